This is an optimization exercise on Yosys and OpenROAD, whose aim is small area, not a production implementation. At most, simulation tests tie the RTL to the original design; equivalence was not proved. The runs stand in the order in which they began. Some may have run side by side, so a run need not build on the results above it, and the first need not be the original design. Not every run is shown, and edits may drop behaviour that the tests do not exercise. The RTL of runs 3 and 4 was laid out without a check of its function. The clock port is modelled as an ideal driver; clocking choices that lean on that would not hold on a real chip.

==> design/flow/design.v <==
package lcdseq_pkg;
  localparam logic [3:0] ACT_CHAR      = 4'd0;
  localparam logic [3:0] ACT_COMMAND   = 4'd1;
  localparam logic [3:0] ACT_CLEAR     = 4'd2;
  localparam logic [3:0] ACT_CURSOR    = 4'd3;
  localparam logic [3:0] ACT_SHOW_BYTE = 4'd4;
  localparam logic [3:0] ACT_SHOW_WORD = 4'd5;
  localparam logic [3:0] ACT_INIT      = 4'd6;
  localparam logic [3:0] ACT_CURS_ON   = 4'd7;
  localparam logic [3:0] ACT_CURS_OFF  = 4'd8;
  localparam logic [1:0] WAIT_SHORT = 2'd0;
  localparam logic [1:0] WAIT_CLEAR = 2'd1;
  localparam logic [1:0] WAIT_POWER = 2'd2;
  localparam logic [7:0] LINE0_BASE   = 8'h80;
  localparam logic [7:0] LINE1_BASE   = 8'hc0;
  localparam logic [7:0] CMD_CLEAR    = 8'h01;
  localparam logic [7:0] CMD_HOME     = 8'h02;
  localparam logic [7:0] CMD_CURS_ON  = 8'h0f;
  localparam logic [7:0] CMD_CURS_OFF = 8'h0c;
  localparam logic [3:0] ASCII_DIGIT_HI = 4'h3;
  typedef enum logic [1:0] {
    KIND_BYTE,
    KIND_INIT,
    KIND_DIGITS
  } kind_t;
  typedef enum logic [1:0] {
    SEG_WAIT,
    SEG_BODY,
    SEG_CLR
  } seg_t;
  typedef struct packed {
    kind_t       kind;
    logic        rs;
    logic [7:0]  byte_val;
    logic [15:0] value;
    logic [2:0]  body_cnt;
    logic        pre_wait;
    logic        post_clear;
  } entry_t;
  typedef struct packed {
    logic       strobe;
    logic       rs;
    logic [3:0] nib;
    logic [1:0] wait_class;
    logic       last;
  } step_t;
  function automatic logic [7:0] init_cmd(input logic [2:0] idx);
    case (idx)
      3'd0:    init_cmd = 8'h33;
      3'd1:    init_cmd = 8'h32;
      3'd2:    init_cmd = 8'h2c;
      3'd3:    init_cmd = 8'h06;
      3'd4:    init_cmd = 8'h0c;
      default: init_cmd = 8'h0c;
    endcase
  endfunction
  function automatic logic [16:0] dig_recip(input logic [2:0] k);
    case (k)
      3'd0:    dig_recip = 17'd1;
      3'd1:    dig_recip = 17'd52429;
      3'd2:    dig_recip = 17'd656;
      3'd3:    dig_recip = 17'd16778;
      3'd4:    dig_recip = 17'd107375;
      default: dig_recip = 17'd1;
    endcase
  endfunction
  function automatic logic [4:0] dig_shift(input logic [2:0] k);
    case (k)
      3'd0:    dig_shift = 5'd0;
      3'd1:    dig_shift = 5'd19;
      3'd2:    dig_shift = 5'd16;
      3'd3:    dig_shift = 5'd24;
      3'd4:    dig_shift = 5'd30;
      default: dig_shift = 5'd0;
    endcase
  endfunction
  function automatic logic [13:0] pow10(input logic [2:0] k);
    case (k)
      3'd0:    pow10 = 14'd1;
      3'd1:    pow10 = 14'd10;
      3'd2:    pow10 = 14'd100;
      3'd3:    pow10 = 14'd1000;
      3'd4:    pow10 = 14'd10000;
      default: pow10 = 14'd1;
    endcase
  endfunction
endpackage
import lcdseq_pkg::*;
module lcdseq_front (
  input  logic [3:0]          action,
  input  logic [7:0]          data_byte,
  input  logic [5:0]          column,
  input  logic                row,
  input  logic [15:0]         number,
  output lcdseq_pkg::entry_t  ent,
  output logic                ent_valid
);
  always_comb begin
    ent            = '0;
    ent.kind       = KIND_BYTE;
    ent.rs         = 1'b0;
    ent.byte_val   = data_byte;
    ent.value      = number;
    ent.body_cnt   = 3'd1;
    ent.pre_wait   = 1'b0;
    ent.post_clear = 1'b0;
    ent_valid      = 1'b1;
    case (action)
      ACT_CHAR: begin
        ent.rs = 1'b1;
      end
      ACT_COMMAND: begin
        ent.rs = 1'b0;
      end
      ACT_CLEAR: begin
        ent.body_cnt   = 3'd0;
        ent.post_clear = 1'b1;
      end
      ACT_CURSOR: begin
        ent.byte_val = (row ? LINE1_BASE : LINE0_BASE) + {2'b00, column};
      end
      ACT_SHOW_BYTE: begin
        ent.kind     = KIND_DIGITS;
        ent.rs       = 1'b1;
        ent.value    = {8'h00, number[7:0]};
        ent.body_cnt = 3'd3;
      end
      ACT_SHOW_WORD: begin
        ent.kind     = KIND_DIGITS;
        ent.rs       = 1'b1;
        ent.body_cnt = 3'd5;
      end
      ACT_INIT: begin
        ent.kind       = KIND_INIT;
        ent.body_cnt   = 3'd5;
        ent.pre_wait   = 1'b1;
        ent.post_clear = 1'b1;
      end
      ACT_CURS_ON: begin
        ent.byte_val = CMD_CURS_ON;
      end
      ACT_CURS_OFF: begin
        ent.byte_val = CMD_CURS_OFF;
      end
      default: begin
        ent_valid = 1'b0;   
      end
    endcase
  end
endmodule
import lcdseq_pkg::*;
module lcdseq_fifo #(
  parameter int DEPTH = 2
) (
  input  logic                         clk,
  input  logic                         rst_n,
  input  logic                         push,
  input  lcdseq_pkg::entry_t           push_ent,
  input  logic                         pop,
  output lcdseq_pkg::entry_t           head,
  output logic                         head_valid,
  output logic                         full,
  output logic [$clog2(DEPTH+1)-1:0]   count
);
  localparam int AW = (DEPTH > 1) ? $clog2(DEPTH) : 1;
  localparam int CW = $clog2(DEPTH + 1);
  localparam int EW = $bits(push_ent);
  logic [EW-1:0]   mem [0:DEPTH-1];
  logic [AW-1:0]   wr_ptr_r, wr_ptr_nxt;
  logic [AW-1:0]   rd_ptr_r, rd_ptr_nxt;
  logic [CW-1:0]   cnt_r, cnt_nxt;
  assign head       = mem[rd_ptr_r];
  assign head_valid = (cnt_r != '0);
  assign full       = (cnt_r == CW'(DEPTH));
  assign count      = cnt_r;
  always_comb begin
    wr_ptr_nxt = wr_ptr_r;
    rd_ptr_nxt = rd_ptr_r;
    cnt_nxt    = cnt_r;
    if (push) begin
      wr_ptr_nxt = (wr_ptr_r == AW'(DEPTH - 1)) ? '0 : wr_ptr_r + AW'(1);
    end
    if (pop) begin
      rd_ptr_nxt = (rd_ptr_r == AW'(DEPTH - 1)) ? '0 : rd_ptr_r + AW'(1);
    end
    case ({push, pop})
      2'b10:   cnt_nxt = cnt_r + CW'(1);
      2'b01:   cnt_nxt = cnt_r - CW'(1);
      default: cnt_nxt = cnt_r;
    endcase
  end
  always_ff @(posedge clk) begin
    if (!rst_n) begin
      wr_ptr_r <= '0;
      rd_ptr_r <= '0;
      cnt_r    <= '0;
    end else begin
      wr_ptr_r <= wr_ptr_nxt;
      rd_ptr_r <= rd_ptr_nxt;
      cnt_r    <= cnt_nxt;
    end
  end
  always_ff @(posedge clk) begin
    if (push) begin
      mem[wr_ptr_r] <= push_ent;
    end
  end
endmodule
import lcdseq_pkg::*;
module lcdseq_back (
  input  logic                clk,
  input  logic                rst_n,
  input  lcdseq_pkg::entry_t  head,
  input  logic                head_valid,
  output logic                pop,
  output logic                out_valid,
  input  logic                out_stall,
  output lcdseq_pkg::step_t   out_step
);
  lcdseq_pkg::entry_t      cur_r;
  logic        cur_valid_r, cur_valid_nxt;
  lcdseq_pkg::seg_t        seg_r, seg_nxt;
  logic [2:0]  cnt_r, cnt_nxt;
  logic        lo_r, lo_nxt;
  logic [15:0] rem_r;
  logic [3:0]  q_r;
  logic        out_valid_r;
  lcdseq_pkg::step_t       out_step_r;
  lcdseq_pkg::step_t       step;
  logic        adv;
  logic        body_end;
  logic [7:0]  body_byte;
  logic [7:0]  clr_byte;
  logic [2:0]  place;
  logic [32:0] prod;
  logic [32:0] prod_sh;
  logic [17:0] sub_prod;
  lcdseq_pkg::seg_t        start_seg;
  assign adv       = cur_valid_r && (!out_valid_r || !out_stall);
  assign body_end  = (cnt_r == cur_r.body_cnt - 3'd1);
  assign place     = cur_r.body_cnt - 3'd1 - cnt_r;
  assign prod      = rem_r * lcdseq_pkg::dig_recip(place);
  assign prod_sh   = prod >> lcdseq_pkg::dig_shift(place);
  assign sub_prod  = q_r * lcdseq_pkg::pow10(place);
  assign start_seg = head.pre_wait ? SEG_WAIT :
                     ((head.body_cnt != 3'd0) ? SEG_BODY : SEG_CLR);
  always_comb begin
    case (cur_r.kind)
      KIND_INIT:   body_byte = lcdseq_pkg::init_cmd(cnt_r);
      KIND_DIGITS: body_byte = {ASCII_DIGIT_HI, q_r};
      default:     body_byte = cur_r.byte_val;
    endcase
    clr_byte = cnt_r[0] ? CMD_HOME : CMD_CLEAR;
    step     = '0;
    case (seg_r)
      SEG_WAIT: begin
        step.strobe     = 1'b0;
        step.rs         = 1'b0;
        step.nib        = 4'h0;
        step.wait_class = WAIT_POWER;
        step.last       = 1'b0;
      end
      SEG_BODY: begin
        step.strobe     = 1'b1;
        step.rs         = cur_r.rs;
        step.nib        = lo_r ? body_byte[3:0] : body_byte[7:4];
        step.wait_class = WAIT_SHORT;
        step.last       = lo_r && body_end && !cur_r.post_clear;
      end
      SEG_CLR: begin
        step.strobe     = 1'b1;
        step.rs         = 1'b0;
        step.nib        = lo_r ? clr_byte[3:0] : clr_byte[7:4];
        step.wait_class = lo_r ? WAIT_CLEAR : WAIT_SHORT;
        step.last       = lo_r && cnt_r[0];
      end
      default: begin
        step = '0;
      end
    endcase
  end
  always_comb begin
    seg_nxt       = seg_r;
    cnt_nxt       = cnt_r;
    lo_nxt        = lo_r;
    cur_valid_nxt = cur_valid_r;
    pop           = 1'b0;
    if (adv) begin
      case (seg_r)
        SEG_WAIT: begin
          seg_nxt = SEG_BODY;
          cnt_nxt = 3'd0;
          lo_nxt  = 1'b0;
        end
        SEG_BODY: begin
          if (!lo_r) begin
            lo_nxt = 1'b1;
          end else if (body_end) begin
            seg_nxt = SEG_CLR;
            cnt_nxt = 3'd0;
            lo_nxt  = 1'b0;
          end else begin
            cnt_nxt = cnt_r + 3'd1;
            lo_nxt  = 1'b0;
          end
        end
        SEG_CLR: begin
          if (!lo_r) begin
            lo_nxt = 1'b1;
          end else begin
            cnt_nxt = cnt_r + 3'd1;
            lo_nxt  = 1'b0;
          end
        end
        default: begin
          seg_nxt = SEG_WAIT;
        end
      endcase
      if (step.last) begin
        cur_valid_nxt = 1'b0;
      end
    end
    if ((!cur_valid_r || (adv && step.last)) && head_valid) begin
      pop           = 1'b1;
      cur_valid_nxt = 1'b1;
      seg_nxt       = start_seg;
      cnt_nxt       = 3'd0;
      lo_nxt        = 1'b0;
    end
  end
  always_ff @(posedge clk) begin
    if (!rst_n) begin
      cur_valid_r <= 1'b0;
      seg_r       <= SEG_WAIT;
      cnt_r       <= 3'd0;
      lo_r        <= 1'b0;
      out_valid_r <= 1'b0;
    end else begin
      cur_valid_r <= cur_valid_nxt;
      seg_r       <= seg_nxt;
      cnt_r       <= cnt_nxt;
      lo_r        <= lo_nxt;
      if (adv) begin
        out_valid_r <= 1'b1;
      end else if (!out_stall) begin
        out_valid_r <= 1'b0;
      end
    end
  end
  always_ff @(posedge clk) begin
    if (pop) begin
      cur_r <= head;
    end
    if (adv) begin
      out_step_r <= step;
    end
    if (pop) begin
      rem_r <= head.value;
    end else if (adv && seg_r == SEG_BODY && cur_r.kind == KIND_DIGITS && lo_r) begin
      rem_r <= rem_r - sub_prod[15:0];
    end
    if (adv && seg_r == SEG_BODY && !lo_r) begin
      q_r <= prod_sh[3:0];
    end
  end
  assign out_valid = out_valid_r;
  assign out_step  = out_step_r;
endmodule
import lcdseq_pkg::*;
module char_lcd_nibble_command_sequencer #(
  parameter int QDEPTH = 2
) (
  input  logic        clk,
  input  logic        rst_n,
  input  logic        in_valid,
  output logic        in_stall,
  input  logic [3:0]  in_action,
  input  logic [7:0]  in_data_byte,
  input  logic [5:0]  in_column,
  input  logic        in_row,
  input  logic [15:0] in_number,
  output logic        out_valid,
  input  logic        out_stall,
  output logic        out_strobe_res,
  output logic        out_register_select,
  output logic [3:0]  out_nibble,
  output logic [1:0]  out_wait_class,
  output logic        out_last
);
  localparam int CW = $clog2(QDEPTH + 1);
  lcdseq_pkg::entry_t         ent;
  logic           ent_valid;
  lcdseq_pkg::entry_t         head;
  logic           head_valid;
  logic           q_full;
  logic           q_push;
  logic           q_pop;
  logic [CW-1:0]  q_cnt;
  lcdseq_pkg::step_t          step;
  lcdseq_front u_front (
    .action    (in_action),
    .data_byte (in_data_byte),
    .column    (in_column),
    .row       (in_row),
    .number    (in_number),
    .ent       (ent),
    .ent_valid (ent_valid)
  );
  assign in_stall = q_full;
  assign q_push   = in_valid && !q_full && ent_valid;
  lcdseq_fifo #(
    .DEPTH (QDEPTH)
  ) u_fifo (
    .clk        (clk),
    .rst_n      (rst_n),
    .push       (q_push),
    .push_ent   (ent),
    .pop        (q_pop),
    .head       (head),
    .head_valid (head_valid),
    .full       (q_full),
    .count      (q_cnt)
  );
  lcdseq_back u_back (
    .clk        (clk),
    .rst_n      (rst_n),
    .head       (head),
    .head_valid (head_valid),
    .pop        (q_pop),
    .out_valid  (out_valid),
    .out_stall  (out_stall),
    .out_step   (step)
  );
  assign out_strobe_res      = step.strobe;
  assign out_register_select = step.rs;
  assign out_nibble          = step.nib;
  assign out_wait_class      = step.wait_class;
  assign out_last            = step.last;
endmodule
==> design/flow/run.sh <==
#!/bin/bash
# synth_recipe.tcl (not shown) runs the flow's synth.tcl, then flattens the netlist and writes it again
# the make line also repeats each setting of config.mk as NAME=value (left out here)
make -C /OpenROAD-flow-scripts/flow DESIGN_CONFIG=/design/flow/config.mk WORK_HOME=/design/flow/orfs CLKGATE_MAP_FILE= SYNTH_SCRIPT=/design/flow/synth_recipe.tcl finish
==> design/flow/config.mk <==
export PLATFORM = sky130hd
export DESIGN_NAME = char_lcd_nibble_command_sequencer
export DESIGN_NICKNAME = char_lcd_nibble_command_sequencer
export VERILOG_FILES = /design/flow/design.v
export SDC_FILE = /design/flow/constraint.sdc
export NUM_CORES = 4
export LEC_CHECK = 0
export CAP_MARGIN = 20
export CORE_MARGIN = 2
export CORE_UTILIZATION = 40
export SLEW_MARGIN = 20
==> design/flow/constraint.sdc <==
create_clock -name core_clock -period 10.0 [get_ports {clk}]
set_input_delay 2.0000 -clock core_clock [delete_from_list [all_inputs] [get_ports {clk}]]
set_output_delay 2.0000 -clock core_clock [all_outputs]
set_load 0.01 [all_outputs]
==> reports/results.tsv, run 1 <==
stage	metric	value	unit
status	status	complete, no violations	
routing	Post-route DRC	0	
setup_path	Worst setup EP type	flop	
clocking	CTS resizes	0	
setup_path	CP Launch Type	flop	
routing	Via density	5.13	
global_route	GRT Total Usage	19.9	%
timing	Fin. Hold Viols	0	
synth	Synth Instances	1536	
setup_path	critical path class	reg -> reg	
die	cell row count	71	
flow_run	Max-cap violations	0	
global_route	GR Util met2	32.1	%
die	top-level I/O count	50	
die	Starting Density	40.6	%
final_layout	share of cells above drive strength 1	5.94	%
routing	Initial DRC Count	625	
place	RePlAce Congestion	0.904	
die	Die X	200	um
global_route	M3 GR Usage	3.61	%
timing	Worst Clk Skew	11.7	ps
routing	routed via count	10700	
timing	Max-slew headroom	40.6	%
timing	Setup Viol. Count Final	0	
global_route	grt met1 use	27.4	%
clocking	clk root buf	clkbuf_16	
final_layout	# nets final	1993	
die	die height	200	um
synth	Mean Syn Cell Area	9.98	um^2
clocking	Max Root-Sink Buffers	2	
global_route	first-pass GRT wire length	60800	um
timing	fin. max-slew vios	0	
routing	detail-routed net length per standard cell	18.0	um
global_route	largest net degree at the start of global routing	40	
synth	Cell variety after synth	72	
worst_hold_path	worst min-delay path class	reg -> reg	
die	Die Area	39900	um^2
setup_path	Worst Path Max Fanout	39	
setup_path	Data required, critical path	10170	ps
clocking	CTS Hold Bufs	0	
synth	Cell Area, Synth	15300	um^2
synth	Synth async-reset ratio	0	%
clocking	post-CTS setup buffer count	0	
setup_path	Arr. time, crit path	8820	ps
synth	total number of yosys warnings	3	
clocking	CTS clk-pin slew, worst paths	70	ps
place	Port Buffers	49	
timing	RSZ-0062 raised after global routing	no	
final_layout	Synth-to-Final Area Change	10.2	%
global_route	vias in the first global route	11400	
timing	Worst Tran Pin Value	879	ps
die	core box area	37800	um^2
clocking	TritonCTS Buffers	17	
final_layout	most frequent cells in the layout	inv_1 (304), fa_1 (225), ha_1 (159)	
final_layout	most common cell after layout, fill and taps aside	inv_1	
place	hpwl dp	30800	um
routing	post-route ant nets	0	
timing	post-route setup TNS	0	ps
routing	wirelength, routed	37600	um
synth	Post-synth EDFFs	106	
routing	Detailed Routing Iterations Pass 1	5	
timing	period utilization	86.5	%
synth	Seq/Total Area, Yosys	22.5	%
timing	Final Critical Period	8650	ps
synth	Synth Register Bits	119	
clocking	# clock sinks	119	
global_route	initial antenna violation count	0	
clocking	CTS tree	done	
global_route	global route total overflow	0	
timing	Max Freq	116	MHz
synth	Top FF cell, synth	edfxtp_1	
clocking	clock latency on the worst-skew pair	420	ps
synth	syn nets	1959	
clocking	H-tree depth	4	
final_layout	ant diodes	0	
global_route	GRT Max-Usage Layer	met2	
cells in the mapped netlist (all sizes together) (4+ instances only):
master	count	share of area, %
nand4	5	0.20
clkbuf	31	0.76
a21boi	7	0.34
mux2	15	1.1
a21oi	63	2.1
edfxtp	106	21
or2	16	0.65
and2	44	1.8
and3	23	0.97
o211ai	6	0.29
o21ai	64	2.1
nor2b	27	1.1
ha	159	13
or3	4	0.16
xor2	16	0.91
mux2i	17	1.1
inv	309	7.6
nor3	20	0.65
o21bai	5	0.24
buf	13	0.69
fa	225	29
nor3b	5	0.24
nor2	75	1.9
nand2	131	3.5
xnor2	19	1.3
a31oi	8	0.33
nand3b	4	0.20
nand2b	12	0.49
a211oi	15	0.73
dfxtp	13	1.7
a21o	14	0.69
nand3	24	0.78
o21a	5	0.24
cell families after synthesis:
logic type / synth area share (%)
flops: 22.5
simple gates: 12.9
mux: 2.21
compound gates: 8.76
xor+xnor: 2.33
buf+inv: 9.04
fa+ha+maj: 42.3
state kept, by name, summed over array words and instances (netlist names), named ones only:
signal	count
u_back.out_step_r	9
u_back.q_r	4
u_fifo.cnt_r	2
u_back.cur_valid_r	1
u_fifo.rd_ptr_r	1
u_fifo.mem	62
u_back.seg_r	2
u_back.cnt_r	3
u_fifo.wr_ptr_r	1
u_back.rem_r	16
u_back.lo_r	1
u_back.out_valid_r	1
u_back.cur_r	15
metrics by stage:
stage          hold slack [ps]  util [%]  cell area, um^2  setup slack (ps)  instances
2_1_floorplan              464         -            15300              2440       1536
3_3_place_gp               509      43.2            16300              1640       2062
3_5_place_dp               511      43.2            16300              1470       2062
4_1_cts                    525      44.8            16900              1440       2094
5_1_grt                    559      44.8            16900              1090       2094
6_report                   519      44.8            16900              1350       2094
routing by layer:
layer,share of wire (%),vias to the layer above
li1,-,5066
met1,46,5320
met2,46,299
met3,5.3,63
met4,2.4,0
met5,0,-
critical path, stage by stage (launching register included):
cell	delay [ps]
edfxtp_1	360
inv_1	50
ha_1	310
fa_1	460
xnor2_4	450
and3_4	570
or2_1	430
buf_4	320
and2_1	200
fa_1	410
inv_1	80
fa_1	430
fa_1	500
fa_1	570
fa_1	430
fa_1	480
inv_1	40
ha_1	340
a21oi_1	220
a21boi_0	120
a311oi_1	480
a31oi_1	390
xor2_1	250
a22o_1	210
a221o_1	270
worst paths after layout:
path	depth (start not counted)	slack, ps	endpoint	start
min reg2reg	1	520	u_back.out_valid_r	u_back.cur_valid_r
min	1	520	u_back.out_valid_r	u_back.cur_valid_r
max reg2reg	24	1350	u_back.q_r[3]	u_back.cur_r[2]
max	24	1350	u_back.q_r[3]	u_back.cur_r[2]
layout make-up:
type	count	area (um^2)
Fill cell	3582	20900
Inverter	310	1160
Clock inverter	15	143
Sequential cell	119	3440
Multi-Input combinational cell	1063	10500
Timing Repair Buffer	59	566
Clock buffer	17	425
Tap cell	511	639
Power of run 1 is left out: the tool's default activity adds up to more than one toggle a clock period on the data nets, which glitch-free logic cannot reach.
==> inputs of run 2 (changes only) <==
==> design/flow/design.v (replaced) <==
package lcdseq_pkg;
  localparam logic [3:0] ACT_CHAR      = 4'd0;
  localparam logic [3:0] ACT_COMMAND   = 4'd1;
  localparam logic [3:0] ACT_CLEAR     = 4'd2;
  localparam logic [3:0] ACT_CURSOR    = 4'd3;
  localparam logic [3:0] ACT_SHOW_BYTE = 4'd4;
  localparam logic [3:0] ACT_SHOW_WORD = 4'd5;
  localparam logic [3:0] ACT_INIT      = 4'd6;
  localparam logic [3:0] ACT_CURS_ON   = 4'd7;
  localparam logic [3:0] ACT_CURS_OFF  = 4'd8;
  localparam int F_DIG   = 0;   
  localparam int F_INIT  = 1;   
  localparam int F_RS    = 2;   
  localparam int F_CLEAR = 3;   
endpackage
module lcdseq_front (
  input  logic [3:0]  action,
  input  logic [7:0]  data_byte,
  input  logic [5:0]  column,
  input  logic        row,
  input  logic [15:0] number,
  output logic [16:0] ent,
  output logic        ent_valid
);
  logic [7:0] hi;
  logic [7:0] lo;
  logic       word;
  always_comb begin
    word      = 1'b0;
    hi        = 8'h00;
    lo        = data_byte;
    ent_valid = 1'b1;
    case (action)
      lcdseq_pkg::ACT_CHAR:      hi[lcdseq_pkg::F_RS] = 1'b1;
      lcdseq_pkg::ACT_COMMAND:   ;
      lcdseq_pkg::ACT_CLEAR: begin
        hi[lcdseq_pkg::F_INIT]  = 1'b1;
        hi[lcdseq_pkg::F_CLEAR] = 1'b1;
      end
      lcdseq_pkg::ACT_CURSOR:    lo = {1'b1, row, column};
      lcdseq_pkg::ACT_SHOW_BYTE: begin
        hi[lcdseq_pkg::F_DIG] = 1'b1;
        lo = number[7:0];
      end
      lcdseq_pkg::ACT_SHOW_WORD: begin
        word = 1'b1;
        {hi, lo} = number;
      end
      lcdseq_pkg::ACT_INIT:      hi[lcdseq_pkg::F_INIT] = 1'b1;
      lcdseq_pkg::ACT_CURS_ON:   lo = 8'h0f;
      lcdseq_pkg::ACT_CURS_OFF:  lo = 8'h0c;
      default:                   ent_valid = 1'b0;
    endcase
  end
  assign ent = {word, hi, lo};
endmodule
module lcdseq_fifo #(
  parameter int EW = 17
) (
  input  logic          clk,
  input  logic          rst_n,
  input  logic          push,
  input  logic [EW-1:0] push_ent,
  input  logic          pop,
  output logic [EW-1:0] head,
  output logic          head_valid,
  output logic          full
);
  logic [EW-1:0] s0, s1;
  logic          ne_r, full_r;
  assign head       = s0;
  assign head_valid = ne_r;
  assign full       = full_r;
  always_ff @(posedge clk) begin
    if (!rst_n) begin
      ne_r   <= 1'b0;
      full_r <= 1'b0;
    end else begin
      if (push && !pop) begin
        ne_r   <= 1'b1;
        full_r <= ne_r;
      end else if (pop && !push) begin
        ne_r   <= full_r;
        full_r <= 1'b0;
      end
    end
  end
  always_ff @(posedge clk) begin
    if (!full_r) begin
      s1 <= push_ent;
    end
    if (pop || !ne_r) begin
      s0 <= full_r ? s1 : push_ent;
    end
  end
endmodule
module lcdseq_back (
  input  logic        clk,
  input  logic        rst_n,
  input  logic [16:0] head,
  input  logic        head_valid,
  output logic        pop,
  output logic        out_valid,
  input  logic        out_stall,
  output logic [8:0]  out_step      
);
  logic [16:0] cur_r;
  logic [3:0]  idx_r;
  logic        ov_r;
  logic        o_strobe, o_rs, o_wc0, o_last;
  logic [3:0]  o_nib;
  logic        busy, adv, last, take;
  logic        word, is_dig, is_init;
  logic [7:0]  hi, lo;
  logic [3:0]  start;
  logic [3:0]  digit;
  logic        s_strobe, s_rs, s_wc0;
  logic [3:0]  s_nib;
  logic [15:0] num;
  assign busy = (idx_r != 4'd0);
  assign adv  = busy && (!ov_r || !out_stall);
  assign last = (idx_r == 4'd15);
  assign take = !busy || (adv && last);
  assign pop  = take && head_valid;
  assign word    = cur_r[16];
  assign hi      = cur_r[15:8];
  assign lo      = cur_r[7:0];
  assign is_dig  = word || hi[lcdseq_pkg::F_DIG];
  assign is_init = !word && hi[lcdseq_pkg::F_INIT];
  assign num     = {hi & {8{word}}, lo};
  always_comb begin
    if (head[16])                        start = 4'd6;
    else if (head[8 + lcdseq_pkg::F_DIG])  start = 4'd10;
    else if (head[8 + lcdseq_pkg::F_INIT]) start = head[8 + lcdseq_pkg::F_CLEAR] ? 4'd12 : 4'd1;
    else                                 start = 4'd14;
  end
  lcdseq_digit u_digit (
    .num   (num),
    .place (~idx_r[3:1]),
    .digit (digit)
  );
  always_comb begin
    s_strobe = 1'b1;
    s_rs     = 1'b0;
    s_wc0    = 1'b0;
    s_nib    = 4'h0;
    if (is_dig) begin
      s_rs  = 1'b1;
      s_nib = idx_r[0] ? digit : 4'h3;
    end else if (is_init) begin
      case (idx_r)
        4'd1:    s_strobe = 1'b0;
        4'd2, 4'd3, 4'd4: s_nib = 4'h3;
        4'd5, 4'd6: s_nib = 4'h2;
        4'd7, 4'd11: s_nib = 4'hc;
        4'd9:    s_nib = 4'h6;
        4'd13: begin s_nib = 4'h1; s_wc0 = 1'b1; end
        4'd15: begin s_nib = 4'h2; s_wc0 = 1'b1; end
        default: s_nib = 4'h0;
      endcase
    end else begin
      s_rs  = hi[lcdseq_pkg::F_RS];
      s_nib = idx_r[0] ? lo[3:0] : lo[7:4];
    end
  end
  always_ff @(posedge clk) begin
    if (!rst_n) begin
      idx_r <= 4'd0;
      ov_r  <= 1'b0;
    end else begin
      if (pop)      idx_r <= start;
      else if (adv) idx_r <= idx_r + 4'd1;
      if (adv)             ov_r <= 1'b1;
      else if (!out_stall) ov_r <= 1'b0;
    end
  end
  always_ff @(posedge clk) begin
    if (take) cur_r <= head;
    if (adv) begin
      o_strobe <= s_strobe;
      o_rs     <= s_rs;
      o_nib    <= s_nib;
      o_wc0    <= s_wc0;
      o_last   <= last;
    end
  end
  assign out_valid = ov_r;
  assign out_step  = {o_strobe, o_rs, o_nib, !o_strobe, o_wc0, o_last};
endmodule
module lcdseq_digit (
  input  logic [15:0] num,
  input  logic [2:0]  place,
  output logic [3:0]  digit
);
  logic [35:0] s;
  always_comb begin
    s = {20'd0, num};
    for (int i = 0; i < 16; i++) begin
      for (int k = 0; k < 5; k++) begin
        if (s[16 + 4*k +: 4] >= 4'd5) s[16 + 4*k +: 4] = s[16 + 4*k +: 4] + 4'd3;
      end
      s = s << 1;
    end
    case (place)
      3'd0:    digit = s[19:16];
      3'd1:    digit = s[23:20];
      3'd2:    digit = s[27:24];
      3'd3:    digit = s[31:28];
      default: digit = s[35:32];
    endcase
  end
endmodule
module char_lcd_nibble_command_sequencer (
  input  logic        clk,
  input  logic        rst_n,
  input  logic        in_valid,
  output logic        in_stall,
  input  logic [3:0]  in_action,
  input  logic [7:0]  in_data_byte,
  input  logic [5:0]  in_column,
  input  logic        in_row,
  input  logic [15:0] in_number,
  output logic        out_valid,
  input  logic        out_stall,
  output logic        out_strobe_res,
  output logic        out_register_select,
  output logic [3:0]  out_nibble,
  output logic [1:0]  out_wait_class,
  output logic        out_last
);
  logic [16:0] ent, head;
  logic        ent_valid, head_valid, q_full, q_push, q_pop;
  logic [8:0]  step;
  lcdseq_front u_front (
    .action    (in_action),
    .data_byte (in_data_byte),
    .column    (in_column),
    .row       (in_row),
    .number    (in_number),
    .ent       (ent),
    .ent_valid (ent_valid)
  );
  assign in_stall = q_full;
  assign q_push   = in_valid && !q_full && ent_valid;
  lcdseq_fifo u_fifo (
    .clk        (clk),
    .rst_n      (rst_n),
    .push       (q_push),
    .push_ent   (ent),
    .pop        (q_pop),
    .head       (head),
    .head_valid (head_valid),
    .full       (q_full)
  );
  lcdseq_back u_back (
    .clk        (clk),
    .rst_n      (rst_n),
    .head       (head),
    .head_valid (head_valid),
    .pop        (q_pop),
    .out_valid  (out_valid),
    .out_stall  (out_stall),
    .out_step   (step)
  );
  assign {out_strobe_res, out_register_select, out_nibble, out_wait_class, out_last} = step;
endmodule
==> run 2 against run 1 <==
Net effect: sequential cell count fell by 47; hold slack got worse by 100 ps; wire length fell by 37%; setup slack got worse by 1200 ps; count of clock-buffer cells in the layout fell by 7; cell count fell by 28%; sequential share of layout area fell by 3.4 points; fmax fell by 12%; final area fell by 35%; critical path depth rose by 36; die area fell by 44%; clock skew fell by 3.0 ps; critical path type unchanged.
==> reports/results.tsv, run 2 <==
stage	metric	value	unit	change
status	status	complete, no violations		unchanged
synth	Synth Instances	1082		was 1536
timing	Final Critical Period	9830	ps	was 8650 ps
timing	RSZ-0062 raised after global routing	yes		was no
global_route	GRT Total Usage	19.9	%	about the same
synth	syn nets	1153		was 1959
routing	routed via count	8887		was 10700
routing	Post-route DRC	0		unchanged
clocking	clock latency on the worst-skew pair	340	ps	was 420 ps
setup_path	Worst setup EP type	flop		unchanged
final_layout	ant diodes	0		unchanged
setup_path	Worst Path Max Fanout	4		was 39
synth	Post-synth top cells	nor2_1 (100), nand2_1 (98), a21oi_1 (66)		was inv_1 (304), fa_1 (225), ha_1 (159)
clocking	# clock sinks	72		was 119
final_layout	largest registers	u_back.cur_r: 17 flops, u_fifo.s0: 17 flops, u_fifo.s1: 17 flops		was u_fifo.mem: 62 flops, u_back.rem_r: 16 flops, u_back.cur_r: 15 flops
setup_path	most used cell, CP	buf_4		was fa_1
flow_run	Max-cap violations	0		unchanged
setup_path	worst reg2reg path startpoint	u_back.cur_r[13]		was u_back.cur_r[2]
setup_path	Data required, critical path	10160	ps	was 10170 ps
synth	Post-synth EDFFs	42		was 106
setup_path	CP Launch Type	flop		unchanged
setup_path	slowest stage delay, CP	460	ps	was 570 ps
die	die height	150	um	was 200 um
final_layout	most frequent cells in the layout	buf_4 (125), nor2_1 (94), nand2_1 (91)		was inv_1 (304), fa_1 (225), ha_1 (159)
clocking	H-tree depth	3		was 4
routing	detail-routed net length per standard cell	15.8	um	was 18.0 um
clocking	CTS tree	done		unchanged
final_layout	post-route insts no fill	1501		was 2094
worst_hold_path	hold path cells	0		was 1
place	RePlAce Congestion	0.892		was 0.904
global_route	vias in the first global route	7935		was 11400
clocking	clk root buf	clkbuf_16		unchanged
setup_path	critical path class	reg -> reg		unchanged
setup_path	Worst R2R End	u_back.o_nib[2]		was u_back.q_r[3]
timing	fin. max-slew vios	0		unchanged
die	Starting Density	40.6	%	about the same
timing	Worst Clk Skew	8.65	ps	was 11.7 ps
routing	wirelength, routed	23800	um	was 37600 um
synth	Synth Register Bits	72		was 119
timing	Worst Tran Pin Value	833	ps	was 879 ps
timing	post-route setup TNS	0	ps	unchanged
global_route	first-pass GRT wire length	37600	um	was 60800 um
synth	Cell Area, Synth	8500	um^2	was 15300 um^2
synth	Top FF cell, synth	edfxtp_1		unchanged
timing	Max-slew headroom	44.4	%	was 40.6%
setup_path	R2R setup slack	170	ps	was 1350 ps
die	core box area	21000	um^2	was 37800 um^2
clocking	CTS Hold Bufs	0		unchanged
final_layout	# nets final	1292		was 1993
global_route	largest net degree at the start of global routing	34		was 40
die	top-level I/O count	50		unchanged
routing	Initial DRC Count	769		was 625
synth	Synth async-reset ratio	0	%	unchanged
timing	Fin. Hold Viols	0		unchanged
synth	Cell variety after synth	116		was 72
routing	post-route ant nets	0		unchanged
setup_path	number of cells on the worst reg-to-reg path	60		was 24
die	cell row count	53		was 71
place	hpwl dp	17000	um	was 30800 um
clocking	CTS clk-pin slew, worst paths	60	ps	was 70 ps
timing	period utilization	98.3	%	was 86.5%
routing	Detailed Routing Iterations Pass 1	5		unchanged
place	pre-CTS setup slack	-380	ps	was 1470 ps
timing	PnR worst setup slack	168	ps	was 1350 ps
final_layout	share of cells above drive strength 1	26.7	%	was 5.94%
routing	Via density	5.92		was 5.13
worst_hold_path	worst hold path endpoint	u_back.cur_r[2]		was u_back.out_valid_r
die	Die X	150	um	was 200 um
synth	leading area contributor after synthesis	edfxtp_1		was fa_1
synth	Mean Syn Cell Area	7.86	um^2	was 9.98 um^2
worst_hold_path	worst hold path startpoint	u_fifo.s0[2]		was u_back.cur_valid_r
global_route	global route total overflow	0		unchanged
synth	Synth area leaders	edfxtp_1 (15%), dfxtp_1 (7.1%), ha_1 (4.7%)		was fa_1 (29%), edfxtp_1 (21%), ha_1 (13%)
clocking	Max Root-Sink Buffers	2		unchanged
timing	Max Freq	102	MHz	was 116 MHz
die	Die Area	22400	um^2	was 39900 um^2
worst_hold_path	worst min-delay path class	reg -> reg		unchanged
synth	most frequent cell after synthesis	nor2_1		was inv_1
timing	Setup Viol. Count Final	0		unchanged
setup_path	Slowest cell on crit path	or4_1		was and3_4
synth	top-area cell type share of the netlist area	14.8	%	was 29.4%
clocking	TritonCTS Buffers	9		was 17
place	Port Buffers	49		unchanged
global_route	initial antenna violation count	0		unchanged
place	placed cells	1412		was 2062
synth	Seq/Total Area, Yosys	21.9	%	was 22.5%
final_layout	Synth-to-Final Area Change	29.1	%	was 10.2%
setup_path	Arr. time, crit path	9990	ps	was 8820 ps
final_layout	most common cell after layout, fill and taps aside	buf_4		was inv_1
synth	total number of yosys warnings	4		was 3
## run 2: cell count changes after synthesis, moves of 11 or more
| cell | delta |
|---|---|
| inv_1 | -248 |
| and2_1 | -19 |
| nor3_1 | +17 |
| a211o_1 | +11 |
| nand2_1 | -27 |
| nor2_1 | +27 |
| ha_1 | -127 |
| nor2b_1 | -11 |
| nor4_1 | +14 |
| o22ai_1 | +17 |
| fa_1 | -225 |
| dfxtp_1 | +17 |
| edfxtp_1 | -64 |
| a31oi_1 | +16 |
## run 2: per-stage QoR
stage | utilization (%) | area (um^2) | hold WS (ps)
floorplan | - | 8700 | 400
finish | 52.4 | 11000 | 417
detailed placement | 46.3 | 9690 | 406
global placement | 46.3 | 9690 | 401
CTS | 48.8 | 10200 | 417
global route | 52.4 | 11000 | 428
## run 2: worst max-delay path by stage
stage | start | end | cells after the start
floorplan | u_back.cur_r[13] | u_back.o_nib[2] | 61
global placement | u_back.cur_r[13] | u_back.o_nib[2] | 58
CTS | u_back.cur_r[13] | u_back.o_nib[2] | 52
detailed placement | u_back.cur_r[13] | u_back.o_nib[2] | 59
global route | u_back.cur_r[13] | u_back.o_nib[2] | 59
finish | u_back.cur_r[13] | u_back.o_nib[2] | 60
## run 2: routing by layer
layer,up-vias,GRT usage [%],wire (um)
met3,21,1.80,1030
met1,4135,28.0,11100
li1,4457,-,-
met2,274,33.1,11400
met4,0,4.72,318
met5,-,0,0
## run 2: cell families (layout without fill, tap and decap cells)
kind of cell	count (synthesis)	after routing	synth area share [%]
AND/OR/NAND/NOR	418	418	25.4
AO/OA/AOI/OAI	393	393	35.3
buffers and inverters	112	256	5.79
flip-flops	72	72	21.9
adder cells (fa/ha/maj)	32	32	4.71
multiplexers	31	31	4.12
XOR/XNOR	24	24	2.74
## run 2: worst max-delay path, delay by kind of cell, from the launching register on
kind                     cells  cell delay, ps
buffers and inverters       13            1330
flip-flops                   1             390
AO/OA/AOI/OAI               19            3410
adder cells (fa/ha/maj)      9            1640
XOR/XNOR                     3             450
AND/OR/NAND/NOR             16            2430
## run 2: area by class of cell
type | count | area, um^2
Clock buffer | 10 | 229
Fill cell | 2006 | 9980
Clock inverter | 6 | 41.3
Inverter | 60 | 230
Multi-Input combinational cell | 898 | 6770
Timing Repair Buffer | 180 | 1500
Sequential cell | 72 | 1860
Tap cell | 275 | 344
## run 2: what timing repair did
| action | 4_1_cts | 5_1_grt |
|---|---|---|
| endpoints found under the setup margin | 4 | 4 |
| resized for setup | 12 | 84 |
| pin swaps | 20 | 61 |
| setup buffers | 25 | 48 |
Power of run 2 is left out for the same reason.
==> inputs of run 3 (changes only) <==
--- a/design/flow/design.v
+++ b/design/flow/design.v
@@ -104,50 +104,63 @@
   input  logic        out_stall,
   output logic [8:0]  out_step      
 );
-  logic [16:0] cur_r;
+  logic [15:0] r_r;                   
+  logic        dig_r, init_r, rs_r;
+  logic [1:0]  dq_r;                  
   logic [3:0]  idx_r;
   logic        ov_r;
   logic        o_strobe, o_rs, o_wc0, o_last;
   logic [3:0]  o_nib;
   logic        busy, adv, last, take;
-  logic        word, is_dig, is_init;
-  logic [7:0]  hi, lo;
   logic [3:0]  start;
-  logic [3:0]  digit;
   logic        s_strobe, s_rs, s_wc0;
   logic [3:0]  s_nib;
-  logic [15:0] num;
+  logic [2:0]  place;
+  logic [15:0] c1, c2, r1, r2;
+  logic        b1, b2;
   assign busy = (idx_r != 4'd0);
   assign adv  = busy && (!ov_r || !out_stall);
   assign last = (idx_r == 4'd15);
   assign take = !busy || (adv && last);
   assign pop  = take && head_valid;
-  assign word    = cur_r[16];
-  assign hi      = cur_r[15:8];
-  assign lo      = cur_r[7:0];
-  assign is_dig  = word || hi[lcdseq_pkg::F_DIG];
-  assign is_init = !word && hi[lcdseq_pkg::F_INIT];
-  assign num     = {hi & {8{word}}, lo};
-  always_comb begin
-    if (head[16])                        start = 4'd6;
+  always_comb begin
+    if (head[16])                          start = 4'd6;
     else if (head[8 + lcdseq_pkg::F_DIG])  start = 4'd10;
     else if (head[8 + lcdseq_pkg::F_INIT]) start = head[8 + lcdseq_pkg::F_CLEAR] ? 4'd12 : 4'd1;
-    else                                 start = 4'd14;
-  end
-  lcdseq_digit u_digit (
-    .num   (num),
-    .place (~idx_r[3:1]),
-    .digit (digit)
-  );
+    else                                   start = 4'd14;
+  end
+  assign place = ~idx_r[3:1];
+  always_comb begin
+    case (place)
+      3'd0:    begin c1 = 16'd2;     c2 = 16'd1;     end
+      3'd1:    begin c1 = 16'd20;    c2 = 16'd10;    end
+      3'd2:    begin c1 = 16'd200;   c2 = 16'd100;   end
+      3'd3:    begin c1 = 16'd2000;  c2 = 16'd1000;  end
+      default: begin c1 = 16'd20000; c2 = 16'd10000; end
+    endcase
+    if (!idx_r[0]) begin
+      c1 = (place == 3'd4) ? 16'hffff : {c1[13:0], 2'b00};
+      c2 = {c2[13:0], 2'b00};
+    end
+  end
+  logic [16:0] t1, t2;
+  always_comb begin
+    t1 = {1'b0, r_r} - {1'b0, c1};
+    b1 = !t1[16] && !(place == 3'd4 && !idx_r[0]);
+    r1 = b1 ? t1[15:0] : r_r;
+    t2 = {1'b0, r1} - {1'b0, c2};
+    b2 = !t2[16];
+    r2 = b2 ? t2[15:0] : r1;
+  end
   always_comb begin
     s_strobe = 1'b1;
     s_rs     = 1'b0;
     s_wc0    = 1'b0;
     s_nib    = 4'h0;
-    if (is_dig) begin
+    if (dig_r) begin
       s_rs  = 1'b1;
-      s_nib = idx_r[0] ? digit : 4'h3;
-    end else if (is_init) begin
+      s_nib = idx_r[0] ? {dq_r, b1, b2} : 4'h3;
+    end else if (init_r) begin
       case (idx_r)
         4'd1:    s_strobe = 1'b0;
         4'd2, 4'd3, 4'd4: s_nib = 4'h3;
@@ -159,8 +172,8 @@
         default: s_nib = 4'h0;
       endcase
     end else begin
-      s_rs  = hi[lcdseq_pkg::F_RS];
-      s_nib = idx_r[0] ? lo[3:0] : lo[7:4];
+      s_rs  = rs_r;
+      s_nib = idx_r[0] ? r_r[3:0] : r_r[7:4];
     end
   end
   always_ff @(posedge clk) begin
@@ -175,8 +188,16 @@
     end
   end
   always_ff @(posedge clk) begin
-    if (take) cur_r <= head;
+    if (take) begin
+      r_r    <= {head[15:8] & {8{head[16]}}, head[7:0]};
+      dig_r  <= head[16] || head[8 + lcdseq_pkg::F_DIG];
+      init_r <= !head[16] && head[8 + lcdseq_pkg::F_INIT];
+      rs_r   <= head[8 + lcdseq_pkg::F_RS];
+    end else if (adv && dig_r) begin
+      r_r <= r2;
+    end
     if (adv) begin
+      dq_r     <= {b1, b2};
       o_strobe <= s_strobe;
       o_rs     <= s_rs;
       o_nib    <= s_nib;
@@ -186,29 +207,6 @@
   end
   assign out_valid = ov_r;
   assign out_step  = {o_strobe, o_rs, o_nib, !o_strobe, o_wc0, o_last};
-endmodule
-module lcdseq_digit (
-  input  logic [15:0] num,
-  input  logic [2:0]  place,
-  output logic [3:0]  digit
-);
-  logic [35:0] s;
-  always_comb begin
-    s = {20'd0, num};
-    for (int i = 0; i < 16; i++) begin
-      for (int k = 0; k < 5; k++) begin
-        if (s[16 + 4*k +: 4] >= 4'd5) s[16 + 4*k +: 4] = s[16 + 4*k +: 4] + 4'd3;
-      end
-      s = s << 1;
-    end
-    case (place)
-      3'd0:    digit = s[19:16];
-      3'd1:    digit = s[23:20];
-      3'd2:    digit = s[27:24];
-      3'd3:    digit = s[31:28];
-      default: digit = s[35:32];
-    endcase
-  end
 endmodule
 module char_lcd_nibble_command_sequencer (
   input  logic        clk,
--- a/design/flow/config.mk
+++ b/design/flow/config.mk
@@ -5,6 +5,7 @@
 export SDC_FILE = /design/flow/constraint.sdc
 export NUM_CORES = 4
 export LEC_CHECK = 0
+export ABC_AREA = 1
 export CAP_MARGIN = 20
 export CORE_MARGIN = 2
 export CORE_UTILIZATION = 40
==> run 3 against run 2 <==
Net effect: still clean on timing, DRC and antenna; setup slack gained 4400 ps; core utilization shrank 3.7 points; sequential share of layout area grew 14 points; cell count shrank 37%; sequential cell count grew 4; hold slack gained 55 ps; final area shrank 41%; wire length shrank 42%; count of clock-buffer cells in the layout shrank 1; global-route usage grew 0.076 points.
==> reports/results.tsv, run 3 <==
stage	metric	value	unit	change
synth	top-area cell type share of the netlist area	25.4	%	was 14.8%
worst_hold_path	worst hold path endpoint	u_fifo.s1[8]		was u_back.cur_r[2]
synth	Post-synth top cells	nand2_1 (196), inv_1 (81), nand3_1 (61)		was nor2_1 (100), nand2_1 (98), a21oi_1 (66)
synth	Synth async-reset ratio	0	%	unchanged
setup_path	CP Launch Type	flop		unchanged
timing	Setup Viol. Count Final	0		unchanged
setup_path	R2R setup slack	4530	ps	was 170 ps
timing	post-route setup TNS	0	ps	unchanged
place	Port Buffers	49		unchanged
final_layout	fill count	1350		was 2006
place	RePlAce Congestion	0.921		was 0.892
clocking	# clock sinks	76		was 72
final_layout	# nets final	844		was 1292
timing	Fin. Hold Viols	0		unchanged
clocking	CTS clk-pin slew, worst paths	60	ps	about the same
timing	Final Critical Period	5470	ps	was 9830 ps
synth	Top FF cell, synth	edfxtp_1		unchanged
global_route	first-pass GRT wire length	22700	um	was 37600 um
clocking	post-CTS setup buffer count	0		was 25
setup_path	Data required, critical path	10100	ps	was 10160 ps
worst_hold_path	worst hold path startpoint	u_fifo.s1[8]		was u_fifo.s0[2]
clocking	CTS Hold Bufs	0		unchanged
place	hpwl dp	11000	um	was 17000 um
clocking	clk root buf	clkbuf_16		unchanged
timing	Max-slew headroom	36.6	%	was 44.4%
synth	syn nets	798		was 1153
synth	leading area contributor after synthesis	edfxtp_1		unchanged
routing	Detailed Routing Iterations Pass 1	5		unchanged
timing	period utilization	54.7	%	was 98.3%
synth	Synth area leaders	edfxtp_1 (25%), nand2_1 (14%), dfxtp_1 (11%)		was edfxtp_1 (15%), dfxtp_1 (7.1%), ha_1 (4.7%)
synth	XOR/XNOR share of the synthesized area	3.71	%	was 2.74%
timing	fin. max-slew vios	0		unchanged
die	Die X	121	um	was 150 um
global_route	global route total overflow	0		unchanged
synth	total number of yosys warnings	3		was 4
final_layout	largest registers	u_fifo.s0: 17 flops, u_fifo.s1: 17 flops, u_back.r_r: 16 flops		was u_back.cur_r: 17 flops, u_fifo.s0: 17 flops, u_fifo.s1: 17 flops
global_route	initial antenna violation count	0		unchanged
clocking	TritonCTS Buffers	9		unchanged
global_route	vias in the first global route	4541		was 7935
synth	Cell variety after synth	52		was 116
routing	Post-route DRC	0		unchanged
die	Starting Density	41.0	%	was 40.6%
setup_path	worst reg2reg path startpoint	u_back.idx_r[0]		was u_back.cur_r[13]
synth	Mean Syn Cell Area	7.50	um^2	was 7.86 um^2
setup_path	Arr. time, crit path	5570	ps	was 9990 ps
worst_hold_path	worst min-delay path class	reg -> reg		unchanged
clocking	Max Root-Sink Buffers	2		unchanged
synth	multiplexer share of the synthesized area	0	%	was 4.12%
routing	Via density	5.16		was 5.92
timing	Max Freq	183	MHz	was 102 MHz
setup_path	Slowest cell on crit path	dfxtp_1		was or4_1
synth	most frequent cell after synthesis	nand2_1		was nor2_1
setup_path	Worst setup EP type	flop		unchanged
final_layout	most common cell after layout, fill and taps aside	nand2_1		was buf_4
timing	RSZ-0062 raised after global routing	no		was yes
routing	detail-routed net length per standard cell	14.5	um	was 15.8 um
synth	Cell Area, Synth	5430	um^2	was 8500 um^2
setup_path	critical path class	reg -> reg		unchanged
synth	simple-gate portion of the synthesized area	29.1	%	was 25.4%
synth	Synth Register Bits	76		was 72
final_layout	ant diodes	0		unchanged
setup_path	Worst R2R End	u_back.r_r[14]		was u_back.o_nib[2]
clocking	clock latency on the worst-skew pair	340	ps	about the same
routing	post-route ant nets	0		unchanged
setup_path	slowest stage delay, CP	810	ps	was 460 ps
setup_path	Worst Path Max Fanout	23		was 4
die	cell row count	42		was 53
synth	Synth Instances	724		was 1082
routing	routed via count	4903		was 8887
clocking	H-tree depth	3		unchanged
synth	Adder-Cell Fraction of Synth Area	8.34	%	was 4.71%
final_layout	most frequent cells in the layout	nand2_1 (196), inv_1 (81), nand3_1 (61)		was buf_4 (125), nor2_1 (94), nand2_1 (91)
die	top-level I/O count	50		unchanged
setup_path	number of cells on the worst reg-to-reg path	29		was 60
die	die height	121	um	was 150 um
synth	post-synthesis compound-gate area fraction	14.1	%	was 35.3%
synth	Seq/Total Area, Yosys	36.5	%	was 21.9%
setup_path	most used cell, CP	nand2_1		was buf_4
final_layout	share of cells above drive strength 1	8.52	%	was 26.7%
global_route	largest net degree at the start of global routing	24		was 34
global_route	GRT Total Usage	20.0	%	was 19.9%
die	core box area	13200	um^2	was 21000 um^2
final_layout	Synth-to-Final Area Change	18.5	%	was 29.1%
flow_run	Max-cap violations	0		unchanged
worst_hold_path	hold path cells	2		was 0
synth	Post-synth EDFFs	46		was 42
clocking	CTS resizes	0		was 12
clocking	CTS tree	done		unchanged
synth	combinational family with the most area after synthesis	simple AND/OR/NAND/NOR gates		was compound AO/OA/AOI/OAI gates
timing	Worst Clk Skew	6.58	ps	was 8.65 ps
status	status	complete, no violations		unchanged
timing	Worst Tran Pin Value	951	ps	was 833 ps
routing	Initial DRC Count	245		was 769
final_layout	Finished Core Util	48.6	%	was 52.4%
routing	wirelength, routed	13800	um	was 23800 um
die	Die Area	14500	um^2	was 22400 um^2
run 3: layer usage:
layer | GRT usage [%] | vias up | wire length, um
met1 | 28.4 | 2221 | 6660
met4 | 7.19 | 0 | 226
met5 | 0 | - | 0
met2 | 30.3 | 150 | 6140
li1 | - | 2513 | -
met3 | 3.82 | 19 | 747
run 3: kinds of logic (layout without fill, tap and decap cells):
family | after synthesis | in the layout
flops | 76 | 76
xor+xnor | 23 | 23
compound gates | 123 | 123
buf+inv | 112 | 163
simple gates | 355 | 355
fa+ha+maj | 35 | 35
run 3: layout make-up:
class | instances | area (um^2) | share of cell area (%)
multi-input cells | 536 | 3010 | 46.7
flip-flops and latches | 76 | 1980 | 30.8
repair buffers | 50 | 498 | 7.73
inverters | 97 | 369 | 5.73
clock buffers | 9 | 225 | 3.50
well taps | 176 | 220 | 3.42
clock inverters | 7 | 139 | 2.16
run 3: how the worst max path moves through the flow:
stage | start | end | slack [ps] | cells past startpoint
after global routing | u_back.idx_r[0] | u_back.r_r[14] | 3980 | 29
final | u_back.idx_r[0] | u_back.r_r[14] | 4530 | 29
after floorplan | u_back.idx_r[3] | u_back.r_r[0] | 5670 | 29
after global placement | u_back.idx_r[0] | u_back.r_r[14] | 4720 | 29
after CTS | u_back.idx_r[0] | u_back.r_r[14] | 4570 | 29
after detailed placement | u_back.idx_r[0] | u_back.r_r[14] | 4640 | 29
run 3: worst max-delay path, delay by kind of cell (launching register included):
family	cells	cell delay [ps]
simple gates	18	2040
buf+inv	4	340
flops	1	810
fa+ha+maj	2	820
compound gates	5	1210
run 3: stage by stage:
| stage | area, um^2 | cells | setup slack [ps] | hold WS [ps] |
|---|---|---|---|---|
| after global placement | 6070 | 935 | 4720 | 446 |
| after CTS | 6440 | 951 | 4570 | 472 |
| after floorplan | 5430 | 724 | 5670 | 418 |
| final | 6440 | 951 | 4530 | 472 |
| after global routing | 6440 | 951 | 3980 | 497 |
| after detailed placement | 6070 | 935 | 4640 | 455 |
Power of run 3 is left out for the same reason.
==> inputs of run 4 (changes only) <==
--- a/design/flow/design.v
+++ b/design/flow/design.v
@@ -8,10 +8,10 @@
   localparam logic [3:0] ACT_INIT      = 4'd6;
   localparam logic [3:0] ACT_CURS_ON   = 4'd7;
   localparam logic [3:0] ACT_CURS_OFF  = 4'd8;
-  localparam int F_DIG   = 0;   
-  localparam int F_INIT  = 1;   
-  localparam int F_RS    = 2;   
-  localparam int F_CLEAR = 3;   
+  localparam int F_BYTE  = 12;   
+  localparam int F_RS    = 13;   
+  localparam int F_INIT  = 14;   
+  localparam int F_CLEAR = 15;   
 endpackage
 module lcdseq_front (
   input  logic [3:0]  action,
@@ -22,37 +22,45 @@
   output logic [16:0] ent,
   output logic        ent_valid
 );
-  logic [7:0] hi;
-  logic [7:0] lo;
-  logic       word;
+  logic [15:0] pay;
+  logic [7:0]  byte_val;
+  logic        word;
   always_comb begin
     word      = 1'b0;
-    hi        = 8'h00;
-    lo        = data_byte;
+    pay       = 16'h0000;
+    byte_val  = data_byte;
     ent_valid = 1'b1;
     case (action)
-      lcdseq_pkg::ACT_CHAR:      hi[lcdseq_pkg::F_RS] = 1'b1;
-      lcdseq_pkg::ACT_COMMAND:   ;
+      lcdseq_pkg::ACT_CHAR: begin
+        pay[lcdseq_pkg::F_BYTE] = 1'b1;
+        pay[lcdseq_pkg::F_RS]   = 1'b1;
+      end
+      lcdseq_pkg::ACT_COMMAND:   pay[lcdseq_pkg::F_BYTE] = 1'b1;
       lcdseq_pkg::ACT_CLEAR: begin
-        hi[lcdseq_pkg::F_INIT]  = 1'b1;
-        hi[lcdseq_pkg::F_CLEAR] = 1'b1;
-      end
-      lcdseq_pkg::ACT_CURSOR:    lo = {1'b1, row, column};
-      lcdseq_pkg::ACT_SHOW_BYTE: begin
-        hi[lcdseq_pkg::F_DIG] = 1'b1;
-        lo = number[7:0];
-      end
-      lcdseq_pkg::ACT_SHOW_WORD: begin
-        word = 1'b1;
-        {hi, lo} = number;
-      end
-      lcdseq_pkg::ACT_INIT:      hi[lcdseq_pkg::F_INIT] = 1'b1;
-      lcdseq_pkg::ACT_CURS_ON:   lo = 8'h0f;
-      lcdseq_pkg::ACT_CURS_OFF:  lo = 8'h0c;
+        pay[lcdseq_pkg::F_INIT]  = 1'b1;
+        pay[lcdseq_pkg::F_CLEAR] = 1'b1;
+      end
+      lcdseq_pkg::ACT_CURSOR: begin
+        pay[lcdseq_pkg::F_BYTE] = 1'b1;
+        byte_val = {1'b1, row, column};
+      end
+      lcdseq_pkg::ACT_SHOW_BYTE: byte_val = number[7:0];
+      lcdseq_pkg::ACT_SHOW_WORD: word = 1'b1;
+      lcdseq_pkg::ACT_INIT:      pay[lcdseq_pkg::F_INIT] = 1'b1;
+      lcdseq_pkg::ACT_CURS_ON: begin
+        pay[lcdseq_pkg::F_BYTE] = 1'b1;
+        byte_val = 8'h0f;
+      end
+      lcdseq_pkg::ACT_CURS_OFF: begin
+        pay[lcdseq_pkg::F_BYTE] = 1'b1;
+        byte_val = 8'h0c;
+      end
       default:                   ent_valid = 1'b0;
     endcase
-  end
-  assign ent = {word, hi, lo};
+    pay[9:2] = byte_val;
+    if (word) pay = number;
+  end
+  assign ent = {word, pay};
 endmodule
 module lcdseq_fifo #(
   parameter int EW = 17
@@ -104,53 +112,62 @@
   input  logic        out_stall,
   output logic [8:0]  out_step      
 );
-  logic [15:0] r_r;                   
-  logic        dig_r, init_r, rs_r;
+  localparam int F_BYTE  = lcdseq_pkg::F_BYTE;
+  localparam int F_RS    = lcdseq_pkg::F_RS;
+  localparam int F_INIT  = lcdseq_pkg::F_INIT;
+  localparam int F_CLEAR = lcdseq_pkg::F_CLEAR;
+  localparam logic [95:0] INIT_TAB = 96'hca0c60b209a0b228a38e3020;
+  logic [16:0] w_r;                   
+  logic        dig_r;
   logic [1:0]  dq_r;                  
   logic [3:0]  idx_r;
   logic        ov_r;
   logic        o_strobe, o_rs, o_wc0, o_last;
   logic [3:0]  o_nib;
   logic        busy, adv, last, take;
+  logic        head_dig;
   logic [3:0]  start;
   logic        s_strobe, s_rs, s_wc0;
   logic [3:0]  s_nib;
   logic [2:0]  place;
-  logic [15:0] c1, c2, r1, r2;
-  logic        b1, b2;
+  logic        hi_step, first4;
+  logic [12:0] k1, k2, r1, r2;
+  logic        q1, q2;
   assign busy = (idx_r != 4'd0);
   assign adv  = busy && (!ov_r || !out_stall);
   assign last = (idx_r == 4'd15);
   assign take = !busy || (adv && last);
   assign pop  = take && head_valid;
-  always_comb begin
-    if (head[16])                          start = 4'd6;
-    else if (head[8 + lcdseq_pkg::F_DIG])  start = 4'd10;
-    else if (head[8 + lcdseq_pkg::F_INIT]) start = head[8 + lcdseq_pkg::F_CLEAR] ? 4'd12 : 4'd1;
-    else                                   start = 4'd14;
-  end
-  assign place = ~idx_r[3:1];
-  always_comb begin
+  assign head_dig = head[16] || !(head[F_BYTE] || head[F_INIT]);
+  always_comb begin
+    if (head[16])          start = 4'd6;
+    else if (head[F_BYTE]) start = 4'd14;
+    else if (head[F_INIT]) start = head[F_CLEAR] ? 4'd12 : 4'd1;
+    else                   start = 4'd10;
+  end
+  assign place   = ~idx_r[3:1];
+  assign hi_step = !idx_r[0];
+  assign first4  = hi_step && (place == 3'd4);    
+  always_comb begin
+    logic [12:0] u1, u2, u4, u8;
     case (place)
-      3'd0:    begin c1 = 16'd2;     c2 = 16'd1;     end
-      3'd1:    begin c1 = 16'd20;    c2 = 16'd10;    end
-      3'd2:    begin c1 = 16'd200;   c2 = 16'd100;   end
-      3'd3:    begin c1 = 16'd2000;  c2 = 16'd1000;  end
-      default: begin c1 = 16'd20000; c2 = 16'd10000; end
+      3'd0:    u1 = 13'd1;
+      3'd1:    u1 = 13'd5;
+      3'd2:    u1 = 13'd25;
+      3'd3:    u1 = 13'd125;
+      default: u1 = 13'd625;
     endcase
-    if (!idx_r[0]) begin
-      c1 = (place == 3'd4) ? 16'hffff : {c1[13:0], 2'b00};
-      c2 = {c2[13:0], 2'b00};
-    end
-  end
-  logic [16:0] t1, t2;
-  always_comb begin
-    t1 = {1'b0, r_r} - {1'b0, c1};
-    b1 = !t1[16] && !(place == 3'd4 && !idx_r[0]);
-    r1 = b1 ? t1[15:0] : r_r;
-    t2 = {1'b0, r1} - {1'b0, c2};
-    b2 = !t2[16];
-    r2 = b2 ? t2[15:0] : r1;
+    u2 = u1 << 1;
+    u4 = u1 << 2;
+    u8 = u1 << 3;
+    if (first4)        k1 = 13'd0;
+    else if (w_r[16])  k1 = u2;
+    else               k1 = hi_step ? -u8 : -u2;
+    r1 = w_r[16:4] + k1;
+    q1 = !r1[12] && !first4;
+    k2 = hi_step ? (r1[12] ? u4 : -u4) : (r1[12] ? u1 : -u1);
+    r2 = r1 + k2;
+    q2 = !r2[12];
   end
   always_comb begin
     s_strobe = 1'b1;
@@ -159,21 +176,12 @@
     s_nib    = 4'h0;
     if (dig_r) begin
       s_rs  = 1'b1;
-      s_nib = idx_r[0] ? {dq_r, b1, b2} : 4'h3;
-    end else if (init_r) begin
-      case (idx_r)
-        4'd1:    s_strobe = 1'b0;
-        4'd2, 4'd3, 4'd4: s_nib = 4'h3;
-        4'd5, 4'd6: s_nib = 4'h2;
-        4'd7, 4'd11: s_nib = 4'hc;
-        4'd9:    s_nib = 4'h6;
-        4'd13: begin s_nib = 4'h1; s_wc0 = 1'b1; end
-        4'd15: begin s_nib = 4'h2; s_wc0 = 1'b1; end
-        default: s_nib = 4'h0;
-      endcase
+      s_nib = idx_r[0] ? {dq_r, q1, q2} : 4'h3;
+    end else if (w_r[F_INIT]) begin
+      {s_strobe, s_wc0, s_nib} = INIT_TAB[6*idx_r +: 6];
     end else begin
-      s_rs  = rs_r;
-      s_nib = idx_r[0] ? r_r[3:0] : r_r[7:4];
+      s_rs  = w_r[F_RS];
+      s_nib = idx_r[0] ? w_r[5:2] : w_r[9:6];
     end
   end
   always_ff @(posedge clk) begin
@@ -189,15 +197,14 @@
   end
   always_ff @(posedge clk) begin
     if (take) begin
-      r_r    <= {head[15:8] & {8{head[16]}}, head[7:0]};
-      dig_r  <= head[16] || head[8 + lcdseq_pkg::F_DIG];
-      init_r <= !head[16] && head[8 + lcdseq_pkg::F_INIT];
-      rs_r   <= head[8 + lcdseq_pkg::F_RS];
+      w_r   <= {1'b0, head[15:0]};
+      dig_r <= head_dig;
     end else if (adv && dig_r) begin
-      r_r <= r2;
+      if (hi_step) w_r <= {r2, w_r[3:0]};
+      else         w_r <= {r2[11:0], w_r[3:0], 1'b0};
     end
     if (adv) begin
-      dq_r     <= {b1, b2};
+      dq_r     <= {q1, q2};
       o_strobe <= s_strobe;
       o_rs     <= s_rs;
       o_nib    <= s_nib;
==> design/flow/flow/run.sh (new file) <==
#!/bin/bash
# Standard ORFS layout with three changes:
#  - synthesis maps logic with an area-only ABC script (no buffering or upsizing)
#    and without full-adder extraction; everything else in synthesis is standard,
#    so the registers and their names are the standard synthesis's;
#  - ports are buffered with sky130_fd_sc_hd__buf_1;
#  - CTS uses small clock buffers and no dummy loads.
set -euo pipefail
here=$(pwd)
rm -rf "$here/scripts_abc"
cp -r "$FLOW_HOME/scripts" "$here/scripts_abc"
cp "$here/flow/abc_area.script" "$here/scripts_abc/abc_area.script"

bash standard.sh SCRIPTS_DIR="$here/scripts_abc" ADDER_MAP_FILE= ABC_AREA=1 synth \
  > "$here/log_synth.txt" 2>&1

bash standard.sh \
  BUFFER_PORTS_ARGS="-buffer_cell sky130_fd_sc_hd__buf_1" \
  CTS_ARGS="$(cat "$here/flow/cts_args.txt")" \
  finish > "$here/log_layout.txt" 2>&1
==> design/flow/flow/abc_area.script (new file) <==
strash
dc2
dc2
dch -f
amap
==> design/flow/flow/cts_args.txt (new file) <==
-sink_clustering_enable -repair_clock_nets -dont_use_dummy_load -buf_list sky130_fd_sc_hd__clkbuf_2 sky130_fd_sc_hd__clkbuf_4 sky130_fd_sc_hd__clkbuf_8
==> design/flow/standard.sh (new file) <==
#!/bin/bash
# synth_recipe.tcl (not shown) runs the flow's synth.tcl, then flattens the netlist and writes it again
# the make line also repeats each setting of config.mk as NAME=value (left out here)
make -C /OpenROAD-flow-scripts/flow DESIGN_CONFIG=/design/flow/config.mk WORK_HOME=/design/flow/orfs CLKGATE_MAP_FILE= SYNTH_SCRIPT=/design/flow/synth_recipe.tcl "${@:-finish}"
removed: design/flow/run.sh
==> run 4 against run 3 <==
Net effect: the flow now stops in clock tree synthesis; synthesized cell count decreased by 37%; area after synthesis is 30% lower.
==> reports/results.tsv, run 4 <==
stage	metric	value	unit	change
die	die height	101	um	was 121 um
synth	Seq/Total Area, Yosys	48.1	%	was 36.5%
die	Starting Density	41.2	%	was 41.0%
place	hpwl dp	7340	um	was 11000 um
synth	Cell variety after synth	39		was 52
synth	Mean Syn Cell Area	8.36	um^2	was 7.50 um^2
synth	top-area cell type share of the netlist area	34.9	%	was 25.4%
status	Error	[ERROR STA-0564] clock_tree_synthesis positional arguments not supported.		
die	top-level I/O count	50		unchanged
synth	Synth area leaders	edfxtp_1 (35%), dfxtp_1 (13%), nor2_1 (9.2%)		was edfxtp_1 (25%), nand2_1 (14%), dfxtp_1 (11%)
synth	syn nets	492		was 798
synth	Synth async-reset ratio	0	%	unchanged
synth	Post-synth EDFFs	44		was 46
place	RePlAce Congestion	0.973		was 0.921
die	Die X	101	um	was 121 um
status	Fail Step	clock tree synthesis		
synth	Synth Register Bits	69		was 76
status	status	stopped before the end		was complete, no violations
synth	Post-synth top cells	nor2_1 (93), nand2_1 (59), clkinv_1 (46)		was nand2_1 (196), inv_1 (81), nand3_1 (61)
synth	Cell Area, Synth	3790	um^2	was 5430 um^2
synth	total number of yosys warnings	3		unchanged
place	Port Buffers	49		unchanged
synth	most frequent cell after synthesis	nor2_1		was nand2_1
synth	Top FF cell, synth	edfxtp_1		unchanged
synth	leading area contributor after synthesis	edfxtp_1		unchanged
die	cell row count	35		was 42
synth	Synth Instances	453		was 724
==> run 4: cell count changes after synthesis, sizes merged, moves of 10 or more <==
cell,before,now
nor2,61,93
xor2,13,0
inv,94,0
a21oi,48,34
a22o,1,11
nand3,64,1
nor2b,0,11
ha,33,0
clkinv,3,46
xnor2,10,0
nand2,208,59
o22ai,1,12
==> run 4: metrics by stage <==
step	std cells	utilization, %	hold slack (ps)	setup slack (ps)	cell area (um^2)
floorplan	453	-	423	3090	3790
global placement	612	44.7	434	1950	4110
detailed placement	612	44.7	444	1710	4110
==> run 4: worst max-delay path by stage <==
stage                          startpoint  cells past startpoint  slack (ps)             end
after floorplan           u_back.idx_r[0]                     42        3090  u_back.w_r[15]
after detailed placement  u_back.idx_r[0]                     42        1710  u_back.w_r[15]
after global placement    u_back.idx_r[0]                     41        1950  u_back.w_r[15]
==> run 4: cell families after synthesis <==
family | share of synthesized area (%)
AO/OA/AOI/OAI | 27.2
buffers and inverters | 4.86
AND/OR/NAND/NOR | 19.9
flip-flops | 48.1
==> inputs of run 5 (changes only) <==
--- a/design/flow/design.v
+++ b/design/flow/design.v
@@ -163,10 +163,11 @@
     if (first4)        k1 = 13'd0;
     else if (w_r[16])  k1 = u2;
     else               k1 = hi_step ? -u8 : -u2;
-    r1 = w_r[16:4] + k1;
+    r1[12:1] = w_r[16:5] + k1[12:1];
+    r1[0]    = 1'b0;
     q1 = !r1[12] && !first4;
     k2 = hi_step ? (r1[12] ? u4 : -u4) : (r1[12] ? u1 : -u1);
-    r2 = r1 + k2;
+    r2 = {r1[12:1], w_r[4]} + k2;
     q2 = !r2[12];
   end
   always_comb begin
@@ -200,7 +201,7 @@
       w_r   <= {1'b0, head[15:0]};
       dig_r <= head_dig;
     end else if (adv && dig_r) begin
-      if (hi_step) w_r <= {r2, w_r[3:0]};
+      if (hi_step) w_r <= {r2[12:1], w_r[4:0]};   
       else         w_r <= {r2[11:0], w_r[3:0], 1'b0};
     end
     if (adv) begin
==> design/flow/flow/cts_args.txt (replaced) <==
-sink_clustering_enable -repair_clock_nets -dont_use_dummy_load -buf_list sky130_fd_sc_hd__clkbuf_4
--- a/design/flow/config.mk
+++ b/design/flow/config.mk
@@ -8,5 +8,5 @@
 export ABC_AREA = 1
 export CAP_MARGIN = 20
 export CORE_MARGIN = 2
-export CORE_UTILIZATION = 40
+export CORE_UTILIZATION = 65
 export SLEW_MARGIN = 20
==> run 5 against run 4 <==
Net effect: now clean on timing, DRC and antenna; area after synthesis is 1.4% lower; synthesized cell count is 2.0% lower.
==> reports/results.tsv, run 5 <==
stage	metric	value	unit	change
clocking	CTS Hold Bufs	0		
flow_run	Max-cap violations	0		
synth	Top FF cell, synth	edfxtp_1		unchanged
synth	Cell Area, Synth	3730	um^2	was 3790 um^2
setup_path	Arr. time, crit path	8250	ps	
setup_path	number of cells on the worst reg-to-reg path	43		
timing	Worst Tran Pin Value	991	ps	
routing	detail-routed net length per standard cell	15.0	um	
final_layout	largest registers	u_back.w_r: 17 flops, u_fifo.s0: 17 flops, u_fifo.s1: 17 flops		
global_route	first-pass GRT wire length	14200	um	
setup_path	Setup crit end	u_back.o_nib[0]		
die	cell row count	27		was 35
setup_path	Data required, critical path	10240	ps	
synth	top-area cell type share of the netlist area	35.4	%	was 34.9%
global_route	global route total overflow	0		
place	RePlAce Congestion	0.965		was 0.973
setup_path	Crit. Startpoint	u_back.idx_r[0]		
place	hpwl dp	6600	um	was 7340 um
routing	wirelength, routed	8650	um	
setup_path	Worst Path Max Fanout	25		
timing	Max Freq	125	MHz	
final_layout	area of the multi-input gates	1750	um^2	
clocking	CTS clk-pin slew, worst paths	110	ps	
synth	Cell variety after synth	36		was 39
final_layout	share of cells above drive strength 1	2.38	%	
final_layout	# nets final	545		
final_layout	most common cell after layout, fill and taps aside	nor2_1		
timing	fin. max-slew vios	0		
global_route	GRT Max-Usage Layer	met2		
timing	Final Critical Period	8000	ps	
global_route	M3 GR Usage	5.54	%	
routing	Via density	6.18		
timing	Max-slew headroom	33.4	%	
die	Die X	79.8	um	was 101 um
synth	Post-synth top cells	nor2_1 (78), nand2_1 (73), edfxtp_1 (44)		was nor2_1 (93), nand2_1 (59), clkinv_1 (46)
clocking	H-tree depth	3		
setup_path	slowest stage delay, CP	840	ps	
setup_path	Worst R2R End	u_back.o_nib[0]		
setup_path	most used cell, CP	nand2_1		
routing	routed via count	3561		
synth	Synth Register Bits	69		unchanged
clocking	clock latency on the worst-skew pair	410	ps	
timing	Setup Viol. Count Final	0		
global_route	grt met1 use	34.0	%	
setup_path	Slowest cell on crit path	dfxtp_1		
timing	post-route setup TNS	0	ps	
setup_path	worst reg2reg path startpoint	u_back.idx_r[0]		
synth	total number of yosys warnings	3		unchanged
final_layout	ant diodes	0		
synth	Synth Instances	444		was 453
die	core box area	5540	um^2	
clocking	TritonCTS Buffers	9		
die	Starting Density	67.4	%	was 41.2%
timing	period utilization	80.0	%	
synth	most frequent cell after synthesis	nor2_1		unchanged
global_route	largest net degree at the start of global routing	27		
synth	Synth area leaders	edfxtp_1 (35%), dfxtp_1 (13%), nor2_1 (7.8%)		was edfxtp_1 (35%), dfxtp_1 (13%), nor2_1 (9.2%)
clocking	post-CTS setup buffer count	0		
routing	Initial DRC Count	336		
clocking	CTS resizes	0		
final_layout	Reg area	1820	um^2	
global_route	GR Util met2	51.8	%	
clocking	CTS tree	done		
synth	Synth async-reset ratio	0	%	unchanged
routing	Detailed Routing Iterations Pass 1	5		
clocking	Max Root-Sink Buffers	2		
status	status	complete, no violations		was stopped before the end
synth	Mean Syn Cell Area	8.41	um^2	was 8.36 um^2
final_layout	Synth-to-Final Area Change	9.55	%	
place	Port Buffers	49		unchanged
global_route	initial antenna violation count	0		
final_layout	fill count	436		
synth	Post-synth EDFFs	44		unchanged
setup_path	Worst setup EP type	flop		
final_layout	most frequent cells in the layout	nor2_1 (78), nand2_1 (73), buf_1 (49)		
routing	Post-route DRC	0		
timing	Worst Clk Skew	35.0	ps	
clocking	clk root buf	clkbuf_4		
timing	RSZ-0062 raised after global routing	no		
synth	leading area contributor after synthesis	edfxtp_1		unchanged
timing	Fin. Hold Viols	0		
global_route	GRT Total Usage	29.1	%	
die	die height	79.8	um	was 101 um
synth	syn nets	483		was 492
die	Die Area	6370	um^2	
die	top-level I/O count	50		unchanged
clocking	# clock sinks	69		
routing	post-route ant nets	0		
worst_hold_path	worst min-delay path class	reg -> reg		
synth	Seq/Total Area, Yosys	48.8	%	was 48.1%
setup_path	R2R setup slack	2000	ps	
setup_path	critical path class	reg -> reg		
global_route	vias in the first global route	3171		
setup_path	CP Launch Type	flop		
## run 5: changes by cell type after synthesis, sizes merged, moves of 4 or more
| cell | before | now |
|---|---|---|
| nor2 | 93 | 78 |
| nand2 | 59 | 73 |
| a21oi | 34 | 25 |
| nor2b | 11 | 4 |
| a22o | 11 | 6 |
| clkinv | 46 | 41 |
| o21a | 2 | 7 |
| a31oi | 3 | 7 |
| nor3 | 9 | 13 |
| o31ai | 0 | 4 |
## run 5: cells by family (layout without fill, tap and decap cells)
group	count (synthesis)	after routing	synth area share [%]
flip-flops	69	69	48.8
buffers and inverters	42	102	4.32
AND/OR/NAND/NOR	181	181	19.7
AO/OA/AOI/OAI	152	152	27.2
## run 5: through the flow
stage          utilization [%]  worst slack (ps)  cells  hold slack (ps)  cell area (um^2)
4_1_cts                   73.8              2100    576              478              4090
5_1_grt                   73.8               756    576              499              4090
3_3_place_gp              72.6              2470    567              432              4020
2_1_floorplan                -              3440    444              423              3730
3_5_place_dp              72.6              2100    567              450              4020
6_report                  73.8              2000    576              473              4090
## run 5: layer usage
metal / vias to the layer above / routed length (um)
li1: 1780 / -
met1: 1548 / 3480
met2: 203 / 4230
met3: 30 / 631
met4: 0 / 298
met5: - / 0
## run 5: how the worst min path moves through the flow
stage / startpoint / endpoint / slack [ps] / cells past startpoint
2_1_floorplan: u_fifo.s1[6] / u_fifo.s1[6] / 420 / 2
3_3_place_gp: u_fifo.s1[16] / u_fifo.s1[16] / 430 / 1
3_5_place_dp: u_fifo.s1[7] / u_fifo.s1[7] / 450 / 2
4_1_cts: u_fifo.s1[7] / u_fifo.s1[7] / 480 / 2
5_1_grt: u_fifo.s1[5] / u_fifo.s1[5] / 500 / 1
6_report: u_fifo.s1[7] / u_fifo.s1[7] / 470 / 2
## run 5: final cells by class
type / instances / area share (%)
sequential: 69 / 44.5
tap: 72 / 2.20
clock buffer: 9 / 1.65
inverter: 41 / 3.76
multi-input combinational: 333 / 42.8
timing repair buffer: 52 / 5.05
## run 5: critical path, delay by kind of cell (launching register included)
family / cells / cell delay, ps
DFF: 1 / 840
AOI/OAI and AO/OA: 14 / 2950
and+or+nand+nor: 25 / 2590
buffers and inverters: 4 / 1440
Power of run 5 is not shown: the default activity estimate is doubtful for this run.
==> inputs of run 6 (changes only) <==
--- a/design/flow/design.v
+++ b/design/flow/design.v
@@ -116,7 +116,24 @@
   localparam int F_RS    = lcdseq_pkg::F_RS;
   localparam int F_INIT  = lcdseq_pkg::F_INIT;
   localparam int F_CLEAR = lcdseq_pkg::F_CLEAR;
-  localparam logic [95:0] INIT_TAB = 96'hca0c60b209a0b228a38e3020;
+  localparam logic [95:0] INIT_TAB = {
+    6'b1_1_0010,    
+    6'b1_0_0000,    
+    6'b1_1_0001,    
+    6'b1_0_0000,    
+    6'b1_0_1100,    
+    6'b1_0_0000,    
+    6'b1_0_0110,    
+    6'b1_0_0000,    
+    6'b1_0_1100,    
+    6'b1_0_0010,    
+    6'b1_0_0010,    
+    6'b1_0_0011,    
+    6'b1_0_0011,    
+    6'b1_0_0011,    
+    6'b0_0_0000,    
+    6'b1_0_0000     
+  };
   logic [16:0] w_r;                   
   logic        dig_r;
   logic [1:0]  dq_r;                  
--- a/design/flow/config.mk
+++ b/design/flow/config.mk
@@ -6,7 +6,7 @@
 export NUM_CORES = 4
 export LEC_CHECK = 0
 export ABC_AREA = 1
-export CAP_MARGIN = 20
+export CAP_MARGIN = 0
 export CORE_MARGIN = 2
 export CORE_UTILIZATION = 65
-export SLEW_MARGIN = 20
+export SLEW_MARGIN = 0
==> run 6 against run 5 <==
Net effect: still clean on timing, DRC and antenna; critical path depth did not move; hold slack did not move; area after synthesis did not move; core utilization stayed put; count of clock-buffer cells in the layout unchanged; die area unchanged; sequential cell count unchanged; non-clock buffer count unchanged; fmax unchanged; wire length is the same; highest routed layer unchanged.
==> reports/results.tsv, run 6 <==
stage	metric	value	unit	change
timing	fin. max-slew vios	0		unchanged
timing	Setup Viol. Count Final	0		unchanged
synth	Mean Syn Cell Area	8.41	um^2	unchanged
global_route	global route total overflow	0		unchanged
setup_path	worst reg2reg path startpoint	u_back.idx_r[0]		unchanged
timing	Max-slew headroom	33.4	%	unchanged
final_layout	share of cells above drive strength 1	2.38	%	unchanged
global_route	vias in the first global route	3171		unchanged
setup_path	Arr. time, crit path	8250	ps	about the same
timing	Final Critical Period	8000	ps	unchanged
routing	Initial DRC Count	336		unchanged
synth	Synth Register Bits	69		unchanged
timing	Fin. Hold Viols	0		unchanged
synth	XOR/XNOR share of the synthesized area	0	%	unchanged
routing	wirelength, routed	8650	um	unchanged
routing	Detailed Routing Iterations Pass 1	5		unchanged
synth	Seq/Total Area, Yosys	48.8	%	unchanged
timing	Max Freq	125	MHz	unchanged
global_route	initial antenna violation count	0		unchanged
place	hpwl dp	6600	um	unchanged
synth	Adder-Cell Fraction of Synth Area	0	%	unchanged
timing	RSZ-0062 raised after global routing	no		unchanged
setup_path	R2R setup slack	2000	ps	about the same
final_layout	most common cell after layout, fill and taps aside	nor2_1		unchanged
final_layout	ant diodes	0		unchanged
synth	leading area contributor after synthesis	edfxtp_1		unchanged
synth	multiplexer share of the synthesized area	0	%	unchanged
setup_path	Slowest cell on crit path	dfxtp_1		unchanged
clocking	CTS tree	done		unchanged
synth	simple-gate portion of the synthesized area	19.7	%	unchanged
setup_path	critical path class	reg -> reg		unchanged
synth	post-synthesis compound-gate area fraction	27.2	%	unchanged
setup_path	Worst R2R End	u_back.o_nib[0]		unchanged
timing	period utilization	80.0	%	unchanged
global_route	first-pass GRT wire length	14200	um	unchanged
final_layout	# nets final	545		unchanged
global_route	largest net degree at the start of global routing	27		unchanged
place	RePlAce Congestion	0.965		unchanged
synth	Synth area leaders	edfxtp_1 (35%), dfxtp_1 (13%), nor2_1 (7.8%)		unchanged
synth	Cell Area, Synth	3730	um^2	unchanged
worst_hold_path	hold path cells	2		unchanged
die	Starting Density	67.4	%	unchanged
synth	Cell variety after synth	36		unchanged
timing	post-route setup TNS	0	ps	unchanged
clocking	CTS resizes	0		unchanged
clocking	H-tree depth	3		unchanged
worst_hold_path	worst hold path endpoint	u_fifo.s1[7]		unchanged
final_layout	most frequent cells in the layout	nor2_1 (78), nand2_1 (73), buf_1 (49)		unchanged
die	cell row count	27		unchanged
clocking	clk root buf	clkbuf_4		unchanged
final_layout	Synth-to-Final Area Change	9.55	%	unchanged
global_route	GRT Total Usage	29.1	%	unchanged
place	Port Buffers	49		unchanged
final_layout	largest registers	u_back.w_r: 17 flops, u_fifo.s0: 17 flops, u_fifo.s1: 17 flops		unchanged
synth	syn nets	483		unchanged
clocking	Max Root-Sink Buffers	2		unchanged
routing	Post-route DRC	0		unchanged
die	top-level I/O count	50		unchanged
clocking	TritonCTS Buffers	9		unchanged
die	Die X	79.8	um	unchanged
setup_path	number of cells on the worst reg-to-reg path	43		unchanged
die	die height	79.8	um	unchanged
synth	total number of yosys warnings	3		unchanged
setup_path	Data required, critical path	10240	ps	about the same
routing	Via density	6.18		unchanged
worst_hold_path	worst min-delay path class	reg -> reg		unchanged
synth	Synth async-reset ratio	0	%	unchanged
routing	post-route ant nets	0		unchanged
synth	Top FF cell, synth	edfxtp_1		unchanged
clocking	# clock sinks	69		unchanged
timing	Worst Tran Pin Value	991	ps	unchanged
setup_path	Worst setup EP type	flop		unchanged
clocking	clock latency on the worst-skew pair	410	ps	about the same
routing	detail-routed net length per standard cell	15.0	um	unchanged
worst_hold_path	worst hold path startpoint	u_fifo.s1[7]		unchanged
die	core box area	5540	um^2	unchanged
synth	top-area cell type share of the netlist area	35.4	%	unchanged
synth	most frequent cell after synthesis	nor2_1		unchanged
setup_path	slowest stage delay, CP	840	ps	about the same
routing	routed via count	3561		unchanged
synth	combinational family with the most area after synthesis	compound AO/OA/AOI/OAI gates		unchanged
synth	Post-synth EDFFs	44		unchanged
clocking	CTS Hold Bufs	0		unchanged
synth	Post-synth top cells	nor2_1 (78), nand2_1 (73), edfxtp_1 (44)		unchanged
synth	Synth Instances	444		unchanged
clocking	post-CTS setup buffer count	0		unchanged
die	Die Area	6370	um^2	unchanged
setup_path	most used cell, CP	nand2_1		unchanged
status	status	complete, no violations		unchanged
setup_path	CP Launch Type	flop		unchanged
clocking	CTS clk-pin slew, worst paths	110	ps	about the same
flow_run	Max-cap violations	0		unchanged
timing	Worst Clk Skew	35.0	ps	unchanged
setup_path	Worst Path Max Fanout	25		unchanged
-- run 6: cell counts after synthesis --
No cell type changed its count.
-- run 6: cell families (layout without fill, tap and decap cells) --
kind of cell,after synthesis,in the layout
buf+inv,42,102
flops,69,69
simple gates,181,181
compound gates,152,152
-- run 6: stage by stage --
step,hold WS [ps],worst slack (ps),util [%],cell area (um^2),std cells
after global placement,432,2470,72.6,4020,567
after floorplan,423,3440,-,3730,444
after CTS,478,2100,73.8,4090,576
after global routing,499,756,73.8,4090,576
after detailed placement,450,2100,72.6,4020,567
final,473,2000,73.8,4090,576
-- run 6: how the worst max path moves through the flow --
stage                                from         endpoint  slack [ps]
after floorplan           u_back.idx_r[0]   u_back.w_r[15]        3440
after global placement    u_back.idx_r[0]  u_back.o_nib[0]        2470
after detailed placement  u_back.idx_r[0]  u_back.o_nib[0]        2100
after CTS                 u_back.idx_r[0]  u_back.o_nib[0]        2100
after global routing      u_back.idx_r[0]  u_back.o_nib[0]         760
final                     u_back.idx_r[0]  u_back.o_nib[0]        2000
-- run 6: worst max-delay path: cells and delay by family, from the launching register on --
kind | cells | cell delay, ps
AO/OA/AOI/OAI | 14 | 2950
flip-flops | 1 | 840
AND/OR/NAND/NOR | 25 | 2590
buffers and inverters | 4 | 1440
-- run 6: final cells by class --
type / instances / area [um^2]
Clock buffer: 9 / 67.6
Inverter: 41 / 154
Sequential cell: 69 / 1820
Fill cell: 436 / 1450
Multi-Input combinational cell: 333 / 1750
Timing Repair Buffer: 52 / 206
Tap cell: 72 / 90.1
-- run 6: metal layers --
layer  up-vias  wire, um  track usage [%]
met3        30       631             5.54
met1      1548      3480             34.0
met4         0       298             12.7
met5         -         0                0
met2       203      4230             51.8
li1       1780         -                -
Power of run 6 is not shown: the default activity estimate is doubtful for this run.
==> inputs of run 7 (changes only) <==
--- a/design/flow/flow/run.sh
+++ b/design/flow/flow/run.sh
@@ -4,7 +4,8 @@
 #    and without full-adder extraction; everything else in synthesis is standard,
 #    so the registers and their names are the standard synthesis's;
 #  - ports are buffered with sky130_fd_sc_hd__buf_1;
-#  - CTS uses small clock buffers and no dummy loads.
+#  - CTS uses small clock buffers and no dummy loads; after CTS, a clock buffer
+#    whose loads see a slow clock edge is upsized (flow/post_cts.tcl).
 set -euo pipefail
 here=$(pwd)
 rm -rf "$here/scripts_abc"
@@ -17,4 +18,5 @@
 bash standard.sh \
   BUFFER_PORTS_ARGS="-buffer_cell sky130_fd_sc_hd__buf_1" \
   CTS_ARGS="$(cat "$here/flow/cts_args.txt")" \
+  POST_CTS_TCL="$here/flow/post_cts.tcl" \
   finish > "$here/log_layout.txt" 2>&1
==> design/flow/flow/abc_area.script (replaced) <==
strash
&get -n
&deepsyn -T 20
&put
dch -f
amap
==> design/flow/flow/post_cts.tcl (new file) <==
# Run after CTS (ORFS POST_CTS_TCL hook): upsize a clock buffer whose loads see
# a clock edge slower than the limit, leaves and root alike, then legalize.
proc clk_fix_slew { limit bigcell } {
  for {set pass 0} {$pass < 3} {incr pass} {
    estimate_parasitics -placement
    set changed 0
    foreach inst [get_cells clkbuf_*] {
      set worst 0
      foreach op [get_pins -of_objects $inst -filter "direction==output"] {
        foreach p [get_pins -of_objects [get_nets -of_objects $op] -filter "direction==input"] {
          set s [get_property $p slew_max]
          if {$s > $worst} { set worst $s }
        }
      }
      if {$worst > $limit && [get_property $inst ref_name] != $bigcell} {
        puts "clk_fix_slew: [get_property $inst name] worst load slew $worst, now $bigcell"
        replace_cell $inst $bigcell
        set changed 1
      }
    }
    if {!$changed} { break }
  }
}

clk_fix_slew 0.105 sky130_fd_sc_hd__clkbuf_8
detailed_placement
check_placement -verbose
estimate_parasitics -placement
--- a/design/flow/config.mk
+++ b/design/flow/config.mk
@@ -6,7 +6,7 @@
 export NUM_CORES = 4
 export LEC_CHECK = 0
 export ABC_AREA = 1
-export CAP_MARGIN = 0
+export CAP_MARGIN = 20
 export CORE_MARGIN = 2
 export CORE_UTILIZATION = 65
-export SLEW_MARGIN = 0
+export SLEW_MARGIN = 20
==> run 7 against run 6 <==
Net effect: still clean on timing, DRC and antenna; via count grew 0.95%; register-to-register slack worse by 700 ps; cell count decreased by 1.2%; hold slack about the same; core utilization increased by 0.16 points; die area is 1.5% lower; largest cell class unchanged.
==> reports/results.tsv, run 7 <==
stage	metric	value	unit	change
status	status	complete, no violations		unchanged
routing	Detailed Routing Iterations Pass 1	5		unchanged
clocking	clock latency on the worst-skew pair	360	ps	was 410 ps
synth	Synth area leaders	edfxtp_1 (36%), dfxtp_1 (14%), nor2_1 (9.1%)		was edfxtp_1 (35%), dfxtp_1 (13%), nor2_1 (7.8%)
synth	Post-synth top cells	nor2_1 (89), nand2_1 (50), clkinv_1 (49)		was nor2_1 (78), nand2_1 (73), edfxtp_1 (44)
flow_run	Max-cap violations	0		unchanged
synth	Synth async-reset ratio	0	%	unchanged
timing	Setup Viol. Count Final	0		unchanged
synth	Synth Instances	437		was 444
final_layout	most frequent cells in the layout	nor2_1 (89), nand2_1 (50), clkinv_1 (49), buf_1 (49), edfxtp_1 (44)		was nor2_1 (78), nand2_1 (73), buf_1 (49)
setup_path	critical path class	reg -> reg		unchanged
place	RePlAce Congestion	0.939		was 0.965
global_route	first-pass GRT wire length	14900	um	was 14200 um
die	cell row count	27		unchanged
final_layout	share of cells above drive strength 1	2.62	%	was 2.38%
clocking	# clock sinks	69		unchanged
place	hpwl dp	7050	um	was 6600 um
timing	fin. max-slew vios	0		unchanged
synth	top-area cell type share of the netlist area	35.9	%	was 35.4%
timing	Max Freq	115	MHz	was 125 MHz
global_route	initial antenna violation count	0		unchanged
final_layout	ant diodes	0		unchanged
synth	Synth Register Bits	69		unchanged
setup_path	Data required, critical path	10220	ps	was 10240 ps
die	die height	79.2	um	was 79.8 um
routing	detail-routed net length per standard cell	16.1	um	was 15.0 um
setup_path	Arr. time, crit path	8930	ps	was 8250 ps
global_route	largest net degree at the start of global routing	21		was 27
global_route	global route total overflow	0		unchanged
setup_path	CP Launch Type	flop		unchanged
synth	Seq/Total Area, Yosys	49.5	%	was 48.8%
global_route	vias in the first global route	3345		was 3171
timing	Max-slew headroom	29.2	%	was 33.4%
synth	Top FF cell, synth	edfxtp_1		unchanged
timing	RSZ-0062 raised after global routing	no		unchanged
final_layout	most common cell after layout, fill and taps aside	nor2_1		unchanged
timing	post-route setup TNS	0	ps	unchanged
timing	period utilization	87.1	%	was 80.0%
die	top-level I/O count	50		unchanged
setup_path	Worst Path Max Fanout	20		was 25
clocking	CTS tree	done		unchanged
routing	Via density	6.32		was 6.18
synth	total number of yosys warnings	3		unchanged
routing	post-route ant nets	0		unchanged
synth	Post-synth EDFFs	44		unchanged
synth	Cell variety after synth	36		unchanged
global_route	GRT Total Usage	31.1	%	was 29.1%
die	Die X	79.2	um	was 79.8 um
setup_path	slowest stage delay, CP	750	ps	was 840 ps
die	Die Area	6280	um^2	was 6370 um^2
synth	syn nets	476		was 483
routing	Initial DRC Count	346		was 336
setup_path	Slowest cell on crit path	dfxtp_1		unchanged
timing	PnR worst setup slack	1290	ps	was 2000 ps
synth	leading area contributor after synthesis	edfxtp_1		unchanged
routing	routed via count	3595		was 3561
place	Port Buffers	49		unchanged
die	Starting Density	67.2	%	was 67.4%
timing	Worst Clk Skew	38.9	ps	was 35.0 ps
synth	Mean Syn Cell Area	8.41	um^2	about the same
timing	Worst Tran Pin Value	1050	ps	was 991 ps
die	core box area	5470	um^2	was 5540 um^2
synth	most frequent cell after synthesis	nor2_1		unchanged
place	pre-CTS setup slack	1120	ps	was 2100 ps
clocking	CTS clk-pin slew, worst paths	100	ps	was 110 ps
setup_path	Worst setup EP type	flop		unchanged
timing	Fin. Hold Viols	0		unchanged
routing	Post-route DRC	0		unchanged
final_layout	# nets final	538		was 545
worst_hold_path	worst min-delay path class	reg -> reg		unchanged
routing	wirelength, routed	9160	um	was 8650 um
synth	Cell Area, Synth	3680	um^2	was 3730 um^2
timing	Final Critical Period	8710	ps	was 8000 ps
final_layout	largest registers	u_back.w_r: 17 flops, u_fifo.s0: 17 flops, u_fifo.s1: 17 flops		unchanged
final_layout	Synth-to-Final Area Change	10.1	%	was 9.55%
run 7: changes by cell type after synthesis, moves of 5 or more:
cell and change:
a21oi_1 +8, nor2_1 +11, nor3_1 +5, o221ai_1 -5, a22oi_1 -7, clkinv_1 +8
nand2_1 -23
run 7: layer usage:
metal	part of all wire, %	track usage (%)
met1	40	36.8
met2	48	52.8
met5	0	0
met4	4.9	16.9
met3	7.8	6.70
run 7: layout make-up:
type	instances	area, um^2
sequential	69	1820
fill	412	1420
clock buffer	9	80.1
timing repair buffer	52	206
multi-input combinational	318	1670
inverter	49	184
tap	72	90.1
run 7: cells by family (layout without fill, tap and decap cells):
kind of cell	Yosys count	in the layout	share of synthesized area, %
flip-flops	69	69	49.5
AND/OR/NAND/NOR	178	178	20.0
AO/OA/AOI/OAI	140	140	25.2
buffers and inverters	50	110	5.21
run 7: worst max-delay path: cells and delay by family, from the launching register on:
| family | cells | cell delay (ps) |
|---|---|---|
| AOI/OAI and AO/OA | 21 | 4810 |
| buffers and inverters | 5 | 880 |
| DFF | 1 | 750 |
| and+or+nand+nor | 18 | 2120 |
run 7: path summary, 6_finish.rpt:
kind / from / endpoint / slack, ps / cells after the start
hold / removal: u_fifo.s1[1] / u_fifo.s1[1] / 470 / 1
setup / recovery: u_back.idx_r[0] / u_back.w_r[16] / 1290 / 44
hold reg to reg: u_fifo.s1[1] / u_fifo.s1[1] / 470 / 1
setup reg to reg: u_back.idx_r[0] / u_back.w_r[16] / 1290 / 44
run 7: per-stage QoR:
step | instances | hold slack (ps) | util, % | instance area [um^2]
global route | 569 | 501 | 74.0 | 4050
finish | 569 | 474 | 74.0 | 4050
floorplan | 437 | 420 | - | 3680
global placement | 560 | 437 | 72.5 | 3970
detailed placement | 560 | 457 | 72.5 | 3970
Power of run 7 is not shown: the default activity estimate is doubtful for this run.
==> inputs of run 8 (changes only) <==
--- a/design/flow/config.mk
+++ b/design/flow/config.mk
@@ -6,7 +6,8 @@
 export NUM_CORES = 4
 export LEC_CHECK = 0
 export ABC_AREA = 1
-export CAP_MARGIN = 20
+export CAP_MARGIN = 0
 export CORE_MARGIN = 2
 export CORE_UTILIZATION = 65
-export SLEW_MARGIN = 20
+export GPL_TIMING_DRIVEN = 0
+export SLEW_MARGIN = 0
==> run 8 against run 7 <==
Net effect: via count is 3.9% lower; highest routed layer unchanged; sequential cell count did not move; cell count is 0.35% lower; critical endpoint unchanged; fmax down 2.5%; area after synthesis unchanged; final area down 0.31%; sequential share of layout area is 0.14 points higher; non-clock buffer count is 2 lower; synthesized cell count stayed put; largest cell class unchanged.
==> reports/results.tsv, run 8 <==
stage	metric	value	unit	change
status	status	complete, no violations		unchanged
synth	Post-synth EDFFs	44		unchanged
global_route	first-pass GRT wire length	14000	um	was 14900 um
place	RePlAce Congestion	0.933		was 0.939
die	Die Area	6280	um^2	unchanged
synth	top-area cell type share of the netlist area	35.9	%	unchanged
routing	wirelength, routed	8510	um	was 9160 um
synth	Synth async-reset ratio	0	%	unchanged
clocking	CTS tree	done		unchanged
setup_path	slowest stage delay, CP	770	ps	was 750 ps
setup_path	Arr. time, crit path	9120	ps	was 8930 ps
clocking	CTS clk-pin slew, worst paths	100	ps	about the same
timing	fin. max-slew vios	0		unchanged
routing	Initial DRC Count	296		was 346
global_route	global route total overflow	0		unchanged
setup_path	Critical Path Stages	44		unchanged
synth	Mean Syn Cell Area	8.41	um^2	unchanged
clocking	# clock sinks	69		unchanged
setup_path	number of cells on the worst reg-to-reg path	44		unchanged
final_layout	largest registers	u_back.w_r: 17 flops, u_fifo.s0: 17 flops, u_fifo.s1: 17 flops		unchanged
clocking	clock latency on the worst-skew pair	340	ps	was 360 ps
place	Port Buffers	49		unchanged
global_route	largest net degree at the start of global routing	21		unchanged
setup_path	family with the most delay on the worst path	compound AO/OA/AOI/OAI gates		unchanged
final_layout	most frequent cells in the layout	nor2_1 (89), nand2_1 (50), clkinv_1 (49), buf_1 (49), edfxtp_1 (44)		unchanged
die	die height	79.2	um	unchanged
timing	post-route setup TNS	0	ps	unchanged
setup_path	critical path class	reg -> reg		unchanged
routing	detail-routed net length per standard cell	15.0	um	was 16.1 um
timing	Max Freq	112	MHz	was 115 MHz
final_layout	# nets final	536		was 538
final_layout	share of cells above drive strength 1	2.02	%	was 2.62%
setup_path	Slowest cell on crit path	dfxtp_1		unchanged
routing	Detailed Routing Iterations Pass 1	5		unchanged
die	core box area	5470	um^2	unchanged
synth	Top FF cell, synth	edfxtp_1		unchanged
setup_path	Worst Path Max Fanout	20		unchanged
synth	most frequent cell after synthesis	nor2_1		unchanged
global_route	vias in the first global route	3133		was 3345
routing	Via density	6.09		was 6.32
setup_path	Buf+Inv Stages, Crit Path	5		unchanged
die	cell row count	27		unchanged
worst_hold_path	worst min-delay path class	reg -> reg		unchanged
synth	Synth Instances	437		unchanged
final_layout	most common cell after layout, fill and taps aside	nor2_1		unchanged
global_route	initial antenna violation count	0		unchanged
place	hpwl dp	6530	um	was 7050 um
timing	Final Critical Period	8930	ps	was 8710 ps
timing	RSZ-0062 raised after global routing	no		unchanged
synth	leading area contributor after synthesis	edfxtp_1		unchanged
final_layout	ant diodes	0		unchanged
die	Die X	79.2	um	unchanged
setup_path	Worst setup EP type	flop		unchanged
setup_path	Crit. Startpoint	u_back.idx_r[0]		unchanged
synth	Post-synth top cells	nor2_1 (89), nand2_1 (50), clkinv_1 (49)		unchanged
routing	routed via count	3453		was 3595
routing	post-route ant nets	0		unchanged
synth	Seq/Total Area, Yosys	49.5	%	unchanged
timing	Worst Tran Pin Value	1170	ps	was 1050 ps
die	Starting Density	67.2	%	unchanged
setup_path	Worst R2R End	u_back.w_r[16]		unchanged
setup_path	Data required, critical path	10190	ps	was 10220 ps
setup_path	Setup crit end	u_back.w_r[16]		unchanged
final_layout	Synth-to-Final Area Change	9.80	%	was 10.1%
synth	total number of yosys warnings	3		unchanged
die	top-level I/O count	50		unchanged
timing	Worst Clk Skew	25.7	ps	was 38.9 ps
routing	Post-route DRC	0		unchanged
synth	Cell variety after synth	36		unchanged
global_route	GRT Total Usage	29.2	%	was 31.1%
setup_path	CP Launch Type	flop		unchanged
setup_path	worst reg2reg path startpoint	u_back.idx_r[0]		unchanged
synth	Synth Register Bits	69		unchanged
flow_run	Max-cap violations	0		unchanged
timing	period utilization	89.3	%	was 87.1%
timing	Max-slew headroom	22.3	%	was 29.2%
synth	Cell Area, Synth	3680	um^2	unchanged
final_layout	fill count	422		was 412
setup_path	R2R setup slack	1070	ps	was 1290 ps
timing	Setup Viol. Count Final	0		unchanged
synth	syn nets	476		unchanged
synth	Synth area leaders	edfxtp_1 (36%), dfxtp_1 (14%), nor2_1 (9.1%)		unchanged
timing	Fin. Hold Viols	0		unchanged
[run 8: worst min path at each step]
stage                     slack (ps)            end           from  cells past startpoint
final                            480  u_fifo.s1[11]  u_fifo.s1[11]                      1
after global routing             510  u_fifo.s1[11]  u_fifo.s1[11]                      1
after detailed placement         460  u_fifo.s1[11]  u_fifo.s1[11]                      1
after global placement           450  u_fifo.s1[16]  u_fifo.s1[16]                      2
after floorplan                  420  u_fifo.s1[16]  u_fifo.s1[16]                      2
[run 8: worst reg2reg max path: cells and delay by family, from the launching register on]
family | cells | cell delay, ps
and+or+nand+nor | 18 | 2170
AOI/OAI and AO/OA | 21 | 4920
buffers and inverters | 5 | 920
DFF | 1 | 770
[run 8: layout make-up]
type / instances / area [um^2] / area share [%]
inverters: 49 / 184 / 4.56
well taps: 72 / 90.1 / 2.23
repair buffers: 49 / 184 / 4.56
multi-input cells: 318 / 1660 / 41.2
clock buffers: 9 / 86.3 / 2.14
flip-flops and latches: 69 / 1820 / 45.1
plain buffers: 1 / 7.51 / 0.186
[run 8: cells by family after synthesis]
family / synth area share [%]
AND/OR/NAND/NOR: 20.0
flip-flops: 49.5
buffers and inverters: 5.21
AO/OA/AOI/OAI: 25.2
[run 8: metal layers]
metal  part of all wire, %  vias to the layer above  GRT usage (%)
met3                   7.2                       33           4.66
met1                    42                     1502           36.3
met4                   3.8                        0           17.2
li1                      -                     1736              -
met2                    48                      182           48.2
met5                     0                        -              0
[run 8: metrics by stage]
stage	setup WS, ps	utilization (%)	cells	hold slack (ps)	area (um^2)
global route	70.9	73.8	567	506	4040
finish	1070	73.8	567	479	4040
global placement	1020	72.2	558	449	3950
detailed placement	898	72.2	558	456	3950
floorplan	2610	-	437	420	3680
Power of run 8 is not shown: the default activity estimate is doubtful for this run.

[what the ideal ports hide]
How much do the figures lean on ideal ports? The routed layouts below were timed once more, with nothing changed but the port constraints. Step 1 sets driving cells, clkbuf_16 on the clock port and buf_2 on the other inputs (assumed; they add their load-dependent delay and slew). Step 2 moves the port delays by t, midway between the first and last clock arrival at a register: inputs arrive t later, outputs are due t later. That takes back most of the time a late clock gives input paths. Three values: no drivers, after step 1, after step 2; two values: the first two.
| run | shift t [ns] | setup WS [ns] | worst setup path after step 2 |
|---|---|---|---|
| run 1 | 0.465 | 1.345 / 1.345 / 1.345 | register to register |
| run 2 | 0.372 | 0.168 / 0.168 / 0.168 | register to register |
| run 3 | 0.382 | 4.529 / 4.529 / 4.529 | register to register |
| run 5 | 0.418 | 1.997 / 1.997 / 1.997 | register to register |
| run 6 | 0.418 | 1.997 / 1.997 / 1.997 | register to register |
| run 7 | 0.366 | 1.295 / 1.295 / 1.295 | register to register |
| run 8 | 0.362 | 1.070 / 1.070 / 1.070 | register to register |
After both steps every run listed still meets setup and hold.
